What follows belongs to an exercise in optimizing a design on an open flow for small area; a production flow would make more cautious choices. Function was checked by simulation only, so behaviour that the tests miss may differ from the original. Runs are listed by start time; runs that overlapped did not see each other's results, and the first one shown may already differ from the original design. The series may have gaps, and a smaller design here may also do less where the tests do not look. No activity file was given, so power comes from the tool's default toggle rates.

==> flow/design.v <==
module mem_write_buffer #(
  parameter int DEPTH       = 4,
  parameter int ADDR_WIDTH  = 32,
  parameter int BLOCK_BITS  = 128,
  parameter int OFFSET_BITS = 4
) (
  input  logic                    clk,
  input  logic                    rst,
  input  logic                    mem_req,
  input  logic                    mem_rw,
  input  logic [ADDR_WIDTH-1:0]   mem_addr,
  input  logic [BLOCK_BITS-1:0]   mem_wdata,
  output logic                    mem_ready,
  output logic                    mem_resp,
  output logic [BLOCK_BITS-1:0]   mem_rdata,
  output logic                    mm_req,
  output logic                    mm_rw,
  output logic [ADDR_WIDTH-1:0]   mm_addr,
  output logic [BLOCK_BITS-1:0]   mm_wdata,
  input  logic                    mm_ready,
  input  logic                    mm_resp,
  input  logic [BLOCK_BITS-1:0]   mm_rdata,
  output logic [$clog2(DEPTH):0]  wb_count
);
  localparam int PW = $clog2(DEPTH);
  localparam int CW = PW + 1;
  logic [ADDR_WIDTH-1:0] ent_addr [DEPTH];
  logic [BLOCK_BITS-1:0] ent_data [DEPTH];
  logic [PW-1:0] head;
  logic [CW-1:0] count;
  logic          rd_pend;
  logic          waiting;      
  logic [DEPTH-1:0] rsel;      
  logic [PW-1:0]    tail;
  logic [DEPTH-1:0] head_oh, tail_oh, msel;
  logic [DEPTH-1:0] co_vec;
  logic             head_match, co, hit;
  logic             idle, accept, acc_wr, acc_rd, rd_miss, push, pop, rd_done;
  logic [BLOCK_BITS-1:0] wsrc;
  assign tail      = head + count[PW-1:0];
  assign wb_count  = count;
  assign mem_ready = !count[PW] && !rd_pend && !mem_resp;
  assign accept  = mem_req && mem_ready;
  assign acc_wr  = accept && mem_rw;
  assign acc_rd  = accept && !mem_rw;
  assign rd_miss = acc_rd && !hit;
  assign push    = acc_wr && !co;
  assign pop     = waiting && mm_rw && mm_resp;
  assign rd_done = waiting && !mm_rw && mm_resp;
  assign idle    = !mm_req && !waiting;
  always_comb begin
    head_match = 1'b0;
    for (int i = 0; i < DEPTH; i++) begin
      logic [PW-1:0] rel;
      logic          eq;
      rel        = PW'(i) - head;
      eq         = ent_addr[i][ADDR_WIDTH-1:OFFSET_BITS] == mem_addr[ADDR_WIDTH-1:OFFSET_BITS];
      head_oh[i] = (rel == '0);
      tail_oh[i] = (PW'(i) == tail);
      co_vec[i]  = eq && (rel != '0) && (CW'(rel) < count);
      if (rel == '0 && count != '0 && eq) head_match = 1'b1;
    end
    co  = |co_vec;
    hit = co || head_match;
    msel = mm_rw ? head_oh : tail_oh;
  end
  assign wsrc = rd_pend ? mm_rdata : mem_wdata;
  always_ff @(posedge clk) begin
    for (int i = 0; i < DEPTH; i++) begin
      if (tail_oh[i] && !count[PW] && !rd_pend)
        ent_addr[i] <= mem_addr;
      if ((tail_oh[i] && !count[PW] && !mem_resp) || (co_vec[i] && acc_wr))
        ent_data[i] <= wsrc;
    end
    if (mem_ready)
      rsel <= co ? co_vec : (head_match ? head_oh : tail_oh);
    if (idle)
      mm_rw <= !(rd_pend || rd_miss);
  end
  always_comb begin
    mem_rdata = '0;
    mm_wdata  = '0;
    mm_addr   = '0;
    for (int i = 0; i < DEPTH; i++) begin
      mem_rdata = mem_rdata | (ent_data[i] & {BLOCK_BITS{rsel[i]}});
      mm_wdata  = mm_wdata  | (ent_data[i] & {BLOCK_BITS{head_oh[i]}});
      mm_addr   = mm_addr   | (ent_addr[i] & {ADDR_WIDTH{msel[i]}});
    end
  end
  always_ff @(posedge clk or negedge rst) begin
    if (!rst) begin
      head     <= '0;
      count    <= '0;
      rd_pend  <= 1'b0;
      waiting  <= 1'b0;
      mm_req   <= 1'b0;
      mem_resp <= 1'b0;
    end else begin
      mem_resp <= acc_wr || (acc_rd && hit) || rd_done;
      if (rd_miss)
        rd_pend <= 1'b1;
      else if (rd_done)
        rd_pend <= 1'b0;
      if (pop)
        head <= head + 1'b1;
      if (push && !pop)
        count <= count + 1'b1;
      else if (pop && !push)
        count <= count - 1'b1;
      if (idle) begin
        if (rd_pend || rd_miss || count != '0)
          mm_req <= 1'b1;
      end else if (mm_req) begin
        if (mm_ready) begin
          mm_req  <= 1'b0;
          waiting <= 1'b1;
        end
      end else if (mm_resp) begin
        waiting <= 1'b0;
      end
    end
  end
endmodule
==> flow/run.sh <==
#!/bin/bash
# synth_recipe.tcl (not shown) runs the flow's synth.tcl, then flattens the netlist and writes it again
# the make line also repeats each setting of config.mk as NAME=value (left out here)
make -C /OpenROAD-flow-scripts/flow DESIGN_CONFIG=/design/flow/config.mk WORK_HOME=/design/flow/orfs CLKGATE_MAP_FILE= SYNTH_SCRIPT=/design/flow/synth_recipe.tcl finish
==> flow/config.mk <==
export PLATFORM = sky130hd
export DESIGN_NAME = mem_write_buffer
export DESIGN_NICKNAME = mem_write_buffer
export VERILOG_FILES = /design/flow/design.v
export SDC_FILE = /design/flow/constraint.sdc
export NUM_CORES = 4
export LEC_CHECK = 0
export CAP_MARGIN = 20
export CORE_MARGIN = 2
export CORE_UTILIZATION = 40
export SLEW_MARGIN = 20
==> flow/constraint.sdc <==
create_clock -name core_clock -period 6.0 [get_ports {clk}]
set_input_delay 1.2000 -clock core_clock [delete_from_list [all_inputs] [get_ports {clk}]]
set_output_delay 1.2000 -clock core_clock [all_outputs]
set_load 0.01 [all_outputs]
==> impl_metrics.yaml, run 1 <==
yosys:
  post_synth_inst_count: 2045
  parity_gate_share_of_the_synthesized_area_counting_xor_and_xnor_cells_pct: 3.57
  synth_enable_flop_cells: 645
  synth_top_flop_cell: "sky130_fd_sc_hd__edfxtp_1"
  post_synth_mux_area_share_pct: 5.02
  synth.yosys.seq_area_share_pct: 67.7
  synth_compound_area_share_pct: 15.6
  ys_async_sr_fraction_pct: 1.38
  cell_variety_after_synth: 44
  synth_adder_area_share_pct: 0.588
  ys_ff_latch: 654
  synth_comb_area_leader: "compound AO/OA/AOI/OAI gates"
  post_synth.cell_area_avg_sq_um: 14.2
  fraction_of_the_mapped_netlist_area_in_simple_logic_gates_pct: 5.32
  synthesis.area_sq_mm: 0.0289
  number_of_warnings_reported_in_the_yosys_synthesis_log: 3
  postSynthNetCount: 2352
sta:
  finalMaxSlewViolations: 0
  timing_hold_violations_final: 0
  finalSetupTns_ns: 0
  timing.final.crit_period_ns: 5.33
  setup_repair_after_global_routing_missed_its_margin: "false"
  worst_clk_skew_ns: 0.0332
  setup-violations-final: 0
  slew_headroom_pct: 23.9
  fmax_mhz: 187
  worst_slack_ns: 0.666
  timing.final.crit_share_pct: 88.9
  worst-slew-pin-transition_ns: 1.14
setup_path:
  arrival_time_of_data_at_the_critical_path_endpoint_ns: 4.13
  cpMaxStageDelayCell: "sky130_fd_sc_hd__o21ai_4"
  crit_path_end_kind: "output port"
  timing.critical_path.mode_cell: "sky130_fd_sc_hd__nand2_1"
  crit_path_cell_trace: "inv_1 -> ha_1 -> xor2_1 -> nand2_1 -> o21ai_4 -> a22oi_1 -> nand2_1 -> clkdlybuf4s50_1"
  worst_path_largest_cell_delay_ns: 0.92
  crit_required_ns: 4.80
  crit_type: "flop to output port"
  crit_fanout: 32
  worst_setup_path_start_kind: "flop"
  cp.buffers_inverters: 2
  critPathTopFamily: "compound AO/OA/AOI/OAI gates"
drt:
  top_layer_used: "met5"
  dr_total_vias: 20600
  detail_route.wirelength.met1_microns: 35200
  drt_iter0_markers: 1733
  wl_met3_microns: 7470
  detail_route.vias_per_cell: 5.74
  drc: 0
  routed_wire_length_per_instance_microns: 25.8
  wl_met2_microns: 48000
  drt_pass1_iterations: 6
  finalWirelength_microns: 92600
  route.antenna.remaining_nets: 0
floorplan:
  die_width_microns: 273
  core.rowCount: 98
  design.core.area_sq_mm: 0.0716
  ioPinCount: 589
  dieArea_sq_mm: 0.0745
  chipHeight_microns: 273
  floorplan.initialDensity_pct: 40.4
clock_network:
  clock_sinks: 654
  clkTransAtPathRegs_ns: 0.06
  cts_hold_buf: 0
  htree_num_levels: 3
  clock_tree_from_tritoncts: "built"
  cts_max_path_buffers: 3
  clockRootBuffer: "sky130_fd_sc_hd__clkbuf_16"
  clock_latency_ns: 0.61
  cts-buffers-inserted: 69
  post_cts_resized: 0
  cts_setup_buffers: 0
global_routing:
  gr-usage-all-layers_pct: 23.9
  first_pass_grt_wire_length_microns: 134000
  grt-ovfl-total: 0
  pin_count_of_the_biggest_net_entering_global_routing: 98
  first_global_vias: 21300
  grt_antenna_before_repair: 2
cells_and_area:
  post-route-cell-area_sq_mm: 0.0382
  final_layout_size_suffix_gt1_share_pct: 10.4
  finish.net_count: 2896
  area_growth_pct: 31.8
  layout.cells.non_filler: 3590
placed_design:
  placement.io_buffers: 588
  pre_cts_slack_ns: 1.00
  hpwl_microns: 56400
  gp_congestion: 0.844
  postPlaceCellArea_sq_mm: 0.0360
  placedCellCount: 3467
outcome:
  run_status: "timing/DRC/antenna clean"
hold_path:
  min-delay-path-class: "flop to flop"
job:
  maxCapViolations: 0
pwr:
  vdd_drop_max_v: 0.000574
  power-per-cell-area_mw_per_mm2: 655
  power.leakage_nw: 12.9
==> layout by cell type (no fill, tap or decap), types with 3 or more instances in the layout <==
cell,n
sky130_fd_sc_hd__nor3_2,4
sky130_fd_sc_hd__nor4_1,14
sky130_fd_sc_hd__nor3_1,4
sky130_fd_sc_hd__dfrtp_1,8
sky130_fd_sc_hd__clkbuf_1,16
sky130_fd_sc_hd__clkinvlp_4,3
sky130_fd_sc_hd__mux2_2,129
sky130_fd_sc_hd__nor2_1,5
sky130_fd_sc_hd__edfxtp_1,645
sky130_fd_sc_hd__buf_4,20
sky130_fd_sc_hd__clkdlybuf4s50_1,588
sky130_fd_sc_hd__a22oi_1,576
sky130_fd_sc_hd__clkinv_1,10
sky130_fd_sc_hd__buf_12,10
sky130_fd_sc_hd__a21oi_1,5
sky130_fd_sc_hd__xnor2_1,68
sky130_fd_sc_hd__bufinv_16,4
sky130_fd_sc_hd__xor2_1,50
sky130_fd_sc_hd__ha_1,8
sky130_fd_sc_hd__nand3_1,5
sky130_fd_sc_hd__nand2_1,303
sky130_fd_sc_hd__o211ai_1,5
sky130_fd_sc_hd__clkbuf_16,73
sky130_fd_sc_hd__inv_1,10
sky130_fd_sc_hd__o21ai_4,4
sky130_fd_sc_hd__ha_4,4
sky130_fd_sc_hd__clkinv_2,11
sky130_fd_sc_hd__o22ai_4,4
sky130_fd_sc_hd__nand4_1,22
==> logic make-up after synthesis <==
logic type               after synthesis
flip-flops                           654
AO/OA/AOI/OAI                        606
AND/OR/NAND/NOR                      369
buffers and inverters                156
multiplexers                         129
XOR/XNOR                             118
adder cells (fa/ha/maj)               13
==> metal layers <==
metal,up-vias,track usage [%]
met1,10300,29.0
li1,9249,-
met5,-,0
met3,114,5.12
met2,902,42.4
met4,2,7.25
==> metrics by stage <==
step                hold WS (ns)  total power, mW  utilization, %
CTS                        0.600             25.2            53.2
floorplan                  0.520             14.3               -
global placement           0.561             20.9            50.2
global route               0.632             26.3            53.3
detailed placement         0.580             21.0            50.2
finish                     0.597             25.0            53.3
==> path summary, 6_finish.rpt <==
check,slack (ns),depth (start not counted),start,to
setup / recovery,0.67,8,head[1]$_DFFE_PN0P_,mm_addr[12]
hold / removal,0.60,2,mm_req$_DFFE_PN0P_,mm_req$_DFFE_PN0P_
setup reg to reg,2.23,13,head[0]$_DFFE_PN0P_,count[1]$_DFFE_PN0P_
hold reg to reg,0.60,2,mm_req$_DFFE_PN0P_,mm_req$_DFFE_PN0P_
max in group asynchronous,4.72,1,rst,rd_pend$_DFFE_PN0P_
min in group asynchronous,0.93,1,rst,count[1]$_DFFE_PN0P_
==> cell usage after synthesis (all sizes together) (6+ instances only) <==
library cell / number / area (sq um)
nand2: 303 / 1140
buf: 13 / 78.8
xor2: 50 / 438
xnor2: 68 / 596
clkbuf: 132 / 505
nor3: 8 / 40.0
inv: 10 / 37.5
nand4: 22 / 138
a22oi: 576 / 4320
edfxtp: 645 / 19400
dfrtp: 9 / 225
nor4: 14 / 87.6
mux2: 129 / 1450
ha: 12 / 150
o21ai: 6 / 30.0
==> tightest hold or removal path: cells and delay by family (launching register included) <==
family	cells	cell delay, ns
AO/OA/AOI/OAI	1	0.06
buffers and inverters	1	0.08
flip-flops	1	0.41
==> sequential cells by signal (all words and copies together), names as in the netlist <==
register / count
count: 3
ent_addr: 128
ent_data: 512
head: 2
mem_resp: 1
mm_req: 1
mm_rw: 1
rd_pend: 1
rsel: 4
waiting: 1
==> power by group <==
group	switching (mW)	total, mW	internal [mW]
sequential	0.877	8.30	7.42
clock	1.71	4.11	2.40
combinational	7.33	12.6	5.25
==> cell type report <==
class                           count  area [sq um]
Tap cell                          950          1190
Sequential cell                   654         19600
Clock buffer                       89          1890
Inverter                           10          37.5
Antenna cell                        1          2.50
Timing Repair Buffer              619          6260
Multi-Input combinational cell   1235          8890
Clock inverter                     32           285
Fill cell                        5869         33500
==> run 2: changes to the inputs <==
==> flow/flow/run.sh (new file) <==
#!/bin/bash
# Standard ORFS layout, except that the port buffers are the smallest buffer
# (buf_1) instead of the one buffer_ports picks by default; repair_design still
# resizes any of them that need more drive.
set -euo pipefail
export BUFFER_PORTS_ARGS="-buffer_cell sky130_fd_sc_hd__buf_1"
bash standard.sh finish > flow_make.log 2>&1
==> flow/standard.sh (new file) <==
#!/bin/bash
# synth_recipe.tcl (not shown) runs the flow's synth.tcl, then flattens the netlist and writes it again
# the make line also repeats each setting of config.mk as NAME=value (left out here)
make -C /OpenROAD-flow-scripts/flow DESIGN_CONFIG=/design/flow/config.mk WORK_HOME=/design/flow/orfs CLKGATE_MAP_FILE= SYNTH_SCRIPT=/design/flow/synth_recipe.tcl "${@:-finish}"
removed: flow/run.sh
==> impl_metrics.yaml, run 2 <==
yosys:
  synthesis.area_sq_mm: 0.0289
  ys_ff_latch: 654
  cell_variety_after_synth: 44
  post_synth_inst_count: 2045
  synth_top_flop_cell: "sky130_fd_sc_hd__edfxtp_1"
  synth_enable_flop_cells: 645
  post_synth.cell_area_avg_sq_um: 14.2
  ys_async_sr_fraction_pct: 1.38
  yosys.area.top_type_share_pct: 66.9
  number_of_warnings_reported_in_the_yosys_synthesis_log: 3
  postSynthNetCount: 2352
  synth.yosys.seq_area_share_pct: 67.7
  synth_top_cells_by_count: "sky130_fd_sc_hd__edfxtp_1 (645), sky130_fd_sc_hd__a22oi_1 (576), sky130_fd_sc_hd__nand2_1 (303)"
  largest_area_contributor_in_the_synthesized_netlist: "sky130_fd_sc_hd__edfxtp_1"
  ys_top_cells_by_area: "sky130_fd_sc_hd__edfxtp_1 (67%), sky130_fd_sc_hd__a22oi_1 (15%), sky130_fd_sc_hd__mux2_2 (5.0%)"
  synth.most_common_cell: "sky130_fd_sc_hd__edfxtp_1"
setup_path:
  timing.reg2reg.setup_slack_ns: 2.12
  arrival_time_of_data_at_the_critical_path_endpoint_ns: 3.77
  timing.critical_path.mode_cell: "sky130_fd_sc_hd__nand2_1"
  crit_path_end_kind: "output port"
  crit_path_cell_trace: "inv_1 -> ha_1 -> xnor2_1 -> nand2_1 -> o21ai_4 -> a22oi_1 -> nand2_1 -> buf_1"
  crit_required_ns: 4.80
  r2r-end: "count[1]$_DFFE_PN0P_"
  worst_path_largest_cell_delay_ns: 0.92
  crit_fanout: 32
  critPathTopFamily: "compound AO/OA/AOI/OAI gates"
  reg2reg_from: "head[0]$_DFFE_PN0P_"
  worstRegToRegCells: 13
  crit_start: "head[1]$_DFFE_PN0P_"
  cpMaxStageDelayCell: "sky130_fd_sc_hd__o21ai_4"
  cp.buffers_inverters: 2
  crit_type: "flop to output port"
  worst_setup_path_start_kind: "flop"
  path_depth: 8
floorplan:
  ioPinCount: 589
  core.rowCount: 98
  chipHeight_microns: 273
  design.core.area_sq_mm: 0.0716
  dieArea_sq_mm: 0.0745
  die_width_microns: 273
  floorplan.initialDensity_pct: 40.4
pwr:
  total_power_mw: 23.0
  seq_power_share_pct: 35.9
  power.share.switching_pct: 43.1
  combPwrFrac_pct: 45.5
  p_int_mw: 13.1
  vdd_drop_max_v: 0.000403
  clock_power_share_pct: 18.6
  power_switching_mw: 9.91
  power.leakage_nw: 11.5
  power-per-cell-area_mw_per_mm2: 662
clock_network:
  clock_sinks: 654
  post_cts_resized: 0
  cts_hold_buf: 0
  clkTransAtPathRegs_ns: 0.06
  clockRootBuffer: "sky130_fd_sc_hd__clkbuf_16"
  htree_num_levels: 3
  cts-buffers-inserted: 71
  cts_setup_buffers: 0
  clock_tree_from_tritoncts: "built"
  clock_latency_ns: 0.61
  cts_max_path_buffers: 3
drt:
  drt_iter0_markers: 1863
  drt_pass1_iterations: 6
  finalWirelength_microns: 90200
  drc: 0
  detail_route.vias_per_cell: 5.80
  routed_wire_length_per_instance_microns: 25.0
  route.antenna.remaining_nets: 0
  dr_total_vias: 21000
global_routing:
  first_pass_grt_wire_length_microns: 131000
  gr-usage-all-layers_pct: 23.2
  globalRoute.busiestLayer: "met2"
  first_global_vias: 21100
  groute.layer.met2.usage_pct: 39.9
  grt-ovfl-total: 0
  grt_antenna_before_repair: 1
  grt_use_met1_pct: 29.7
  grt.met3_usage_pct: 4.01
  pin_count_of_the_biggest_net_entering_global_routing: 89
job:
  maxCapViolations: 0
sta:
  setup-violations-final: 0
  fmax_mhz: 201
  timing_hold_violations_final: 0
  timing.final.crit_share_pct: 82.8
  setup_repair_after_global_routing_missed_its_margin: "false"
  worst_slack_ns: 1.03
  finalMaxSlewViolations: 0
  finalSetupTns_ns: 0
  slew_headroom_pct: 24.7
  worst-slew-pin-transition_ns: 1.13
  timing.final.crit_period_ns: 4.97
  worst_clk_skew_ns: 0.0299
cells_and_area:
  number_of_flip_flops_under_the_largest_register_name: 512
  register_ranked_first_by_flip_flop_count: "ent_data"
  ff_latch_area_sq_mm: 0.0196
  most_common_library_cell_in_the_layout_ignoring_fill_and_taps: "sky130_fd_sc_hd__edfxtp_1"
  n_fill_cell: 6339
  finish.net_count: 2914
  multi_input_logic_area_sq_mm: 0.00889
  most-common-layout-cells: "sky130_fd_sc_hd__edfxtp_1 (645), sky130_fd_sc_hd__buf_1 (588), sky130_fd_sc_hd__a22oi_1 (576), sky130_fd_sc_hd__nand2_1 (303), sky130_fd_sc_hd__mux2_2 (129)"
  final_layout_size_suffix_gt1_share_pct: 11.4
  area_growth_pct: 20.0
  layout_top_registers: "ent_data: 512 flops, ent_addr: 128 flops, rsel: 4 flops"
hold_path:
  min-delay-path-class: "primary input to asynchronous set/reset pin"
placed_design:
  pre_cts_slack_ns: 1.35
  placement.io_buffers: 588
  gp_congestion: 0.878
  hpwl_microns: 55200
outcome:
  run_status: "timing/DRC/antenna clean"
run 2: cell counts after synthesis:
No cell type changed its count.
run 2: power groups by stage:
stage	Sequential [mW]	Clock [mW]	Combinational, mW
2_1_floorplan	8.25	0	6.03
6_report	8.25	4.28	10.4
4_1_cts	8.24	4.37	10.5
3_3_place_gp	8.21	0	10.4
3_5_place_dp	8.32	0	10.5
5_1_grt	8.43	4.53	11.2
run 2: routing by layer:
| metal | wire [microns] | part of all wire, % | up-vias |
|---|---|---|---|
| li1 | - | - | 9288 |
| met1 | 36000 | 40 | 10500 |
| met2 | 45000 | 50 | 1009 |
| met3 | 6720 | 7.4 | 155 |
| met4 | 2510 | 2.8 | 0 |
| met5 | 0 | 0 | - |
run 2: final cells by class:
type                    instances  share of cell area [%]
flip-flops and latches        654                    56.4
inverters                      10                   0.108
clock inverters                42                    1.29
clock buffers                  81                    5.28
well taps                     950                    3.42
multi-input cells            1235                    25.6
repair buffers                635                    7.86
diodes                          2                  0.0144
run 2: logic make-up (layout without fill, tap and decap cells):
group | Yosys count | after routing | synth area share, %
AOI/OAI and AO/OA | 606 | 606 | 15.6
xor gates and xnor gates | 118 | 118 | 3.57
adders and majority gates | 13 | 13 | 0.588
buffers and inverters | 156 | 768 | 2.18
DFF | 654 | 654 | 67.7
muxes | 129 | 129 | 5.02
other | 0 | 2 | 0
and+or+nand+nor | 369 | 369 | 5.32
run 2: worst max-delay path by stage:
stage | to | slack (ns)
2_1_floorplan | ent_data[0][0]$_DFFE_PP_ | 0.12
3_3_place_gp | count[1]$_DFFE_PN0P_ | 1.41
3_5_place_dp | count[1]$_DFFE_PN0P_ | 1.35
4_1_cts | mm_addr[22] | 0.95
5_1_grt | mm_addr[4] | 0.82
6_report | mm_addr[14] | 1.03
run 2: per-stage QoR:
step | std cells | hold slack [ns] | util, % | area [sq um]
6_report | 3609 | 0.547 | 48.5 | 34700
5_1_grt | 3608 | 0.553 | 48.5 | 34700
3_5_place_dp | 3483 | 0.573 | 45.3 | 32400
2_1_floorplan | 2045 | 0.520 | - | 29000
3_3_place_gp | 3483 | 0.564 | 45.3 | 32400
4_1_cts | 3606 | 0.523 | 48.5 | 34700
==> run 3: changes to the inputs <==
--- a/flow/config.mk
+++ b/flow/config.mk
@@ -7,5 +7,7 @@
 export LEC_CHECK = 0
-export CAP_MARGIN = 20
+export CAP_MARGIN = 0
 export CORE_MARGIN = 2
-export CORE_UTILIZATION = 40
-export SLEW_MARGIN = 20
+export CORE_UTILIZATION = 60
+export CTS_BUF_LIST = sky130_fd_sc_hd__clkbuf_8
+export CTS_CLUSTER_SIZE = 20
+export SLEW_MARGIN = 0
==> impl_metrics.yaml, run 3 <==
outcome:
  run_status: "timing/DRC/antenna clean"
sta:
  finalMaxSlewViolations: 0
  finalSetupTns_ns: 0
  timing.final.crit_period_ns: 5.03
  setup-violations-final: 0
  worst-slew-pin-transition_ns: 1.13
  fmax_mhz: 199
  timing.final.crit_share_pct: 83.9
  timing_hold_violations_final: 0
  slew_headroom_pct: 24.7
  worst_clk_skew_ns: 0.0334
  setup_repair_after_global_routing_missed_its_margin: "false"
floorplan:
  floorplan.initialDensity_pct: 60.8
  core.rowCount: 80
  dieArea_sq_mm: 0.0500
  chipHeight_microns: 224
  die_width_microns: 224
  ioPinCount: 589
  design.core.area_sq_mm: 0.0476
drt:
  dr_total_vias: 21100
  detail_route.vias_per_cell: 6.37
  drc: 0
  finalWirelength_microns: 84900
  route.antenna.remaining_nets: 0
  drt_pass1_iterations: 6
  routed_wire_length_per_instance_microns: 25.7
  drt_iter0_markers: 1966
global_routing:
  grt-ovfl-total: 0
  gr-usage-all-layers_pct: 33.1
  grt.met3_usage_pct: 7.87
  pin_count_of_the_biggest_net_entering_global_routing: 131
  grt_use_met1_pct: 43.6
  groute.layer.met2.usage_pct: 53.2
  grt_antenna_before_repair: 2
  first_global_vias: 20500
  first_pass_grt_wire_length_microns: 124000
  globalRoute.busiestLayer: "met2"
placed_design:
  hpwl_microns: 52200
  gp_congestion: 0.894
  placedCellCount: 3131
  placement.io_buffers: 588
pwr:
  power_switching_mw: 9.68
  power.leakage_nw: 11.3
  p_int_mw: 12.1
  clock_power_share_pct: 15.3
  seq_power_share_pct: 38.3
  power-per-cell-area_mw_per_mm2: 648
  combPwrFrac_pct: 46.3
  power.share.switching_pct: 44.4
  vdd_drop_max_v: 0.000556
hold_path:
  min-delay-path-class: "primary input to asynchronous set/reset pin"
cells_and_area:
  finish.net_count: 2927
  n_fill_cell: 3359
  number_of_flip_flops_under_the_largest_register_name: 512
  multi_input_logic_area_sq_mm: 0.00889
  layout_top_registers: "ent_data: 512 flops, ent_addr: 128 flops, rsel: 4 flops"
  register_ranked_first_by_flip_flop_count: "ent_data"
  area_growth_pct: 16.2
  final_layout_size_suffix_gt1_share_pct: 11.2
  layout.cells.non_filler: 3310
  most-common-layout-cells: "sky130_fd_sc_hd__edfxtp_1 (645), sky130_fd_sc_hd__buf_1 (588), sky130_fd_sc_hd__a22oi_1 (576), sky130_fd_sc_hd__nand2_1 (303), sky130_fd_sc_hd__mux2_2 (129)"
  ff_latch_area_sq_mm: 0.0196
  most_common_library_cell_in_the_layout_ignoring_fill_and_taps: "sky130_fd_sc_hd__edfxtp_1"
setup_path:
  crit_fanout: 32
  worst_setup_path_start_kind: "flop"
  crit_path_end_kind: "output port"
  crit_required_ns: 4.80
  arrival_time_of_data_at_the_critical_path_endpoint_ns: 3.83
  crit_type: "flop to output port"
yosys:
  cell_variety_after_synth: 44
  post_synth.cell_area_avg_sq_um: 14.2
  ys_ff_latch: 654
  synth_top_cells_by_count: "sky130_fd_sc_hd__edfxtp_1 (645), sky130_fd_sc_hd__a22oi_1 (576), sky130_fd_sc_hd__nand2_1 (303)"
  synth.most_common_cell: "sky130_fd_sc_hd__edfxtp_1"
  yosys.area.top_type_share_pct: 66.9
  synth_top_flop_cell: "sky130_fd_sc_hd__edfxtp_1"
  synth_enable_flop_cells: 645
  synth.yosys.seq_area_share_pct: 67.7
  largest_area_contributor_in_the_synthesized_netlist: "sky130_fd_sc_hd__edfxtp_1"
  postSynthNetCount: 2352
  ys_top_cells_by_area: "sky130_fd_sc_hd__edfxtp_1 (67%), sky130_fd_sc_hd__a22oi_1 (15%), sky130_fd_sc_hd__mux2_2 (5.0%)"
  post_synth_inst_count: 2045
  number_of_warnings_reported_in_the_yosys_synthesis_log: 3
  synthesis.area_sq_mm: 0.0289
  ys_async_sr_fraction_pct: 1.38
clock_network:
  post_cts_resized: 0
  cts_hold_buf: 0
  clock_tree_from_tritoncts: "built"
  clock_latency_ns: 0.70
  htree_num_levels: 3
  clockRootBuffer: "sky130_fd_sc_hd__clkbuf_8"
  clock_sinks: 654
  clkTransAtPathRegs_ns: 0.05
  cts_max_path_buffers: 3
  cts-buffers-inserted: 102
  cts_setup_buffers: 0
job:
  maxCapViolations: 0
run 3: cell counts after synthesis:
Identical to the previous run, type by type.
run 3: cell families (layout without fill, tap and decap cells):
group / after synthesis / in the layout / synth area share (%)
buffers and inverters: 156 / 804 / 2.18
adder cells (fa/ha/maj): 13 / 13 / 0.588
flip-flops: 654 / 654 / 67.7
AND/OR/NAND/NOR: 369 / 369 / 5.32
XOR/XNOR: 118 / 118 / 3.57
other: 0 / 2 / 0
AO/OA/AOI/OAI: 606 / 606 / 15.6
multiplexers: 129 / 129 / 5.02
run 3: per-stage QoR:
step	hold slack, ns	worst slack (ns)	util [%]	area [sq um]	power, mW
after detailed placement	0.577	1.45	66.8	31800	18.4
after floorplan	0.520	0.119	-	29000	14.3
after global routing	0.466	0.712	70.6	33600	22.9
final	0.445	0.965	70.6	33600	21.8
after CTS	0.429	0.961	70.6	33600	21.8
after global placement	0.559	1.46	66.8	31800	18.3
run 3: power by group through the flow:
stage	logic (mW)	registers [mW]	clock network [mW]
final	10.1	8.34	3.34
after global routing	10.8	8.51	3.57
after CTS	10.1	8.33	3.39
after detailed placement	10.0	8.41	0
after global placement	9.99	8.31	0
after floorplan	6.03	8.25	0
run 3: critical path: stages, from the launching register on:
cell	delay [ns]
sky130_fd_sc_hd__dfrtp_1	0.48
sky130_fd_sc_hd__inv_1	0.18
sky130_fd_sc_hd__ha_1	0.38
sky130_fd_sc_hd__xnor2_1	0.37
sky130_fd_sc_hd__nand2_1	0.26
sky130_fd_sc_hd__o21ai_4	0.85
sky130_fd_sc_hd__a22oi_1	0.25
sky130_fd_sc_hd__nand2_1	0.14
sky130_fd_sc_hd__buf_1	0.22
run 3: path summary, 6_finish.rpt:
path | startpoint | to | slack [ns] | cells after the start
setup / recovery | head[1]$_DFFE_PN0P_ | mm_addr[17] | 0.97 | 8
hold / removal | rst | head[1]$_DFFE_PN0P_ | 0.45 | 1
setup reg to reg | head[0]$_DFFE_PN0P_ | count[1]$_DFFE_PN0P_ | 2.08 | 13
hold reg to reg | mm_req$_DFFE_PN0P_ | mm_req$_DFFE_PN0P_ | 0.58 | 2
max in group asynchronous | rst | rd_pend$_DFFE_PN0P_ | 5.17 | 1
min in group core_clock | mm_req$_DFFE_PN0P_ | mm_req$_DFFE_PN0P_ | 0.58 | 2
run 3: per-layer routing:
layer  part of all wire [%]  vias up
met1                     39    10500
li1                       -     9316
met4                    3.8        0
met3                    9.6      148
met5                      0        -
met2                     48     1120
run 3: final cells by class:
cell class	count	area share, %
clock inverters	70	0.945
multi-input cells	1235	26.4
flip-flops and latches	654	58.3
repair buffers	617	7.55
clock buffers	107	4.38
diodes	2	0.0149
inverters	10	0.112
well taps	615	2.29
==> run 4: changes to the inputs <==
==> flow/flow/run.sh (replaced) <==
#!/bin/bash
# Standard ORFS layout, except:
#  - the port buffers are the smallest buffer (buf_1) instead of the one
#    buffer_ports picks by default; repair_design still resizes any that need it;
#  - clock tree: larger sink clusters on one buffer type and no dummy loads.
set -euo pipefail
export BUFFER_PORTS_ARGS="-buffer_cell sky130_fd_sc_hd__buf_1"
export CTS_ARGS="-sink_clustering_enable -repair_clock_nets -dont_use_dummy_load -buf_list sky130_fd_sc_hd__clkbuf_16 -sink_clustering_size 36 -sink_clustering_max_diameter 70"
bash standard.sh finish > flow_make.log 2>&1
--- a/flow/config.mk
+++ b/flow/config.mk
@@ -10,4 +10,2 @@
 export CORE_UTILIZATION = 60
-export CTS_BUF_LIST = sky130_fd_sc_hd__clkbuf_8
-export CTS_CLUSTER_SIZE = 20
 export SLEW_MARGIN = 0
==> impl_metrics.yaml, run 4 <==
outcome:
  run_status: "timing/DRC/antenna clean"
job:
  maxCapViolations: 0
pwr:
  vdd_drop_max_v: 0.000539
  power-per-cell-area_mw_per_mm2: 635
  total_power_mw: 20.8
  power.leakage_nw: 10.7
yosys:
  synth_enable_flop_cells: 645
  synth.yosys.seq_area_share_pct: 67.7
  cell_variety_after_synth: 44
  synth_top_cells_by_count: "sky130_fd_sc_hd__edfxtp_1 (645), sky130_fd_sc_hd__a22oi_1 (576), sky130_fd_sc_hd__nand2_1 (303)"
  yosys.area.top_type_share_pct: 66.9
  largest_area_contributor_in_the_synthesized_netlist: "sky130_fd_sc_hd__edfxtp_1"
  post_synth.cell_area_avg_sq_um: 14.2
  synth_top_flop_cell: "sky130_fd_sc_hd__edfxtp_1"
  postSynthNetCount: 2352
  synthesis.area_sq_mm: 0.0289
  ys_ff_latch: 654
  number_of_warnings_reported_in_the_yosys_synthesis_log: 3
  post_synth_inst_count: 2045
  synth.most_common_cell: "sky130_fd_sc_hd__edfxtp_1"
  ys_top_cells_by_area: "sky130_fd_sc_hd__edfxtp_1 (67%), sky130_fd_sc_hd__a22oi_1 (15%), sky130_fd_sc_hd__mux2_2 (5.0%)"
  ys_async_sr_fraction_pct: 1.38
global_routing:
  first_global_vias: 19900
  first_pass_grt_wire_length_microns: 122000
  gr-usage-all-layers_pct: 32.5
  grt_antenna_before_repair: 2
  grt-ovfl-total: 0
  pin_count_of_the_biggest_net_entering_global_routing: 131
sta:
  fmax_mhz: 204
  slew_headroom_pct: 27.1
  timing.final.crit_share_pct: 81.7
  finalMaxSlewViolations: 0
  finalSetupTns_ns: 0
  timing.final.crit_period_ns: 4.90
  worst-slew-pin-transition_ns: 1.09
  worst_clk_skew_ns: 0.0645
  hold-worst-slack_ns: 0.530
  setup-violations-final: 0
  worst_slack_ns: 1.10
  setup_repair_after_global_routing_missed_its_margin: "false"
  timing_hold_violations_final: 0
clock_network:
  htree_num_levels: 2
  cts_hold_buf: 0
  clock_sinks: 654
  cts-buffers-inserted: 36
  cts_setup_buffers: 0
  clock_tree_from_tritoncts: "built"
  cts_max_path_buffers: 3
  clock_latency_ns: 0.59
  clkTransAtPathRegs_ns: 0.11
  post_cts_resized: 0
  clockRootBuffer: "sky130_fd_sc_hd__clkbuf_16"
cells_and_area:
  final_layout_size_suffix_gt1_share_pct: 8.39
  layout.cells.non_filler: 3170
  area_growth_pct: 13.1
  most-common-layout-cells: "sky130_fd_sc_hd__edfxtp_1 (645), sky130_fd_sc_hd__buf_1 (588), sky130_fd_sc_hd__a22oi_1 (576), sky130_fd_sc_hd__nand2_1 (303), sky130_fd_sc_hd__mux2_2 (129)"
  number_of_flip_flops_under_the_largest_register_name: 512
  layout_top_registers: "ent_data: 512 flops, ent_addr: 128 flops, rsel: 4 flops"
  register_ranked_first_by_flip_flop_count: "ent_data"
  most_common_library_cell_in_the_layout_ignoring_fill_and_taps: "sky130_fd_sc_hd__edfxtp_1"
  finish.net_count: 2861
setup_path:
  crit_type: "flop to output port"
  timing.critical_path.mode_cell: "sky130_fd_sc_hd__nand2_1"
  crit_path_end_kind: "output port"
  worst_path_largest_cell_delay_ns: 0.85
  crit_required_ns: 4.80
  crit_path_cell_trace: "inv_1 -> ha_1 -> xnor2_1 -> nand2_1 -> o21ai_4 -> a22oi_1 -> nand2_1 -> buf_1"
  worst_setup_path_start_kind: "flop"
  arrival_time_of_data_at_the_critical_path_endpoint_ns: 3.70
  cpMaxStageDelayCell: "sky130_fd_sc_hd__o21ai_4"
  crit_fanout: 32
placed_design:
  placement.io_buffers: 588
  gp_congestion: 0.894
  hpwl_microns: 52200
  pre_cts_slack_ns: 1.45
  placedCellCount: 3131
floorplan:
  chipHeight_microns: 224
  dieArea_sq_mm: 0.0500
  die_width_microns: 224
  floorplan.initialDensity_pct: 60.8
  core.rowCount: 80
  design.core.area_sq_mm: 0.0476
  ioPinCount: 589
drt:
  route.antenna.remaining_nets: 0
  drc: 0
  dr_total_vias: 20700
  routed_wire_length_per_instance_microns: 26.4
  finalWirelength_microns: 83600
  detail_route.vias_per_cell: 6.53
  drt_iter0_markers: 2248
  drt_pass1_iterations: 6
hold_path:
  min-delay-path-class: "primary input to asynchronous set/reset pin"
==> run 4: cell counts after synthesis <==
No cell type changed its count.
==> run 4: critical path, delay by kind of cell (launching register included) <==
family | cells | cell delay, ns
buffers and inverters | 2 | 0.33
AOI/OAI and AO/OA | 2 | 1.07
xor gates and xnor gates | 1 | 0.36
DFF | 1 | 0.49
and+or+nand+nor | 2 | 0.48
adders and majority gates | 1 | 0.39
==> run 4: path summary, 6_finish.rpt <==
path | from | end | slack (ns) | cells after the start
min reg2reg | mm_req$_DFFE_PN0P_ | mm_req$_DFFE_PN0P_ | 0.59 | 2
max | count[1]$_DFFE_PN0P_ | mm_addr[9] | 1.10 | 8
max in group asynchronous | rst | head[1]$_DFFE_PN0P_ | 5.10 | 1
min | rst | rd_pend$_DFFE_PN0P_ | 0.53 | 1
max reg2reg | head[0]$_DFFE_PN0P_ | count[1]$_DFFE_PN0P_ | 2.11 | 13
min in group core_clock | mm_req$_DFFE_PN0P_ | mm_req$_DFFE_PN0P_ | 0.59 | 2
==> run 4: through the flow <==
stage / util, % / area (sq um)
after global placement: 66.8 / 31800
after detailed placement: 66.8 / 31800
after CTS: 68.7 / 32700
after global routing: 68.7 / 32700
final: 68.7 / 32700
after floorplan: - / 29000
==> run 4: cell type report <==
cell class / count / area (sq um)
sequential: 654 / 19600
fill: 3406 / 14900
multi-input combinational: 1235 / 8890
timing repair buffer: 617 / 2540
clock buffer: 36 / 901
tap: 615 / 769
inverter: 10 / 37.5
antenna: 3 / 7.51
==> run 4: power breakdown <==
part           switching [mW]  internal (mW)  total, mW
logic                    7.08           3.00       10.1
registers               0.921           7.41       8.33
clock network            1.33           1.07       2.40
==> run 4: cell families (layout without fill, tap and decap cells) <==
kind of cell / count (synthesis) / after routing / synth area share [%]
DFF: 654 / 654 / 67.7
and+or+nand+nor: 369 / 369 / 5.32
muxes: 129 / 129 / 5.02
AOI/OAI and AO/OA: 606 / 606 / 15.6
other: 0 / 3 / 0
buffers and inverters: 156 / 663 / 2.18
adders and majority gates: 13 / 13 / 0.588
xor gates and xnor gates: 118 / 118 / 3.57
==> run 4: layer usage <==
layer	vias up	part of all wire, %	GRT usage (%)
met5	-	0	0
met4	0	3.4	11.1
met3	123	9.3	7.02
met2	1034	49	52.8
met1	10500	39	44.0
li1	9106	-	-
==> run 5: changes to the inputs <==
--- a/flow/flow/run.sh
+++ b/flow/flow/run.sh
@@ -2,2 +2,4 @@
 # Standard ORFS layout, except:
+#  - synthesis maps with an area-oriented ABC script (flow/my_synth.tcl is
+#    synth_recipe.tcl with only the ABC script swapped);
 #  - the port buffers are the smallest buffer (buf_1) instead of the one
@@ -6,4 +8,6 @@
 set -euo pipefail
+HERE=$(pwd)
+export MY_ABC_SCRIPT="$HERE/flow/abc_area_map.script"
 export BUFFER_PORTS_ARGS="-buffer_cell sky130_fd_sc_hd__buf_1"
 export CTS_ARGS="-sink_clustering_enable -repair_clock_nets -dont_use_dummy_load -buf_list sky130_fd_sc_hd__clkbuf_16 -sink_clustering_size 36 -sink_clustering_max_diameter 70"
-bash standard.sh finish > flow_make.log 2>&1
+bash standard.sh SYNTH_SCRIPT="$HERE/flow/my_synth.tcl" finish > flow_make.log 2>&1
==> flow/flow/abc_area_map.script (new file) <==
strash
dch -f
amap -m
topo
==> flow/flow/my_synth.tcl (new file) <==
# synth_recipe.tcl (the standard synthesis) with one change: the final technology
# mapping uses the area-oriented ABC script in abc_area_map.script (named by
# MY_ABC_SCRIPT) instead of ORFS's delay-oriented abc_speed.script. Registers,
# flattening and renaming are exactly as in the standard synthesis.
proc synth {args} { yosys synth -nofsm -noshare {*}$args }
proc abc {args} {
  set i [lsearch -exact $args -script]
  if { $i >= 0 } { set args [lreplace $args [expr {$i+1}] [expr {$i+1}] $::env(MY_ABC_SCRIPT)] }
  puts "MY_ABC: using [lindex $args [expr {$i+1}]]"
  yosys abc {*}$args
}
source $::env(SCRIPTS_DIR)/synth.tcl
# left out here: clear keep_hierarchy, flatten, clean up, hide names made inside functions, write 1_2_yosys.v
==> impl_metrics.yaml, run 5 <==
outcome:
  run_status: "timing/DRC/antenna clean"
job:
  maxCapViolations: 0
yosys:
  synth_adder_area_share_pct: 0.617
  post_synth_inst_count: 1870
  synthesis.area_sq_mm: 0.0276
  post_synth.cell_area_avg_sq_um: 14.8
  ys_async_sr_fraction_pct: 1.38
  ys_top_cells_by_area: "sky130_fd_sc_hd__edfxtp_1 (70%), sky130_fd_sc_hd__a222oi_1 (10%), sky130_fd_sc_hd__o21ai_0 (5.5%)"
  fraction_of_the_mapped_netlist_area_in_simple_logic_gates_pct: 1.94
  synth.yosys.seq_area_share_pct: 71.0
  synth_comb_area_leader: "compound AO/OA/AOI/OAI gates"
  synth.most_common_cell: "sky130_fd_sc_hd__edfxtp_1"
  yosys.area.top_type_share_pct: 70.2
  number_of_warnings_reported_in_the_yosys_synthesis_log: 3
  parity_gate_share_of_the_synthesized_area_counting_xor_and_xnor_cells_pct: 0.159
  post_synth_mux_area_share_pct: 0
  ys_ff_latch: 654
  postSynthNetCount: 2177
  synth_top_flop_cell: "sky130_fd_sc_hd__edfxtp_1"
  synth_compound_area_share_pct: 23.2
  synth_top_cells_by_count: "sky130_fd_sc_hd__edfxtp_1 (645), sky130_fd_sc_hd__o21ai_0 (303), sky130_fd_sc_hd__a222oi_1 (288)"
  cell_variety_after_synth: 28
  largest_area_contributor_in_the_synthesized_netlist: "sky130_fd_sc_hd__edfxtp_1"
  synth_enable_flop_cells: 645
sta:
  hold-worst-slack_ns: 0.546
  timing.final.crit_period_ns: 5.23
  timing.final.crit_share_pct: 87.1
  slew_headroom_pct: 24.3
  setup-violations-final: 0
  finalSetupTns_ns: 0
  setup_repair_after_global_routing_missed_its_margin: "false"
  worst-slew-pin-transition_ns: 1.13
  finalMaxSlewViolations: 0
  worst_clk_skew_ns: 0.0667
  fmax_mhz: 191
  worst_slack_ns: 0.772
  timing_hold_violations_final: 0
setup_path:
  r2r-end: "count[2]$_DFFE_PN0P_"
  crit_fanout: 32
  crit_type: "flop to output port"
  arrival_time_of_data_at_the_critical_path_endpoint_ns: 4.03
  reg2reg_from: "head[0]$_DFFE_PN0P_"
  worst_setup_path_start_kind: "flop"
  worstRegToRegCells: 11
  crit_required_ns: 4.80
  timing.reg2reg.setup_slack_ns: 2.18
  crit_start: "count[1]$_DFFE_PN0P_"
  worstSetupEndpoint: "mm_addr[28]"
  crit_path_end_kind: "output port"
cells_and_area:
  final_layout_size_suffix_gt1_share_pct: 3.37
  post-route-cell-area_sq_mm: 0.0320
  most_common_library_cell_in_the_layout_ignoring_fill_and_taps: "sky130_fd_sc_hd__edfxtp_1"
  number_of_flip_flops_under_the_largest_register_name: 512
  register_ranked_first_by_flip_flop_count: "ent_data"
  finish.net_count: 2833
  fin_util_pct: 70.4
  area_growth_pct: 15.9
  layout.cells.non_filler: 3126
  most-common-layout-cells: "sky130_fd_sc_hd__edfxtp_1 (645), sky130_fd_sc_hd__buf_1 (588), sky130_fd_sc_hd__o21ai_0 (300), sky130_fd_sc_hd__a222oi_1 (288), sky130_fd_sc_hd__clkinv_1 (221)"
  layout_top_registers: "ent_data: 512 flops, ent_addr: 128 flops, rsel: 4 flops"
placed_design:
  pre_cts_slack_ns: 1.19
  placedCellCount: 3088
  placement.io_buffers: 588
  hpwl_microns: 51700
  postPlaceCellArea_sq_mm: 0.0311
  gp_congestion: 0.876
global_routing:
  gr-usage-all-layers_pct: 33.7
  grt_antenna_before_repair: 3
  grt-ovfl-total: 0
  first_pass_grt_wire_length_microns: 121000
  pin_count_of_the_biggest_net_entering_global_routing: 93
  first_global_vias: 20300
drt:
  drc: 0
  routed_wire_length_per_instance_microns: 26.7
  detail_route.vias_per_cell: 6.91
  route.antenna.remaining_nets: 0
  dr_total_vias: 21600
  drt_iter0_markers: 3436
  finalWirelength_microns: 83300
  drt_pass1_iterations: 11
clock_network:
  clkTransAtPathRegs_ns: 0.12
  clock_sinks: 654
  clock_latency_ns: 0.61
  clockRootBuffer: "sky130_fd_sc_hd__clkbuf_16"
  cts_hold_buf: 0
  cts_setup_buffers: 0
  clock_tree_from_tritoncts: "built"
  htree_num_levels: 2
  cts_max_path_buffers: 3
  cts-buffers-inserted: 36
  post_cts_resized: 0
floorplan:
  chipHeight_microns: 218
  dieArea_sq_mm: 0.0477
  die_width_microns: 218
  floorplan.initialDensity_pct: 60.8
  design.core.area_sq_mm: 0.0454
  ioPinCount: 589
  core.rowCount: 78
pwr:
  vdd_drop_max_v: 0.000472
  total_power_mw: 20.4
  power.leakage_nw: 9.51
  power-per-cell-area_mw_per_mm2: 639
hold_path:
  min-delay-path-class: "primary input to asynchronous set/reset pin"
[run 5: cell count changes in the layout (fill, tap and decap cells not counted), sizes merged, moves of 66 or more]
cell | previous run | this run
a22oi | 576 | 7
nor2 | 5 | 90
o21ai | 6 | 303
mux2 | 129 | 0
o22a | 0 | 128
clkinv | 0 | 223
xnor2 | 68 | 2
a222oi | 0 | 288
nand2 | 303 | 14
[run 5: layout make-up]
cell class                      instances  area, sq um
Clock buffer                           36          901
Inverter                              224          846
Antenna cell                            2         5.00
Sequential cell                       654        19600
Tap cell                              600          751
Timing Repair Buffer                  618         2560
Multi-Input combinational cell        992         7310
Fill cell                            3241        13400
[run 5: how the worst min path moves through the flow]
stage | from | end | cells after the start
after floorplan | head[0]$_DFFE_PN0P_ | head[0]$_DFFE_PN0P_ | 1
after global placement | waiting$_DFFE_PN0P_ | waiting$_DFFE_PN0P_ | 2
after detailed placement | mm_req$_DFFE_PN0P_ | waiting$_DFFE_PN0P_ | 2
after CTS | rst | count[1]$_DFFE_PN0P_ | 1
after global routing | rst | count[1]$_DFFE_PN0P_ | 1
final | rst | count[1]$_DFFE_PN0P_ | 1
[run 5: routing by layer]
layer	wire length, microns	vias up	track usage, %
li1	-	9438	-
met1	30100	10600	45.6
met2	40800	1417	55.3
met3	9110	169	5.62
met4	3270	2	12.9
met5	11	-	0
[run 5: kinds of logic (layout without fill, tap and decap cells)]
logic type                 count (synthesis)  after routing
AOI/OAI and AO/OA                        844            844
xor gates and xnor gates                   5              5
adders and majority gates                 13             13
buffers and inverters                    224            878
DFF                                      654            654
other                                      0              2
and+or+nand+nor                          130            130
[run 5: critical path: stages (launching register included)]
cell,delay [ns]
sky130_fd_sc_hd__dfrtp_1,0.47
sky130_fd_sc_hd__clkinv_1,0.22
sky130_fd_sc_hd__ha_1,0.36
sky130_fd_sc_hd__clkinv_1,0.09
sky130_fd_sc_hd__o21ai_0,0.47
sky130_fd_sc_hd__clkinv_1,0.23
sky130_fd_sc_hd__nand2_1,0.33
sky130_fd_sc_hd__o21ai_4,0.34
sky130_fd_sc_hd__a222oi_1,0.45
sky130_fd_sc_hd__o21ai_0,0.26
sky130_fd_sc_hd__buf_1,0.21
[run 5: power by group]
group | internal (mW) | total, mW | switching (mW) | leakage, nW
registers | 7.33 | 8.16 | 0.831 | 5.96
clock network | 1.07 | 2.43 | 1.35 | 0.444
logic | 2.81 | 9.83 | 7.02 | 3.11
total | 11.2 | 20.4 | 9.20 | 9.51
==> run 6: changes to the inputs <==
--- a/flow/flow/run.sh
+++ b/flow/flow/run.sh
@@ -11,3 +11,3 @@
 export BUFFER_PORTS_ARGS="-buffer_cell sky130_fd_sc_hd__buf_1"
-export CTS_ARGS="-sink_clustering_enable -repair_clock_nets -dont_use_dummy_load -buf_list sky130_fd_sc_hd__clkbuf_16 -sink_clustering_size 36 -sink_clustering_max_diameter 70"
+export CTS_ARGS="-sink_clustering_enable -repair_clock_nets -dont_use_dummy_load -buf_list sky130_fd_sc_hd__clkbuf_16 -sink_clustering_size 30 -sink_clustering_max_diameter 60"
 bash standard.sh SYNTH_SCRIPT="$HERE/flow/my_synth.tcl" finish > flow_make.log 2>&1
==> impl_metrics.yaml, run 6 <==
placed_design:
  gp_congestion: 0.876
  placement.io_buffers: 588
  hpwl_microns: 51700
  placedCellCount: 3088
setup_path:
  worst_setup_path_start_kind: "flop"
  crit_path_end_kind: "output port"
  crit_required_ns: 4.80
  crit_type: "flop to output port"
  cpMaxStageDelayCell: "sky130_fd_sc_hd__a222oi_1"
  arrival_time_of_data_at_the_critical_path_endpoint_ns: 3.95
  crit_fanout: 32
  timing.critical_path.mode_cell: "sky130_fd_sc_hd__clkinv_1"
  crit_path_cell_trace: "clkinv_1 -> ha_1 -> clkinv_1 -> o21ai_0 -> clkinv_1 -> nand2_1 -> o21ai_4 -> a222oi_1 -> o21ai_0 -> buf_1"
  worst_path_largest_cell_delay_ns: 0.46
clock_network:
  clkTransAtPathRegs_ns: 0.07
  clockRootBuffer: "sky130_fd_sc_hd__clkbuf_16"
  clock_tree_from_tritoncts: "built"
  cts_hold_buf: 0
  clock_latency_ns: 0.60
  cts_max_path_buffers: 3
  cts_setup_buffers: 0
  clock_sinks: 654
  htree_num_levels: 2
  cts-buffers-inserted: 39
  post_cts_resized: 0
outcome:
  run_status: "timing/DRC/antenna clean"
yosys:
  post_synth.cell_area_avg_sq_um: 14.8
  synth.yosys.seq_area_share_pct: 71.0
  post_synth_inst_count: 1870
  synth_top_cells_by_count: "sky130_fd_sc_hd__edfxtp_1 (645), sky130_fd_sc_hd__o21ai_0 (303), sky130_fd_sc_hd__a222oi_1 (288)"
  number_of_warnings_reported_in_the_yosys_synthesis_log: 3
  synth_top_flop_cell: "sky130_fd_sc_hd__edfxtp_1"
  synth.most_common_cell: "sky130_fd_sc_hd__edfxtp_1"
  yosys.area.top_type_share_pct: 70.2
  ys_top_cells_by_area: "sky130_fd_sc_hd__edfxtp_1 (70%), sky130_fd_sc_hd__a222oi_1 (10%), sky130_fd_sc_hd__o21ai_0 (5.5%)"
  largest_area_contributor_in_the_synthesized_netlist: "sky130_fd_sc_hd__edfxtp_1"
  cell_variety_after_synth: 28
  synth_enable_flop_cells: 645
  synthesis.area_sq_mm: 0.0276
  ys_async_sr_fraction_pct: 1.38
  postSynthNetCount: 2177
  ys_ff_latch: 654
global_routing:
  pin_count_of_the_biggest_net_entering_global_routing: 93
  first_global_vias: 20300
  grt_antenna_before_repair: 4
  grt-ovfl-total: 0
  gr-usage-all-layers_pct: 33.6
  first_pass_grt_wire_length_microns: 121000
floorplan:
  dieArea_sq_mm: 0.0477
  design.core.area_sq_mm: 0.0454
  floorplan.initialDensity_pct: 60.8
  chipHeight_microns: 218
  ioPinCount: 589
  core.rowCount: 78
  die_width_microns: 218
sta:
  worst_clk_skew_ns: 0.0503
  slew_headroom_pct: 24.4
  timing.final.crit_share_pct: 85.9
  finalSetupTns_ns: 0
  timing.final.crit_period_ns: 5.15
  setup-violations-final: 0
  timing_hold_violations_final: 0
  fmax_mhz: 194
  setup_repair_after_global_routing_missed_its_margin: "false"
  worst-slew-pin-transition_ns: 1.13
  finalMaxSlewViolations: 0
cells_and_area:
  layout.cells.non_filler: 3129
  number_of_flip_flops_under_the_largest_register_name: 512
  layout_top_registers: "ent_data: 512 flops, ent_addr: 128 flops, rsel: 4 flops"
  area_growth_pct: 16.1
  most_common_library_cell_in_the_layout_ignoring_fill_and_taps: "sky130_fd_sc_hd__edfxtp_1"
  final_layout_size_suffix_gt1_share_pct: 3.48
  register_ranked_first_by_flip_flop_count: "ent_data"
  n_fill_cell: 3240
  most-common-layout-cells: "sky130_fd_sc_hd__edfxtp_1 (645), sky130_fd_sc_hd__buf_1 (588), sky130_fd_sc_hd__o21ai_0 (300), sky130_fd_sc_hd__a222oi_1 (288), sky130_fd_sc_hd__clkinv_1 (221)"
  finish.net_count: 2836
  fin_util_pct: 70.6
drt:
  drt_pass1_iterations: 10
  dr_total_vias: 21500
  route.antenna.remaining_nets: 0
  drc: 0
  detail_route.vias_per_cell: 6.89
  drt_iter0_markers: 3583
  finalWirelength_microns: 83500
  routed_wire_length_per_instance_microns: 26.7
pwr:
  power.leakage_nw: 9.55
  power-per-cell-area_mw_per_mm2: 640
  vdd_drop_max_v: 0.000478
hold_path:
  min-delay-path-class: "flop to flop"
job:
  maxCapViolations: 0
[run 6: where the power goes]
group	leakage [nW]	internal [mW]	switching, mW
clock network	0.481	1.16	1.37
registers	5.96	7.33	0.834
logic	3.11	2.81	7.02
[run 6: layer usage]
metal | vias up | part of all wire (%) | track usage (%)
met5 | - | 0.028 | 0
met2 | 1439 | 49 | 54.6
met3 | 152 | 11 | 5.68
li1 | 9442 | - | -
met1 | 10500 | 36 | 45.7
met4 | 4 | 3.8 | 13.3
[run 6: worst paths after layout]
check / to / slack (ns) / from / cells past startpoint
worst min-delay path: waiting$_DFFE_PN0P_ / 0.57 / mm_req$_DFFE_PN0P_ / 2
worst min register to register: waiting$_DFFE_PN0P_ / 0.57 / mm_req$_DFFE_PN0P_ / 2
worst max-delay path: mm_addr[31] / 0.85 / count[1]$_DFFE_PN0P_ / 10
worst max register to register: count[2]$_DFFE_PN0P_ / 2.15 / head[0]$_DFFE_PN0P_ / 14
max in group asynchronous: rd_pend$_DFFE_PN0P_ / 4.98 / rst / 1
min in group asynchronous: head[0]$_DFFE_PN0P_ / 0.58 / rst / 1
[run 6: through the flow]
step	hold slack [ns]	setup slack [ns]	power, mW	cell area, sq um
after floorplan	0.544	-0.325	13.5	27600
after CTS	0.565	0.875	20.5	32000
after global placement	0.563	1.26	17.8	31100
after global routing	0.600	0.590	21.5	32000
final	0.570	0.847	20.5	32000
after detailed placement	0.566	1.19	18.0	31100
[run 6: cell type report]
cell class	instances	area [sq um]	area share, %
well taps	600	751	2.34
multi-input cells	992	7310	22.8
clock buffers	39	976	3.05
flip-flops and latches	654	19600	61.2
inverters	224	846	2.64
repair buffers	618	2560	7.98
diodes	2	5.00	0.0156
[run 6: kinds of logic (layout without fill, tap and decap cells)]
family	count (synthesis)	in the layout	synth area share, %
compound gates	844	844	23.2
flops	654	654	71.0
other cells	0	2	0
fa+ha+maj	13	13	0.617
buf+inv	224	881	3.05
xor+xnor	5	5	0.159
simple gates	130	130	1.94
[run 6: worst max-delay path: cells and delay by family, from the launching register on]
kind	cells	cell delay, ns
and+or+nand+nor	1	0.31
adders and majority gates	1	0.36
buffers and inverters	4	0.73
DFF	1	0.45
AOI/OAI and AO/OA	4	1.53
==> run 7: changes to the inputs <==
--- a/flow/flow/run.sh
+++ b/flow/flow/run.sh
@@ -11,3 +11,3 @@
 export BUFFER_PORTS_ARGS="-buffer_cell sky130_fd_sc_hd__buf_1"
-export CTS_ARGS="-sink_clustering_enable -repair_clock_nets -dont_use_dummy_load -buf_list sky130_fd_sc_hd__clkbuf_16 -sink_clustering_size 30 -sink_clustering_max_diameter 60"
+export CTS_ARGS="-sink_clustering_enable -repair_clock_nets -dont_use_dummy_load -buf_list sky130_fd_sc_hd__clkbuf_8 -sink_clustering_size 18 -sink_clustering_max_diameter 45"
 bash standard.sh SYNTH_SCRIPT="$HERE/flow/my_synth.tcl" finish > flow_make.log 2>&1
==> impl_metrics.yaml, run 7 <==
yosys:
  post_synth.cell_area_avg_sq_um: 14.8
  synth.yosys.seq_area_share_pct: 71.0
  synth_enable_flop_cells: 645
  ys_ff_latch: 654
  yosys.area.top_type_share_pct: 70.2
  synth.most_common_cell: "sky130_fd_sc_hd__edfxtp_1"
  largest_area_contributor_in_the_synthesized_netlist: "sky130_fd_sc_hd__edfxtp_1"
  post_synth_inst_count: 1870
  postSynthNetCount: 2177
  synth_top_flop_cell: "sky130_fd_sc_hd__edfxtp_1"
  ys_top_cells_by_area: "sky130_fd_sc_hd__edfxtp_1 (70%), sky130_fd_sc_hd__a222oi_1 (10%), sky130_fd_sc_hd__o21ai_0 (5.5%)"
  number_of_warnings_reported_in_the_yosys_synthesis_log: 3
  ys_async_sr_fraction_pct: 1.38
  synthesis.area_sq_mm: 0.0276
  synth_top_cells_by_count: "sky130_fd_sc_hd__edfxtp_1 (645), sky130_fd_sc_hd__o21ai_0 (303), sky130_fd_sc_hd__a222oi_1 (288)"
  cell_variety_after_synth: 28
setup_path:
  worstSetupEndpoint: "mm_addr[31]"
  worst_setup_path_start_kind: "flop"
  r2r-end: "count[2]$_DFFE_PN0P_"
  crit_required_ns: 4.80
  reg2reg_from: "head[0]$_DFFE_PN0P_"
  crit_type: "flop to output port"
  arrival_time_of_data_at_the_critical_path_endpoint_ns: 4.06
  worstRegToRegCells: 11
  crit_start: "count[1]$_DFFE_PN0P_"
  timing.reg2reg.setup_slack_ns: 2.17
  crit_fanout: 32
  crit_path_end_kind: "output port"
drt:
  routed_wire_length_per_instance_microns: 26.6
  drc: 0
  finalWirelength_microns: 83800
  drt_pass1_iterations: 13
  dr_total_vias: 21800
  route.antenna.remaining_nets: 0
  drt_iter0_markers: 3583
  detail_route.vias_per_cell: 6.89
cells_and_area:
  layout_top_registers: "ent_data: 512 flops, ent_addr: 128 flops, rsel: 4 flops"
  area_growth_pct: 15.9
  most_common_library_cell_in_the_layout_ignoring_fill_and_taps: "sky130_fd_sc_hd__edfxtp_1"
  layout.cells.non_filler: 3156
  n_fill_cell: 3247
  finish.net_count: 2863
  fin_util_pct: 70.5
  register_ranked_first_by_flip_flop_count: "ent_data"
  most-common-layout-cells: "sky130_fd_sc_hd__edfxtp_1 (645), sky130_fd_sc_hd__buf_1 (588), sky130_fd_sc_hd__o21ai_0 (300), sky130_fd_sc_hd__a222oi_1 (288), sky130_fd_sc_hd__clkinv_1 (221)"
  final_layout_size_suffix_gt1_share_pct: 4.50
  number_of_flip_flops_under_the_largest_register_name: 512
floorplan:
  dieArea_sq_mm: 0.0477
  floorplan.initialDensity_pct: 60.8
  core.rowCount: 78
  die_width_microns: 218
  chipHeight_microns: 218
  design.core.area_sq_mm: 0.0454
  ioPinCount: 589
placed_design:
  gp_congestion: 0.876
  placedCellCount: 3088
  hpwl_microns: 51700
  placement.io_buffers: 588
outcome:
  run_status: "timing/DRC/antenna clean"
clock_network:
  cts_hold_buf: 0
  cts_max_path_buffers: 3
  cts-buffers-inserted: 66
  htree_num_levels: 3
  clockRootBuffer: "sky130_fd_sc_hd__clkbuf_8"
  clkTransAtPathRegs_ns: 0.08
  clock_sinks: 654
  clock_tree_from_tritoncts: "built"
  clock_latency_ns: 0.65
  cts_setup_buffers: 0
  post_cts_resized: 0
sta:
  slew_headroom_pct: 25.0
  setup-violations-final: 0
  hold-worst-slack_ns: 0.504
  setup_repair_after_global_routing_missed_its_margin: "false"
  timing.final.crit_share_pct: 87.7
  timing.final.crit_period_ns: 5.26
  finalMaxSlewViolations: 0
  worst_clk_skew_ns: 0.0775
  fmax_mhz: 190
  worst-slew-pin-transition_ns: 1.12
  finalSetupTns_ns: 0
  timing_hold_violations_final: 0
global_routing:
  first_pass_grt_wire_length_microns: 122000
  grt_antenna_before_repair: 3
  grt-ovfl-total: 0
  first_global_vias: 20400
  gr-usage-all-layers_pct: 34.0
  pin_count_of_the_biggest_net_entering_global_routing: 93
job:
  maxCapViolations: 0
pwr:
  power-per-cell-area_mw_per_mm2: 637
  vdd_drop_max_v: 0.000476
  power.leakage_nw: 9.54
  total_power_mw: 20.4
hold_path:
  min-delay-path-class: "primary input to asynchronous set/reset pin"
-- run 7: layout make-up --
cell class	count	area (sq um)	area share, %
antenna	2	5.00	0.0157
multi-input combinational	992	7310	22.9
inverter	224	846	2.65
timing repair buffer	618	2560	8.00
clock buffer	66	908	2.84
tap	600	751	2.35
sequential	654	19600	61.3
-- run 7: through the flow --
stage	setup WS, ns	area [sq um]
after floorplan	-0.325	27600
after global placement	1.26	31100
after detailed placement	1.19	31100
after CTS	0.796	32000
after global routing	0.476	32000
final	0.737	32000
-- run 7: report_power, final --
part | internal, mW | switching, mW | total [mW]
Combinational | 2.81 | 7.03 | 9.84
Sequential | 7.33 | 0.828 | 8.16
Clock | 0.982 | 1.39 | 2.37
Total | 11.1 | 9.25 | 20.4
-- run 7: worst min path at each step --
stage / endpoint / slack (ns) / depth (start not counted)
2_1_floorplan: head[0]$_DFFE_PN0P_ / 0.54 / 1
3_3_place_gp: waiting$_DFFE_PN0P_ / 0.56 / 2
3_5_place_dp: waiting$_DFFE_PN0P_ / 0.57 / 2
4_1_cts: mem_resp$_DFF_PN0_ / 0.48 / 1
5_1_grt: mem_resp$_DFF_PN0_ / 0.50 / 1
6_report: mem_resp$_DFF_PN0_ / 0.50 / 1
-- run 7: layer usage --
metal,routed length (microns),GRT usage (%),up-vias,part of all wire (%)
met4,3190,12.3,2,3.8
met1,30700,46.3,10600,37
li1,-,-,9487,-
met2,40500,54.7,1492,48
met3,9450,6.89,168,11
met5,10,0,-,0.012
-- run 7: cell families after synthesis --
logic type	count (synthesis)	synth area share [%]
AND/OR/NAND/NOR	130	1.94
adder cells (fa/ha/maj)	13	0.617
buffers and inverters	224	3.05
flip-flops	654	71.0
AO/OA/AOI/OAI	844	23.2
XOR/XNOR	5	0.159
-- run 7: critical path, cell delays in order, from the launching register on --
cell and delay, ns:
sky130_fd_sc_hd__dfrtp_1 0.45, sky130_fd_sc_hd__clkinv_1 0.22, sky130_fd_sc_hd__ha_1 0.36, sky130_fd_sc_hd__clkinv_1 0.09, sky130_fd_sc_hd__o21ai_0 0.46, sky130_fd_sc_hd__clkinv_1 0.21, sky130_fd_sc_hd__nand2_1 0.31, sky130_fd_sc_hd__o21ai_4 0.34
sky130_fd_sc_hd__a222oi_1 0.49, sky130_fd_sc_hd__o21ai_0 0.28, sky130_fd_sc_hd__buf_1 0.21
==> run 8: changes to the inputs <==
--- a/flow/design.v
+++ b/flow/design.v
@@ -72,3 +72,3 @@
       if ((tail_oh[i] && !count[PW] && !mem_resp) || (co_vec[i] && acc_wr))
-        ent_data[i] <= wsrc;
+        ent_data[i] <= ~wsrc;    
     end
@@ -84,4 +84,4 @@
     for (int i = 0; i < DEPTH; i++) begin
-      mem_rdata = mem_rdata | (ent_data[i] & {BLOCK_BITS{rsel[i]}});
-      mm_wdata  = mm_wdata  | (ent_data[i] & {BLOCK_BITS{head_oh[i]}});
+      mem_rdata = mem_rdata | (~ent_data[i] & {BLOCK_BITS{rsel[i]}});
+      mm_wdata  = mm_wdata  | (~ent_data[i] & {BLOCK_BITS{head_oh[i]}});
       mm_addr   = mm_addr   | (ent_addr[i] & {ADDR_WIDTH{msel[i]}});
--- a/flow/flow/run.sh
+++ b/flow/flow/run.sh
@@ -11,3 +11,3 @@
 export BUFFER_PORTS_ARGS="-buffer_cell sky130_fd_sc_hd__buf_1"
-export CTS_ARGS="-sink_clustering_enable -repair_clock_nets -dont_use_dummy_load -buf_list sky130_fd_sc_hd__clkbuf_8 -sink_clustering_size 18 -sink_clustering_max_diameter 45"
+export CTS_ARGS="-sink_clustering_enable -repair_clock_nets -dont_use_dummy_load -buf_list sky130_fd_sc_hd__clkbuf_16 -sink_clustering_size 30 -sink_clustering_max_diameter 60"
 bash standard.sh SYNTH_SCRIPT="$HERE/flow/my_synth.tcl" finish > flow_make.log 2>&1
==> impl_metrics.yaml, run 8 <==
placed_design:
  gp_congestion: 0.898
  pre_cts_slack_ns: 1.28
  placement.io_buffers: 588
  hpwl_microns: 51300
floorplan:
  die_width_microns: 218
  design.core.area_sq_mm: 0.0453
  ioPinCount: 589
  core.rowCount: 78
  chipHeight_microns: 218
  floorplan.initialDensity_pct: 60.6
  dieArea_sq_mm: 0.0475
drt:
  detail_route.vias_per_cell: 6.97
  top_layer_used: "met5"
  drt_pass1_iterations: 6
  finalWirelength_microns: 83400
  routed_wire_length_per_instance_microns: 27.7
  wl_met3_microns: 7740
  wl_met2_microns: 40100
  drt_iter0_markers: 2286
  route.antenna.remaining_nets: 0
  detail_route.wirelength.met1_microns: 32300
  dr_total_vias: 21000
  drc: 0
yosys:
  synth_top_flop_cell: "sky130_fd_sc_hd__edfxtp_1"
  synth.most_common_cell: "sky130_fd_sc_hd__edfxtp_1"
  synth_comb_area_leader: "compound AO/OA/AOI/OAI gates"
  synthesis.area_sq_mm: 0.0274
  synth.yosys.seq_area_share_pct: 71.4
  yosys.area.top_type_share_pct: 70.6
  postSynthNetCount: 2054
  largest_area_contributor_in_the_synthesized_netlist: "sky130_fd_sc_hd__edfxtp_1"
  post_synth.cell_area_avg_sq_um: 15.7
  parity_gate_share_of_the_synthesized_area_counting_xor_and_xnor_cells_pct: 0.255
  number_of_warnings_reported_in_the_yosys_synthesis_log: 3
  post_synth_inst_count: 1747
  synth_top_cells_by_count: "sky130_fd_sc_hd__edfxtp_1 (645), sky130_fd_sc_hd__o221ai_1 (283), sky130_fd_sc_hd__o22a_1 (255)"
  synth_enable_flop_cells: 645
  ys_ff_latch: 654
  cell_variety_after_synth: 27
  synth_adder_area_share_pct: 0.620
  post_synth_mux_area_share_pct: 0
  ys_top_cells_by_area: "sky130_fd_sc_hd__edfxtp_1 (71%), sky130_fd_sc_hd__o221ai_1 (9.0%), sky130_fd_sc_hd__o22a_1 (8.1%)"
  ys_async_sr_fraction_pct: 1.38
  fraction_of_the_mapped_netlist_area_in_simple_logic_gates_pct: 1.96
  synth_compound_area_share_pct: 24.4
pwr:
  vdd_drop_max_v: 0.000695
  power-per-cell-area_mw_per_mm2: 652
  power.leakage_nw: 9.36
cells_and_area:
  area_growth_pct: 16.4
  most-common-layout-cells: "sky130_fd_sc_hd__edfxtp_1 (645), sky130_fd_sc_hd__buf_1 (588), sky130_fd_sc_hd__o221ai_1 (283), sky130_fd_sc_hd__o22a_1 (255), sky130_fd_sc_hd__o22ai_1 (138)"
  finish.net_count: 2712
  most_common_library_cell_in_the_layout_ignoring_fill_and_taps: "sky130_fd_sc_hd__edfxtp_1"
  fin_util_pct: 70.5
  multi_input_logic_area_sq_mm: 0.00759
  layout_top_registers: "ent_data: 512 flops, ent_addr: 128 flops, rsel: 4 flops"
  number_of_flip_flops_under_the_largest_register_name: 512
  ff_latch_area_sq_mm: 0.0196
  n_fill_cell: 3122
  final_layout_size_suffix_gt1_share_pct: 3.75
  register_ranked_first_by_flip_flop_count: "ent_data"
sta:
  worst_clk_skew_ns: 0.0692
  timing.final.crit_period_ns: 5.19
  slew_headroom_pct: 24.1
  worst_slack_ns: 0.811
  setup_repair_after_global_routing_missed_its_margin: "false"
  timing_hold_violations_final: 0
  timing.final.crit_share_pct: 86.5
  fmax_mhz: 193
  worst-slew-pin-transition_ns: 1.13
  hold-worst-slack_ns: 0.555
  setup-violations-final: 0
  finalMaxSlewViolations: 0
global_routing:
  grt-ovfl-total: 0
  grt_antenna_before_repair: 9
  first_global_vias: 19800
  first_pass_grt_wire_length_microns: 121000
  gr-usage-all-layers_pct: 34.0
  pin_count_of_the_biggest_net_entering_global_routing: 129
setup_path:
  arrival_time_of_data_at_the_critical_path_endpoint_ns: 3.99
  critPathTopFamily: "compound AO/OA/AOI/OAI gates"
  worst_setup_path_start_kind: "flop"
  worstRegToRegCells: 4
  cp.buffers_inverters: 4
  crit_path_cell_trace: "clkinv_1 -> ha_1 -> clkinv_1 -> o21ai_0 -> clkinv_1 -> nand2_1 -> o21ai_4 -> a222oi_1 -> o21ai_0 -> buf_1"
  crit_fanout: 32
  reg2reg_from: "rd_pend$_DFFE_PN0P_"
  timing.reg2reg.setup_slack_ns: 2.18
  timing.critical_path.mode_cell: "sky130_fd_sc_hd__clkinv_1"
  r2r-end: "ent_data[3][79]$_DFFE_PP_"
  cpMaxStageDelayCell: "sky130_fd_sc_hd__o21ai_0"
  crit_type: "flop to output port"
  crit_path_end_kind: "output port"
  crit_start: "count[1]$_DFFE_PN0P_"
  worst_path_largest_cell_delay_ns: 0.48
  crit_required_ns: 4.80
clock_network:
  htree_num_levels: 2
  clock_sinks: 654
  clockRootBuffer: "sky130_fd_sc_hd__clkbuf_16"
  clock_tree_from_tritoncts: "built"
  cts_max_path_buffers: 3
  clock_latency_ns: 0.60
  cts-buffers-inserted: 40
  cts_hold_buf: 0
  cts_setup_buffers: 0
  post_cts_resized: 0
  clkTransAtPathRegs_ns: 0.09
hold_path:
  min-delay-path-class: "primary input to asynchronous set/reset pin"
outcome:
  run_status: "timing/DRC/antenna clean"
job:
  maxCapViolations: 0
-- run 8: cell count changes after synthesis, sizes merged, moves of 2 or more --
cell | previous run | this run
o22ai | 12 | 141
a21oi | 45 | 43
o22a | 128 | 255
o221ai | 28 | 283
o21ai | 303 | 47
xnor2 | 2 | 5
a222oi | 288 | 32
clkinv | 224 | 102
-- run 8: metrics by stage --
stage	power [mW]	TNS (ns)	std cells	cell area, sq um
after global routing	21.7	0	3008	31900
after global placement	18.0	0	2963	30900
final	20.8	0	3010	31900
after detailed placement	18.2	0	2963	30900
after floorplan	13.8	-114.14	1747	27500
after CTS	20.7	0	3003	31900
-- run 8: worst max path at each step --
stage | endpoint | slack [ns] | cells past startpoint
after floorplan | ent_data[2][0]$_DFFE_PP_ | -0.36 | 5
after global placement | count[2]$_DFFE_PN0P_ | 1.34 | 18
after detailed placement | count[2]$_DFFE_PN0P_ | 1.28 | 17
after CTS | mm_addr[24] | 0.83 | 10
after global routing | mm_addr[9] | 0.52 | 10
final | mm_addr[28] | 0.81 | 10
-- run 8: report_power, final --
group          total (mW)  internal, mW  switching, mW
logic                10.0          3.02           7.00
clock network        2.55          1.18           1.36
registers            8.24          7.37          0.866
total                20.8          11.6           9.23
-- run 8: routing by layer --
metal  global-route usage (%)  vias to the layer above
met1                     46.6                    10500
met4                     14.2                        4
met2                     53.8                     1150
met3                     6.60                      152
met5                        0                        -
li1                         -                     9194
-- run 8: cell families (layout without fill, tap and decap cells) --
group,after synthesis,count (layout)
and+or+nand+nor,130,130
other,0,7
buffers and inverters,102,758
DFF,654,654
adders and majority gates,13,13
xor gates and xnor gates,8,8
AOI/OAI and AO/OA,840,840
-- run 8: cell type report --
cell class                 count  share of cell area (%)
clock buffer                  40                    3.13
antenna                        7                  0.0548
inverter                     102                    1.27
sequential                   654                    61.4
multi-input combinational    991                    23.8
tap                          600                    2.35
timing repair buffer         616                    8.08
==> run 9: changes to the inputs <==
--- a/flow/config.mk
+++ b/flow/config.mk
@@ -9,3 +9,3 @@
 export CORE_MARGIN = 2
-export CORE_UTILIZATION = 60
+export CORE_UTILIZATION = 70
 export SLEW_MARGIN = 0
==> impl_metrics.yaml, run 9 <==
cells_and_area:
  most_common_library_cell_in_the_layout_ignoring_fill_and_taps: "sky130_fd_sc_hd__edfxtp_1"
  number_of_flip_flops_under_the_largest_register_name: 512
  most-common-layout-cells: "sky130_fd_sc_hd__edfxtp_1 (645), sky130_fd_sc_hd__buf_1 (588), sky130_fd_sc_hd__o221ai_1 (283), sky130_fd_sc_hd__o22a_1 (255), sky130_fd_sc_hd__o22ai_1 (138)"
  final_layout_size_suffix_gt1_share_pct: 3.79
  layout_top_registers: "ent_data: 512 flops, ent_addr: 128 flops, rsel: 4 flops"
  register_ranked_first_by_flip_flop_count: "ent_data"
  area_growth_pct: 15.7
  finish.net_count: 2713
yosys:
  synth.most_common_cell: "sky130_fd_sc_hd__edfxtp_1"
  postSynthNetCount: 2054
  synth_top_flop_cell: "sky130_fd_sc_hd__edfxtp_1"
  ys_async_sr_fraction_pct: 1.38
  synth_enable_flop_cells: 645
  largest_area_contributor_in_the_synthesized_netlist: "sky130_fd_sc_hd__edfxtp_1"
  post_synth.cell_area_avg_sq_um: 15.7
  synth_top_cells_by_count: "sky130_fd_sc_hd__edfxtp_1 (645), sky130_fd_sc_hd__o221ai_1 (283), sky130_fd_sc_hd__o22a_1 (255)"
  cell_variety_after_synth: 27
  ys_ff_latch: 654
  post_synth_inst_count: 1747
  number_of_warnings_reported_in_the_yosys_synthesis_log: 3
  synth.yosys.seq_area_share_pct: 71.4
  yosys.area.top_type_share_pct: 70.6
  synthesis.area_sq_mm: 0.0274
  ys_top_cells_by_area: "sky130_fd_sc_hd__edfxtp_1 (71%), sky130_fd_sc_hd__o221ai_1 (9.0%), sky130_fd_sc_hd__o22a_1 (8.1%)"
global_routing:
  grt-ovfl-total: 0
  pin_count_of_the_biggest_net_entering_global_routing: 98
  first_pass_grt_wire_length_microns: 123000
  grt_antenna_before_repair: 6
  gr-usage-all-layers_pct: 40.1
  first_global_vias: 20500
outcome:
  run_status: "timing/DRC/antenna clean"
sta:
  setup-violations-final: 0
  slew_headroom_pct: 22.5
  timing.final.crit_period_ns: 5.19
  worst_clk_skew_ns: 0.0360
  worst-slew-pin-transition_ns: 1.16
  timing_hold_violations_final: 0
  fmax_mhz: 193
  finalMaxSlewViolations: 0
  worst_slack_ns: 0.808
  timing.final.crit_share_pct: 86.5
  finalSetupTns_ns: 0
  setup_repair_after_global_routing_missed_its_margin: "false"
drt:
  detail_route.vias_per_cell: 7.45
  wl_met2_microns: 40000
  detail_route.wirelength.met1_microns: 28600
  finalWirelength_microns: 83800
  dr_total_vias: 21800
  route.antenna.remaining_nets: 0
  drt_pass1_iterations: 7
  wl_met3_microns: 10300
  drc: 0
  top_layer_used: "met4"
  routed_wire_length_per_instance_microns: 28.6
  drt_iter0_markers: 3295
floorplan:
  ioPinCount: 589
  dieArea_sq_mm: 0.0408
  die_width_microns: 202
  core.rowCount: 72
  chipHeight_microns: 202
  design.core.area_sq_mm: 0.0386
  floorplan.initialDensity_pct: 71.0
pwr:
  vdd_drop_max_v: 0.000561
  power-per-cell-area_mw_per_mm2: 655
  power.leakage_nw: 9.33
  total_power_mw: 20.8
job:
  maxCapViolations: 0
placed_design:
  hpwl_microns: 51600
  placement.io_buffers: 588
  gp_congestion: 0.928
  pre_cts_slack_ns: 1.14
clock_network:
  clock_latency_ns: 0.58
  cts_setup_buffers: 0
  cts_hold_buf: 0
  cts_max_path_buffers: 3
  post_cts_resized: 0
  cts-buffers-inserted: 37
  clock_tree_from_tritoncts: "built"
  htree_num_levels: 2
  clockRootBuffer: "sky130_fd_sc_hd__clkbuf_16"
  clkTransAtPathRegs_ns: 0.07
  clock_sinks: 654
setup_path:
  crit_path_end_kind: "output port"
  crit_type: "flop to output port"
  timing.reg2reg.setup_slack_ns: 2.32
  r2r-end: "count[2]$_DFFE_PN0P_"
  worst_setup_path_start_kind: "flop"
  worstRegToRegCells: 16
  arrival_time_of_data_at_the_critical_path_endpoint_ns: 3.99
  crit_fanout: 32
  crit_required_ns: 4.80
  reg2reg_from: "ent_addr[0][18]$_DFFE_PP_"
hold_path:
  min-delay-path-class: "primary input to asynchronous set/reset pin"
[run 9: cell counts after synthesis]
No cell type changed its count.
[run 9: layout make-up]
type,count,area (sq um)
antenna,6,15.0
clock buffer,37,926
fill,2034,6900
inverter,102,405
multi-input combinational,991,7580
sequential,654,19600
tap,518,648
timing repair buffer,620,2570
[run 9: cell families after synthesis]
logic type / synth area share, %
AOI/OAI and AO/OA: 24.4
DFF: 71.4
and+or+nand+nor: 1.96
buffers and inverters: 1.39
adders and majority gates: 0.620
xor gates and xnor gates: 0.255
[run 9: routing by layer]
| metal | global-route usage (%) | vias up |
|---|---|---|
| met5 | 0 | - |
| li1 | - | 9188 |
| met1 | 53.9 | 10500 |
| met4 | 19.5 | 0 |
| met2 | 64.1 | 1834 |
| met3 | 7.53 | 298 |
[run 9: worst max path at each step]
stage                               from                  endpoint  slack, ns  cells after the start
floorplan            head[0]$_DFFE_PN0P_  ent_data[2][0]$_DFFE_PP_      -0.36                      5
global placement            mem_addr[14]      count[2]$_DFFE_PN0P_       1.36                     17
detailed placement          mem_addr[18]      count[2]$_DFFE_PN0P_       1.14                     18
CTS                 count[1]$_DFFE_PN0P_               mm_addr[20]       0.84                     10
global route        count[1]$_DFFE_PN0P_               mm_addr[22]       0.55                     10
finish              count[1]$_DFFE_PN0P_               mm_addr[22]       0.81                     10
[run 9: through the flow]
stage	util (%)	hold WS, ns	cell area (sq um)	instances
floorplan	-	0.544	27500	1747
global placement	79.7	0.559	30800	2885
detailed placement	79.7	0.560	30800	2885
CTS	82.1	0.563	31700	2922
global route	82.1	0.612	31700	2925
finish	82.1	0.565	31700	2928
[run 9: worst max-delay path, stage by stage (launching register included)]
cell	delay, ns
sky130_fd_sc_hd__dfrtp_1	0.43
sky130_fd_sc_hd__clkinv_1	0.20
sky130_fd_sc_hd__ha_1	0.35
sky130_fd_sc_hd__clkinv_1	0.09
sky130_fd_sc_hd__o21ai_0	0.54
sky130_fd_sc_hd__clkinv_1	0.27
sky130_fd_sc_hd__nand2_1	0.29
sky130_fd_sc_hd__o21ai_4	0.33
sky130_fd_sc_hd__a222oi_1	0.43
sky130_fd_sc_hd__o21ai_0	0.30
sky130_fd_sc_hd__buf_1	0.21
[run 9: power by group]
part           leakage, nW  switching (mW)  internal, mW
clock network        0.456            1.33          1.10
registers             6.01           0.893          7.37
logic                 2.86            7.08          3.02
==> run 10: changes to the inputs <==
--- a/flow/flow/run.sh
+++ b/flow/flow/run.sh
@@ -11,3 +11,3 @@
 export BUFFER_PORTS_ARGS="-buffer_cell sky130_fd_sc_hd__buf_1"
-export CTS_ARGS="-sink_clustering_enable -repair_clock_nets -dont_use_dummy_load -buf_list sky130_fd_sc_hd__clkbuf_16 -sink_clustering_size 30 -sink_clustering_max_diameter 60"
+export CTS_ARGS='-sink_clustering_enable -repair_clock_nets -dont_use_dummy_load -buf_list {sky130_fd_sc_hd__clkbuf_4 sky130_fd_sc_hd__clkbuf_8 sky130_fd_sc_hd__clkbuf_16} -sink_clustering_size 24 -sink_clustering_max_diameter 50'
 bash standard.sh SYNTH_SCRIPT="$HERE/flow/my_synth.tcl" finish > flow_make.log 2>&1
==> impl_metrics.yaml, run 10 <==
outcome:
  run_status: "timing/DRC/antenna clean"
cells_and_area:
  number_of_flip_flops_under_the_largest_register_name: 512
  n_fill_cell: 1984
  finish.net_count: 2722
  most_common_library_cell_in_the_layout_ignoring_fill_and_taps: "sky130_fd_sc_hd__edfxtp_1"
  most-common-layout-cells: "sky130_fd_sc_hd__edfxtp_1 (645), sky130_fd_sc_hd__buf_1 (588), sky130_fd_sc_hd__o221ai_1 (283), sky130_fd_sc_hd__o22a_1 (255), sky130_fd_sc_hd__o22ai_1 (138)"
  register_ranked_first_by_flip_flop_count: "ent_data"
  layout_top_registers: "ent_data: 512 flops, ent_addr: 128 flops, rsel: 4 flops"
  final_layout_size_suffix_gt1_share_pct: 4.14
  area_growth_pct: 16.5
  layout.cells.non_filler: 2936
floorplan:
  core.rowCount: 72
  dieArea_sq_mm: 0.0408
  design.core.area_sq_mm: 0.0386
  chipHeight_microns: 202
  floorplan.initialDensity_pct: 71.0
  ioPinCount: 589
  die_width_microns: 202
setup_path:
  crit_path_end_kind: "output port"
  crit_required_ns: 4.80
  crit_fanout: 32
  crit_type: "flop to output port"
  worst_setup_path_start_kind: "flop"
  arrival_time_of_data_at_the_critical_path_endpoint_ns: 4.14
global_routing:
  pin_count_of_the_biggest_net_entering_global_routing: 98
  grt-ovfl-total: 0
  first_pass_grt_wire_length_microns: 123000
  grt_antenna_before_repair: 6
  first_global_vias: 20500
  gr-usage-all-layers_pct: 40.0
yosys:
  synth_compound_area_share_pct: 24.4
  number_of_warnings_reported_in_the_yosys_synthesis_log: 3
  cell_variety_after_synth: 27
  synth_top_flop_cell: "sky130_fd_sc_hd__edfxtp_1"
  ys_async_sr_fraction_pct: 1.38
  post_synth.cell_area_avg_sq_um: 15.7
  synthesis.area_sq_mm: 0.0274
  synth.yosys.seq_area_share_pct: 71.4
  synth_adder_area_share_pct: 0.620
  ys_ff_latch: 654
  fraction_of_the_mapped_netlist_area_in_simple_logic_gates_pct: 1.96
  synth_top_cells_by_count: "sky130_fd_sc_hd__edfxtp_1 (645), sky130_fd_sc_hd__o221ai_1 (283), sky130_fd_sc_hd__o22a_1 (255)"
  ys_top_cells_by_area: "sky130_fd_sc_hd__edfxtp_1 (71%), sky130_fd_sc_hd__o221ai_1 (9.0%), sky130_fd_sc_hd__o22a_1 (8.1%)"
  postSynthNetCount: 2054
  post_synth_mux_area_share_pct: 0
  synth_enable_flop_cells: 645
  parity_gate_share_of_the_synthesized_area_counting_xor_and_xnor_cells_pct: 0.255
  post_synth_inst_count: 1747
  largest_area_contributor_in_the_synthesized_netlist: "sky130_fd_sc_hd__edfxtp_1"
  synth.most_common_cell: "sky130_fd_sc_hd__edfxtp_1"
  yosys.area.top_type_share_pct: 70.6
  synth_comb_area_leader: "compound AO/OA/AOI/OAI gates"
placed_design:
  gp_congestion: 0.928
  placedCellCount: 2885
  placement.io_buffers: 588
  hpwl_microns: 51600
pwr:
  power-per-cell-area_mw_per_mm2: 660
  power.leakage_nw: 9.45
  vdd_drop_max_v: 0.000507
clock_network:
  cts_max_path_buffers: 3
  clock_latency_ns: 0.61
  clock_sinks: 654
  cts_setup_buffers: 0
  htree_num_levels: 2
  post_cts_resized: 0
  clock_tree_from_tritoncts: "built"
  clkTransAtPathRegs_ns: 0.07
  clockRootBuffer: "sky130_fd_sc_hd__clkbuf_16"
  cts_hold_buf: 0
  cts-buffers-inserted: 46
drt:
  dr_total_vias: 21800
  finalWirelength_microns: 83800
  drc: 0
  drt_iter0_markers: 3391
  route.antenna.remaining_nets: 0
  drt_pass1_iterations: 13
  routed_wire_length_per_instance_microns: 28.5
  detail_route.vias_per_cell: 7.42
sta:
  slew_headroom_pct: 23.8
  timing.final.crit_share_pct: 88.9
  fmax_mhz: 187
  setup-violations-final: 0
  timing.final.crit_period_ns: 5.34
  worst-slew-pin-transition_ns: 1.14
  worst_clk_skew_ns: 0.0651
  finalMaxSlewViolations: 0
  setup_repair_after_global_routing_missed_its_margin: "false"
  hold-worst-slack_ns: 0.538
  timing_hold_violations_final: 0
hold_path:
  min-delay-path-class: "primary input to asynchronous set/reset pin"
job:
  maxCapViolations: 0
[run 10: cell counts after synthesis]
Identical to the previous run, type by type.
[run 10: critical path, stage by stage, from the launching register on]
cell,delay (ns)
sky130_fd_sc_hd__dfrtp_1,0.43
sky130_fd_sc_hd__clkinv_1,0.20
sky130_fd_sc_hd__ha_1,0.35
sky130_fd_sc_hd__clkinv_1,0.09
sky130_fd_sc_hd__o21ai_0,0.55
sky130_fd_sc_hd__clkinv_1,0.27
sky130_fd_sc_hd__nand2_1,0.29
sky130_fd_sc_hd__o21ai_4,0.33
sky130_fd_sc_hd__a222oi_1,0.48
sky130_fd_sc_hd__o21ai_0,0.33
sky130_fd_sc_hd__buf_1,0.22
[run 10: routing by layer]
metal / global-route usage (%) / part of all wire [%]
met2: 64.2 / 48
met3: 6.92 / 12
met5: 0 / 0.016
met1: 54.3 / 35
met4: 18.9 / 5.5
[run 10: per-stage QoR]
| step | total power, mW | TNS [ns] | worst slack, ns | util (%) | area [sq um] |
|---|---|---|---|---|---|
| final | 21.1 | 0 | 0.664 | 82.7 | 32000 |
| after global routing | 21.8 | 0 | 0.526 | 82.7 | 32000 |
| after CTS | 20.8 | 0 | 0.804 | 82.7 | 32000 |
| after detailed placement | 18.1 | 0 | 1.14 | 79.7 | 30800 |
| after global placement | 17.8 | 0 | 1.36 | 79.7 | 30800 |
| after floorplan | 13.8 | -114.14 | -0.358 | - | 27500 |
[run 10: cell families after synthesis]
logic type / count (synthesis)
xor gates and xnor gates: 8
adders and majority gates: 13
DFF: 654
AOI/OAI and AO/OA: 840
and+or+nand+nor: 130
buffers and inverters: 102
[run 10: final cells by class]
cell class | count | area, sq um | share of cell area, %
multi-input combinational | 991 | 7580 | 23.7
tap | 518 | 648 | 2.03
inverter | 102 | 405 | 1.27
clock buffer | 46 | 1150 | 3.60
antenna | 5 | 12.5 | 0.0391
timing repair buffer | 620 | 2570 | 8.05
sequential | 654 | 19600 | 61.3
[run 10: worst paths after layout]
kind | startpoint | to | slack, ns | cells after the start
worst max-delay path | count[1]$_DFFE_PN0P_ | mm_addr[22] | 0.66 | 10
worst min-delay path | rst | mem_resp$_DFF_PN0_ | 0.54 | 1
worst max register to register | ent_addr[0][6]$_DFFE_PP_ | count[2]$_DFFE_PN0P_ | 2.37 | 16
worst min register to register | mm_req$_DFFE_PN0P_ | waiting$_DFFE_PN0P_ | 0.56 | 2
max in group asynchronous | rst | rd_pend$_DFFE_PN0P_ | 5.08 | 1
min in group core_clock | mm_req$_DFFE_PN0P_ | waiting$_DFFE_PN0P_ | 0.56 | 2
[run 10: power breakdown]
| part | switching, mW | internal (mW) |
|---|---|---|
| Clock | 1.38 | 1.35 |
| Combinational | 7.06 | 3.02 |
| Sequential | 0.895 | 7.38 |
| Total | 9.34 | 11.7 |
==> run 11: changes to the inputs <==
--- a/flow/flow/run.sh
+++ b/flow/flow/run.sh
@@ -11,3 +11,3 @@
 export BUFFER_PORTS_ARGS="-buffer_cell sky130_fd_sc_hd__buf_1"
-export CTS_ARGS='-sink_clustering_enable -repair_clock_nets -dont_use_dummy_load -buf_list {sky130_fd_sc_hd__clkbuf_4 sky130_fd_sc_hd__clkbuf_8 sky130_fd_sc_hd__clkbuf_16} -sink_clustering_size 24 -sink_clustering_max_diameter 50'
+export CTS_ARGS="-sink_clustering_enable -repair_clock_nets -dont_use_dummy_load -buf_list sky130_fd_sc_hd__clkbuf_16 -sink_clustering_size 30 -sink_clustering_max_diameter 60"
 bash standard.sh SYNTH_SCRIPT="$HERE/flow/my_synth.tcl" finish > flow_make.log 2>&1
--- a/flow/config.mk
+++ b/flow/config.mk
@@ -9,3 +9,3 @@
 export CORE_MARGIN = 2
-export CORE_UTILIZATION = 70
+export CORE_UTILIZATION = 75
 export SLEW_MARGIN = 0
==> impl_metrics.yaml, run 11 <==
outcome:
  run_status: "timing/DRC/antenna clean"
drt:
  drt_pass1_iterations: 8
  dr_total_vias: 22200
  finalWirelength_microns: 85700
  drc: 0
  drt_iter0_markers: 3370
  detail_route.vias_per_cell: 7.73
  route.antenna.remaining_nets: 0
  routed_wire_length_per_instance_microns: 29.8
clock_network:
  clock_tree_from_tritoncts: "built"
  cts-buffers-inserted: 37
  post_cts_resized: 0
  clock_latency_ns: 0.55
  cts_hold_buf: 0
  clkTransAtPathRegs_ns: 0.08
  clockRootBuffer: "sky130_fd_sc_hd__clkbuf_16"
  cts_setup_buffers: 0
  cts_max_path_buffers: 3
  htree_num_levels: 2
  clock_sinks: 654
setup_path:
  worst_setup_path_start_kind: "flop"
  crit_fanout: 32
  r2r-end: "count[2]$_DFFE_PN0P_"
  worstRegToRegCells: 12
  reg2reg_from: "head[0]$_DFFE_PN0P_"
  arrival_time_of_data_at_the_critical_path_endpoint_ns: 3.94
  crit_type: "flop to output port"
  timing.reg2reg.setup_slack_ns: 2.26
  crit_required_ns: 4.80
  crit_path_end_kind: "output port"
sta:
  timing.final.crit_period_ns: 5.14
  setup-violations-final: 0
  fmax_mhz: 195
  worst_slack_ns: 0.862
  slew_headroom_pct: 20.1
  hold-worst-slack_ns: 0.626
  worst_clk_skew_ns: 0.0470
  timing.final.crit_share_pct: 85.6
  timing_hold_violations_final: 0
  worst-slew-pin-transition_ns: 1.20
  finalSetupTns_ns: 0
  finalMaxSlewViolations: 0
  setup_repair_after_global_routing_missed_its_margin: "false"
placed_design:
  postPlaceCellArea_sq_mm: 0.0307
  placement.io_buffers: 588
  placedCellCount: 2834
  gp_congestion: 0.917
  hpwl_microns: 52800
  pre_cts_slack_ns: 1.27
global_routing:
  grt-ovfl-total: 0
  pin_count_of_the_biggest_net_entering_global_routing: 91
  gr-usage-all-layers_pct: 43.8
  first_global_vias: 20900
  first_pass_grt_wire_length_microns: 126000
  grt_antenna_before_repair: 5
yosys:
  parity_gate_share_of_the_synthesized_area_counting_xor_and_xnor_cells_pct: 0.255
  ys_async_sr_fraction_pct: 1.38
  post_synth_mux_area_share_pct: 0
  cell_variety_after_synth: 27
  synth_adder_area_share_pct: 0.620
  ys_top_cells_by_area: "sky130_fd_sc_hd__edfxtp_1 (71%), sky130_fd_sc_hd__o221ai_1 (9.0%), sky130_fd_sc_hd__o22a_1 (8.1%)"
  fraction_of_the_mapped_netlist_area_in_simple_logic_gates_pct: 1.96
  post_synth_inst_count: 1747
  synth_top_flop_cell: "sky130_fd_sc_hd__edfxtp_1"
  synth_comb_area_leader: "compound AO/OA/AOI/OAI gates"
  yosys.area.top_type_share_pct: 70.6
  synth_enable_flop_cells: 645
  synth_top_cells_by_count: "sky130_fd_sc_hd__edfxtp_1 (645), sky130_fd_sc_hd__o221ai_1 (283), sky130_fd_sc_hd__o22a_1 (255)"
  number_of_warnings_reported_in_the_yosys_synthesis_log: 3
  post_synth.cell_area_avg_sq_um: 15.7
  postSynthNetCount: 2054
  synthesis.area_sq_mm: 0.0274
  synth.most_common_cell: "sky130_fd_sc_hd__edfxtp_1"
  largest_area_contributor_in_the_synthesized_netlist: "sky130_fd_sc_hd__edfxtp_1"
  ys_ff_latch: 654
  synth_compound_area_share_pct: 24.4
  synth.yosys.seq_area_share_pct: 71.4
cells_and_area:
  register_ranked_first_by_flip_flop_count: "ent_data"
  most-common-layout-cells: "sky130_fd_sc_hd__edfxtp_1 (645), sky130_fd_sc_hd__buf_1 (588), sky130_fd_sc_hd__o221ai_1 (283), sky130_fd_sc_hd__o22a_1 (255), sky130_fd_sc_hd__o22ai_1 (138)"
  area_growth_pct: 15.3
  layout_top_registers: "ent_data: 512 flops, ent_addr: 128 flops, rsel: 4 flops"
  most_common_library_cell_in_the_layout_ignoring_fill_and_taps: "sky130_fd_sc_hd__edfxtp_1"
  fin_util_pct: 87.1
  post-route-cell-area_sq_mm: 0.0316
  final_layout_size_suffix_gt1_share_pct: 3.75
  finish.net_count: 2712
  number_of_flip_flops_under_the_largest_register_name: 512
  layout.cells.non_filler: 2874
floorplan:
  chipHeight_microns: 195
  core.rowCount: 70
  dieArea_sq_mm: 0.0381
  ioPinCount: 589
  floorplan.initialDensity_pct: 75.5
  die_width_microns: 195
  design.core.area_sq_mm: 0.0363
pwr:
  power.leakage_nw: 9.32
  vdd_drop_max_v: 0.000565
  total_power_mw: 20.9
  power-per-cell-area_mw_per_mm2: 662
job:
  maxCapViolations: 0
hold_path:
  min-delay-path-class: "primary input to asynchronous set/reset pin"
-- run 11: area by class of cell --
class,instances,area (sq um)
clock buffers,37,926
flip-flops and latches,654,19600
fillers,1628,4700
well taps,468,586
multi-input cells,991,7580
repair buffers,619,2540
inverters,102,405
diodes,3,7.51
-- run 11: cell families (layout without fill, tap and decap cells) --
family | count (synthesis) | after routing
AOI/OAI and AO/OA | 840 | 840
buffers and inverters | 102 | 758
and+or+nand+nor | 130 | 130
adders and majority gates | 13 | 13
DFF | 654 | 654
xor gates and xnor gates | 8 | 8
other | 0 | 3
-- run 11: power breakdown --
part	internal [mW]	switching [mW]
Sequential	7.38	0.967
Clock	1.10	1.33
Combinational	3.00	7.16
Total	11.5	9.46
-- run 11: worst max-delay path by stage --
stage               cells after the start  slack [ns]                 start                    endpoint
floorplan                               5       -0.36   head[0]$_DFFE_PN0P_    ent_data[2][0]$_DFFE_PP_
global placement                       10        1.33          mem_addr[22]   ent_data[3][19]$_DFFE_PP_
detailed placement                     11        1.27           mem_addr[6]  ent_data[0][126]$_DFFE_PP_
CTS                                    10        0.92  count[1]$_DFFE_PN0P_                 mm_addr[20]
global route                           10        0.64  count[1]$_DFFE_PN0P_                 mm_addr[20]
finish                                 10        0.86  count[1]$_DFFE_PN0P_                 mm_addr[20]
-- run 11: worst max-delay path, cell delays in order, from the launching register on --
cell and delay, ns:
sky130_fd_sc_hd__dfrtp_1 0.42, sky130_fd_sc_hd__clkinv_1 0.22, sky130_fd_sc_hd__ha_1 0.37, sky130_fd_sc_hd__clkinv_1 0.09, sky130_fd_sc_hd__o21ai_0 0.54, sky130_fd_sc_hd__clkinv_1 0.24, sky130_fd_sc_hd__nand2_1 0.28, sky130_fd_sc_hd__o21ai_4 0.32
sky130_fd_sc_hd__a222oi_1 0.47, sky130_fd_sc_hd__o21ai_0 0.27, sky130_fd_sc_hd__buf_1 0.20
-- run 11: metal layers --
metal / up-vias / wire length, microns / global-route usage [%]
met5: - / 25 / 0
met4: 4 / 5920 / 22.8
met3: 382 / 11900 / 9.97
met2: 2164 / 40600 / 70.4
met1: 10500 / 27200 / 57.1
li1: 9183 / - / -
==> run 12: changes to the inputs <==
--- a/flow/flow/run.sh
+++ b/flow/flow/run.sh
@@ -11,3 +11,3 @@
 export BUFFER_PORTS_ARGS="-buffer_cell sky130_fd_sc_hd__buf_1"
-export CTS_ARGS="-sink_clustering_enable -repair_clock_nets -dont_use_dummy_load -buf_list sky130_fd_sc_hd__clkbuf_16 -sink_clustering_size 30 -sink_clustering_max_diameter 60"
+export CTS_ARGS="-sink_clustering_enable -repair_clock_nets -dont_use_dummy_load -buf_list sky130_fd_sc_hd__clkbuf_16 -sink_clustering_size 34 -sink_clustering_max_diameter 65"
 bash standard.sh SYNTH_SCRIPT="$HERE/flow/my_synth.tcl" finish > flow_make.log 2>&1
--- a/flow/config.mk
+++ b/flow/config.mk
@@ -9,3 +9,3 @@
 export CORE_MARGIN = 2
-export CORE_UTILIZATION = 75
+export CORE_UTILIZATION = 70
 export SLEW_MARGIN = 0
==> impl_metrics.yaml, run 12 <==
yosys:
  postSynthNetCount: 2054
  post_synth.cell_area_avg_sq_um: 15.7
  number_of_warnings_reported_in_the_yosys_synthesis_log: 3
  ys_ff_latch: 654
  yosys.area.top_type_share_pct: 70.6
  ys_top_cells_by_area: "sky130_fd_sc_hd__edfxtp_1 (71%), sky130_fd_sc_hd__o221ai_1 (9.0%), sky130_fd_sc_hd__o22a_1 (8.1%)"
  synth_enable_flop_cells: 645
  ys_async_sr_fraction_pct: 1.38
  synth_top_cells_by_count: "sky130_fd_sc_hd__edfxtp_1 (645), sky130_fd_sc_hd__o221ai_1 (283), sky130_fd_sc_hd__o22a_1 (255)"
  cell_variety_after_synth: 27
  synth_top_flop_cell: "sky130_fd_sc_hd__edfxtp_1"
  synth.most_common_cell: "sky130_fd_sc_hd__edfxtp_1"
  largest_area_contributor_in_the_synthesized_netlist: "sky130_fd_sc_hd__edfxtp_1"
  synthesis.area_sq_mm: 0.0274
  synth.yosys.seq_area_share_pct: 71.4
  post_synth_inst_count: 1747
sta:
  fmax_mhz: 191
  timing_hold_violations_final: 0
  timing.final.crit_period_ns: 5.24
  worst_clk_skew_ns: 0.0419
  setup-violations-final: 0
  timing.final.crit_share_pct: 87.4
  finalMaxSlewViolations: 0
  worst-slew-pin-transition_ns: 1.14
  slew_headroom_pct: 23.4
  setup_repair_after_global_routing_missed_its_margin: "false"
cells_and_area:
  final_layout_size_suffix_gt1_share_pct: 3.79
  layout_top_registers: "ent_data: 512 flops, ent_addr: 128 flops, rsel: 4 flops"
  area_growth_pct: 15.7
  register_ranked_first_by_flip_flop_count: "ent_data"
  finish.net_count: 2713
  most_common_library_cell_in_the_layout_ignoring_fill_and_taps: "sky130_fd_sc_hd__edfxtp_1"
  most-common-layout-cells: "sky130_fd_sc_hd__edfxtp_1 (645), sky130_fd_sc_hd__buf_1 (588), sky130_fd_sc_hd__o221ai_1 (283), sky130_fd_sc_hd__o22a_1 (255), sky130_fd_sc_hd__o22ai_1 (138)"
  fin_util_pct: 82.1
  number_of_flip_flops_under_the_largest_register_name: 512
global_routing:
  grt.met3_usage_pct: 7.22
  first_pass_grt_wire_length_microns: 122000
  gr-usage-all-layers_pct: 39.6
  globalRoute.busiestLayer: "met2"
  pin_count_of_the_biggest_net_entering_global_routing: 98
  grt_use_met1_pct: 53.2
  grt-ovfl-total: 0
  groute.layer.met2.usage_pct: 63.8
  grt_antenna_before_repair: 6
  first_global_vias: 20500
job:
  maxCapViolations: 0
drt:
  drt_iter0_markers: 3186
  route.antenna.remaining_nets: 0
  drt_pass1_iterations: 9
  routed_wire_length_per_instance_microns: 28.3
  finalWirelength_microns: 83000
  dr_total_vias: 21700
  detail_route.vias_per_cell: 7.42
  drc: 0
setup_path:
  crit_required_ns: 4.80
  reg2reg_from: "ent_addr[0][6]$_DFFE_PP_"
  crit_type: "flop to output port"
  arrival_time_of_data_at_the_critical_path_endpoint_ns: 4.04
  crit_fanout: 32
  r2r-end: "count[2]$_DFFE_PN0P_"
  worst_setup_path_start_kind: "flop"
  timing.reg2reg.setup_slack_ns: 2.27
  timing.critical_path.mode_cell: "sky130_fd_sc_hd__clkinv_1"
  crit_path_end_kind: "output port"
  worst_path_largest_cell_delay_ns: 0.55
  cpMaxStageDelayCell: "sky130_fd_sc_hd__o21ai_0"
  worstRegToRegCells: 16
  crit_path_cell_trace: "clkinv_1 -> ha_1 -> clkinv_1 -> o21ai_0 -> clkinv_1 -> nand2_1 -> o21ai_4 -> a222oi_1 -> o21ai_0 -> buf_1"
clock_network:
  htree_num_levels: 2
  clock_sinks: 654
  clockRootBuffer: "sky130_fd_sc_hd__clkbuf_16"
  clock_tree_from_tritoncts: "built"
  cts-buffers-inserted: 37
  cts_setup_buffers: 0
  clkTransAtPathRegs_ns: 0.08
  cts_max_path_buffers: 3
  post_cts_resized: 0
  cts_hold_buf: 0
  clock_latency_ns: 0.59
placed_design:
  hpwl_microns: 51600
  gp_congestion: 0.928
  placement.io_buffers: 588
floorplan:
  dieArea_sq_mm: 0.0408
  chipHeight_microns: 202
  die_width_microns: 202
  floorplan.initialDensity_pct: 71.0
  ioPinCount: 589
  core.rowCount: 72
  design.core.area_sq_mm: 0.0386
pwr:
  vdd_drop_max_v: 0.000563
  power.leakage_nw: 9.33
  total_power_mw: 20.7
  power-per-cell-area_mw_per_mm2: 653
outcome:
  run_status: "timing/DRC/antenna clean"
hold_path:
  min-delay-path-class: "primary input to asynchronous set/reset pin"
run 12: cell counts after synthesis:
No cell type changed its count.
run 12: worst max path at each step:
stage / startpoint / endpoint / depth (start not counted)
detailed placement: mem_addr[18] / count[2]$_DFFE_PN0P_ / 18
global route: count[1]$_DFFE_PN0P_ / mm_addr[22] / 10
global placement: mem_addr[14] / count[2]$_DFFE_PN0P_ / 17
CTS: count[1]$_DFFE_PN0P_ / mm_addr[25] / 10
floorplan: head[0]$_DFFE_PN0P_ / ent_data[2][0]$_DFFE_PP_ / 5
finish: count[1]$_DFFE_PN0P_ / mm_addr[22] / 10
run 12: area by class of cell:
class	count	area (sq um)
inverters	102	405
flip-flops and latches	654	19600
clock buffers	37	926
well taps	518	648
diodes	6	15.0
multi-input cells	991	7580
repair buffers	620	2570
fillers	2040	6900
run 12: per-stage QoR:
stage | hold WS, ns | instance area, sq um | setup TNS [ns] | instances | setup WS [ns]
after floorplan | 0.544 | 27500 | -114.14 | 1747 | -0.358
after global placement | 0.559 | 30800 | 0 | 2885 | 1.36
after detailed placement | 0.560 | 30800 | 0 | 2885 | 1.14
after CTS | 0.560 | 31700 | 0 | 2922 | 0.836
after global routing | 0.608 | 31700 | 0 | 2925 | 0.557
final | 0.555 | 31700 | 0 | 2928 | 0.757
run 12: per-layer routing:
metal | vias up | part of all wire, %
li1 | 9187 | -
met1 | 10500 | 34
met2 | 1752 | 48
met3 | 266 | 12
met4 | 0 | 5.3
met5 | - | 0
run 12: power by group:
part / total (mW) / internal, mW / switching, mW
combinational: 10.1 / 3.02 / 7.04
sequential: 8.26 / 7.37 / 0.885
clock: 2.43 / 1.10 / 1.33
total: 20.7 / 11.5 / 9.25
run 12: kinds of logic after synthesis:
logic type	Yosys count	synth area share, %
flip-flops	654	71.4
adder cells (fa/ha/maj)	13	0.620
XOR/XNOR	8	0.255
AO/OA/AOI/OAI	840	24.4
AND/OR/NAND/NOR	130	1.96
buffers and inverters	102	1.39
run 12: critical path: cells and delay by family (launching register included):
kind,cells,cell delay [ns]
flip-flops,1,0.43
buffers and inverters,4,0.77
AO/OA/AOI/OAI,4,1.62
adder cells (fa/ha/maj),1,0.35
AND/OR/NAND/NOR,1,0.29

==> port drivers added, routing unchanged <==
How much do the figures lean on ideal ports? The routed layouts below were timed once more, with nothing changed but the port constraints.
Step 1: set_driving_cell puts a clkbuf_16 on clk and a buf_2 on each other input, an assumption about the parent block.
Step 2 moves the port delays by t, midway between the first and last clock arrival at a register: inputs arrive t later, outputs are due t later. That takes back most of the time a late clock gives input paths.
a / b / c = ideal / step 1 / step 2; a / b = the first two.
run | t (ns) | setup slack, ns | worst setup path at the end | worst data-port slew with drivers (ns)
run 1 | 0.647 | 0.666 / 0.609 / 1.009 | input to register | 0.07
run 2 | 0.652 | 1.033 / 0.977 / 1.342 | input to register | 0.08
run 3 | 0.746 | 0.965 / 0.903 / 1.260 | input to register | 0.14
run 4 | 0.619 | 1.098 / 1.037 / 1.387 | input to register | 0.14
run 5 | 0.635 | 0.772 / 0.709 / 1.085 | input to register | 0.08
run 6 | 0.637 | 0.847 / 0.783 / 1.036 | input to register | 0.08
run 7 | 0.675 | 0.737 / 0.678 / 1.116 | input to register | 0.08
run 8 | 0.627 | 0.811 / 0.750 / 1.228 | input to register | 0.12
run 9 | 0.621 | 0.808 / 0.752 / 1.030 | input to register | 0.11
run 10 | 0.633 | 0.664 / 0.605 / 1.105 | input to register | 0.11
run 11 | 0.581 | 0.862 / 0.812 / 1.093 | input to register | 0.10
run 12 | 0.621 | 0.757 / 0.701 / 0.981 | input to register | 0.10
After both steps setup and hold are still met in every run listed.
